What follows belongs to an exercise in optimizing a design on an open flow for small area; a production flow would make more cautious choices. Only simulation tests tie the RTL to the original design; equivalence was not proved. Runs are listed by start time; runs that overlapped did not see each other's results, and the first one shown may already differ from the original design. Not every run is shown, and edits may drop behaviour that the tests do not exercise. Power figures rest on the tool's default switching activity, not on a simulated workload.

## flow/design.v

```verilog
package accel_pkg;
    localparam int DATA_WIDTH = 8;
    typedef logic signed [DATA_WIDTH-1:0] sample_t;
    typedef enum logic [1:0] {
        ACT_PASS  = 2'd0,
        ACT_RELU  = 2'd1,
        ACT_LEAKY = 2'd2,
        ACT_RELU6 = 2'd3
    } act_mode_t;
    typedef enum logic {
        POOL_MAX = 1'b0,
        POOL_AVG = 1'b1
    } pool_type_t;
    localparam int LEAKY_SHIFT = 3;
    localparam sample_t RELU6_MAX = 8'sd96;
endpackage
package csr_pkg;
    localparam int CSR_ADDR_WIDTH = 8;
    localparam int CSR_DATA_WIDTH = 32;
    localparam int CSR_STRB_WIDTH = CSR_DATA_WIDTH / 8;
    localparam int NUM_REGS      = 16;
    localparam int REG_IDX_WIDTH = $clog2(NUM_REGS);
    localparam int REGION_WIDTH = 2;
    localparam logic [REGION_WIDTH-1:0] REGION_CSR = 2'd0;
    localparam logic [REG_IDX_WIDTH-1:0] REG_CTRL         = 4'd0;
    localparam logic [REG_IDX_WIDTH-1:0] REG_ACT_MODE     = 4'd4;
    localparam logic [REG_IDX_WIDTH-1:0] REG_POOL_MODE    = 4'd5;
    localparam logic [REG_IDX_WIDTH-1:0] REG_TOTAL_CYCLES = 4'd10;
    localparam logic [REG_IDX_WIDTH-1:0] REG_BUSY_CYCLES  = 4'd11;
    localparam logic [REG_IDX_WIDTH-1:0] REG_IDLE_CYCLES  = 4'd12;
    localparam logic [1:0] RESP_OKAY   = 2'b00;
    localparam logic [1:0] RESP_DECERR = 2'b11;
    localparam int COUNTER_WIDTH = 32;
endpackage
module csr_block (
    input  logic                                  clk,
    input  logic                                  sync_reset,
    input  logic                                  awvalid,
    output logic                                  awready,
    input  logic [csr_pkg::CSR_ADDR_WIDTH-1:0]    awaddr,
    input  logic                                  wvalid,
    output logic                                  wready,
    input  logic [csr_pkg::CSR_DATA_WIDTH-1:0]    wdata,
    input  logic [csr_pkg::CSR_STRB_WIDTH-1:0]    wstrb,
    output logic                                  bvalid,
    input  logic                                  bready,
    output logic [1:0]                            bresp,
    input  logic                                  arvalid,
    output logic                                  arready,
    input  logic [csr_pkg::CSR_ADDR_WIDTH-1:0]    araddr,
    output logic                                  rvalid,
    input  logic                                  rready,
    output logic [csr_pkg::CSR_DATA_WIDTH-1:0]    rdata,
    output logic [1:0]                            rresp,
    input  logic [csr_pkg::COUNTER_WIDTH-1:0]     total_cycles,
    input  logic [csr_pkg::COUNTER_WIDTH-1:0]     busy_cycles,
    input  logic [csr_pkg::COUNTER_WIDTH-1:0]     idle_cycles,
    output logic [2:0]                            cnt_wr,
    output logic [csr_pkg::CSR_DATA_WIDTH-1:0]    cnt_wdata,
    output logic [csr_pkg::CSR_STRB_WIDTH-1:0]    cnt_wstrb,
    output logic                                  enable,
    output accel_pkg::act_mode_t                  act_mode,
    output accel_pkg::pool_type_t                 pool_type
);
    logic [csr_pkg::CSR_DATA_WIDTH-1:0] regs [csr_pkg::NUM_REGS];
    logic                                wr_take;
    logic                                wr_hit;
    logic [csr_pkg::REG_IDX_WIDTH-1:0]   wr_idx;
    logic                                rd_take;
    logic                                rd_hit;
    logic [csr_pkg::REG_IDX_WIDTH-1:0]   rd_idx;
    logic [csr_pkg::CSR_DATA_WIDTH-1:0]  rd_word;
    assign wr_take = awvalid && wvalid && !bvalid;
    assign rd_take = arvalid && !rvalid;
    assign wr_hit = awaddr[csr_pkg::CSR_ADDR_WIDTH-1 -: csr_pkg::REGION_WIDTH]
                    == csr_pkg::REGION_CSR;
    assign rd_hit = araddr[csr_pkg::CSR_ADDR_WIDTH-1 -: csr_pkg::REGION_WIDTH]
                    == csr_pkg::REGION_CSR;
    assign wr_idx = awaddr[2 +: csr_pkg::REG_IDX_WIDTH];
    assign rd_idx = araddr[2 +: csr_pkg::REG_IDX_WIDTH];
    always_comb begin
        case (rd_idx)
            csr_pkg::REG_TOTAL_CYCLES: rd_word = total_cycles;
            csr_pkg::REG_BUSY_CYCLES:  rd_word = busy_cycles;
            csr_pkg::REG_IDLE_CYCLES:  rd_word = idle_cycles;
            default:                   rd_word = regs[rd_idx];
        endcase
    end
    always_ff @(posedge clk or posedge sync_reset) begin
        if (sync_reset) begin
            awready <= 1'b0;
            wready  <= 1'b0;
            bvalid  <= 1'b0;
            arready <= 1'b0;
            rvalid  <= 1'b0;
            for (int i = 0; i < csr_pkg::NUM_REGS; i++) begin
                regs[i] <= '0;
            end
        end else begin
            awready <= wr_take;
            wready  <= wr_take;
            arready <= rd_take;
            if (wr_take) begin
                bvalid <= 1'b1;
            end else if (bready) begin
                bvalid <= 1'b0;
            end
            if (rd_take) begin
                rvalid <= 1'b1;
            end else if (rready) begin
                rvalid <= 1'b0;
            end
            if (wr_take && wr_hit && cnt_wr == 3'b000) begin
                for (int b = 0; b < csr_pkg::CSR_STRB_WIDTH; b++) begin
                    if (wstrb[b]) begin
                        regs[wr_idx][b*8 +: 8] <= wdata[b*8 +: 8];
                    end
                end
            end
        end
    end
    always_ff @(posedge clk) begin
        if (wr_take) begin
            bresp <= wr_hit ? csr_pkg::RESP_OKAY : csr_pkg::RESP_DECERR;
        end
        if (rd_take) begin
            rdata <= rd_hit ? rd_word : '0;
            rresp <= rd_hit ? csr_pkg::RESP_OKAY : csr_pkg::RESP_DECERR;
        end
    end
    assign cnt_wr[0] = wr_take && wr_hit && (wr_idx == csr_pkg::REG_TOTAL_CYCLES);
    assign cnt_wr[1] = wr_take && wr_hit && (wr_idx == csr_pkg::REG_BUSY_CYCLES);
    assign cnt_wr[2] = wr_take && wr_hit && (wr_idx == csr_pkg::REG_IDLE_CYCLES);
    assign cnt_wdata = wdata;
    assign cnt_wstrb = wstrb;
    assign enable    = regs[csr_pkg::REG_CTRL][0];
    assign act_mode  = accel_pkg::act_mode_t'(regs[csr_pkg::REG_ACT_MODE][1:0]);
    assign pool_type = accel_pkg::pool_type_t'(regs[csr_pkg::REG_POOL_MODE][0]);
endmodule
module activation_unit (
    input  logic                 clk,
    input  logic                 sync_reset,
    input  logic                 in_valid,
    output logic                 in_ready,
    input  accel_pkg::sample_t   in_data,
    input  logic                 in_last,
    input  accel_pkg::act_mode_t act_mode,
    output logic                 out_valid,
    input  logic                 out_ready,
    output accel_pkg::sample_t   out_data,
    output logic                 out_last
);
    accel_pkg::sample_t act_result;
    logic               in_fire;
    assign in_ready = !out_valid || out_ready;
    assign in_fire  = in_valid && in_ready;
    always_comb begin
        case (act_mode)
            accel_pkg::ACT_RELU: begin
                act_result = (in_data < 0) ? '0 : in_data;
            end
            accel_pkg::ACT_LEAKY: begin
                act_result = (in_data < 0) ? (in_data >>> accel_pkg::LEAKY_SHIFT) : in_data;
            end
            accel_pkg::ACT_RELU6: begin
                if (in_data < 0) begin
                    act_result = '0;
                end else if (in_data > accel_pkg::RELU6_MAX) begin
                    act_result = accel_pkg::RELU6_MAX;
                end else begin
                    act_result = in_data;
                end
            end
            default: begin
                act_result = in_data;
            end
        endcase
    end
    always_ff @(posedge clk or posedge sync_reset) begin
        if (sync_reset) begin
            out_valid <= 1'b0;
        end else if (in_ready) begin
            out_valid <= in_valid;
        end
    end
    always_ff @(posedge clk) begin
        if (in_fire) begin
            out_data <= act_result;
            out_last <= in_last;
        end
    end
endmodule
module pool_unit (
    input  logic                  clk,
    input  logic                  sync_reset,
    input  logic                  in_valid,
    output logic                  in_ready,
    input  accel_pkg::sample_t    in_data,
    input  logic                  in_last,
    input  accel_pkg::pool_type_t pool_type,
    output logic                  out_valid,
    input  logic                  out_ready,
    output accel_pkg::sample_t    out_data,
    output logic                  out_last
);
    logic                                have_first;
    accel_pkg::sample_t                  first_data;
    logic                                in_fire;
    logic                                close;
    logic signed [accel_pkg::DATA_WIDTH:0] pair_sum;
    accel_pkg::sample_t                  pooled;
    assign in_ready = !out_valid || out_ready;
    assign in_fire  = in_valid && in_ready;
    assign close = in_fire && (have_first || in_last);
    assign pair_sum = first_data + in_data;
    always_comb begin
        if (!have_first) begin
            pooled = in_data;
        end else if (pool_type == accel_pkg::POOL_AVG) begin
            pooled = accel_pkg::sample_t'(pair_sum[accel_pkg::DATA_WIDTH:1]);
        end else begin
            pooled = (in_data > first_data) ? in_data : first_data;
        end
    end
    always_ff @(posedge clk or posedge sync_reset) begin
        if (sync_reset) begin
            have_first <= 1'b0;
            out_valid  <= 1'b0;
        end else begin
            if (in_fire) begin
                have_first <= !close;
            end
            if (close) begin
                out_valid <= 1'b1;
            end else if (out_ready) begin
                out_valid <= 1'b0;
            end
        end
    end
    always_ff @(posedge clk) begin
        if (in_fire && !close) begin
            first_data <= in_data;
        end
        if (close) begin
            out_data <= pooled;
            out_last <= in_last;
        end
    end
endmodule
module perf_monitor (
    input  logic                              clk,
    input  logic                              sync_reset,
    input  logic                              busy,
    input  logic [2:0]                        cnt_wr,
    input  logic [csr_pkg::CSR_DATA_WIDTH-1:0] cnt_wdata,
    input  logic [csr_pkg::CSR_STRB_WIDTH-1:0] cnt_wstrb,
    output logic [csr_pkg::COUNTER_WIDTH-1:0] total_cycles,
    output logic [csr_pkg::COUNTER_WIDTH-1:0] busy_cycles,
    output logic [csr_pkg::COUNTER_WIDTH-1:0] idle_cycles
);
    always_ff @(posedge clk or posedge sync_reset) begin
        if (sync_reset) begin
            total_cycles <= '0;
            busy_cycles  <= '0;
            idle_cycles  <= '0;
        end else begin
            total_cycles <= total_cycles + 1'b1;
            if (busy) begin
                busy_cycles <= busy_cycles + 1'b1;
            end else begin
                idle_cycles <= idle_cycles + 1'b1;
            end
            for (int b = 0; b < csr_pkg::CSR_STRB_WIDTH; b++) begin
                if (cnt_wstrb[b]) begin
                    if (cnt_wr[0]) total_cycles[b*8 +: 8] <= cnt_wdata[b*8 +: 8];
                    if (cnt_wr[1]) busy_cycles[b*8 +: 8]  <= cnt_wdata[b*8 +: 8];
                    if (cnt_wr[2]) idle_cycles[b*8 +: 8]  <= cnt_wdata[b*8 +: 8];
                end
            end
        end
    end
endmodule
module accel_top (
    input  logic                               clk,
    input  logic                               sync_reset,
    input  logic                               awvalid,
    output logic                               awready,
    input  logic [csr_pkg::CSR_ADDR_WIDTH-1:0] awaddr,
    input  logic                               wvalid,
    output logic                               wready,
    input  logic [csr_pkg::CSR_DATA_WIDTH-1:0] wdata,
    input  logic [csr_pkg::CSR_STRB_WIDTH-1:0] wstrb,
    output logic                               bvalid,
    input  logic                               bready,
    output logic [1:0]                         bresp,
    input  logic                               arvalid,
    output logic                               arready,
    input  logic [csr_pkg::CSR_ADDR_WIDTH-1:0] araddr,
    output logic                               rvalid,
    input  logic                               rready,
    output logic [csr_pkg::CSR_DATA_WIDTH-1:0] rdata,
    output logic [1:0]                         rresp,
    input  logic                               s_axis_tvalid,
    output logic                               s_axis_tready,
    input  accel_pkg::sample_t                 s_axis_tdata,
    input  logic                               s_axis_tlast,
    output logic                               m_axis_tvalid,
    input  logic                               m_axis_tready,
    output accel_pkg::sample_t                 m_axis_tdata,
    output logic                               m_axis_tlast
);
    logic                              enable;
    accel_pkg::act_mode_t              act_mode;
    accel_pkg::pool_type_t             pool_type;
    logic [csr_pkg::COUNTER_WIDTH-1:0] total_cycles;
    logic [csr_pkg::COUNTER_WIDTH-1:0] busy_cycles;
    logic [csr_pkg::COUNTER_WIDTH-1:0] idle_cycles;
    logic                              act_in_ready;
    logic                              act_valid;
    logic                              act_ready;
    accel_pkg::sample_t                act_data;
    logic                              act_last;
    logic                              busy;
    logic [2:0]                        cnt_wr;
    logic [csr_pkg::CSR_DATA_WIDTH-1:0] cnt_wdata;
    logic [csr_pkg::CSR_STRB_WIDTH-1:0] cnt_wstrb;
    assign s_axis_tready = enable && act_in_ready;
    assign busy = act_valid || m_axis_tvalid;
    csr_block csr0 (
        .clk          (clk),
        .sync_reset   (sync_reset),
        .awvalid      (awvalid),
        .awready      (awready),
        .awaddr       (awaddr),
        .wvalid       (wvalid),
        .wready       (wready),
        .wdata        (wdata),
        .wstrb        (wstrb),
        .bvalid       (bvalid),
        .bready       (bready),
        .bresp        (bresp),
        .arvalid      (arvalid),
        .arready      (arready),
        .araddr       (araddr),
        .rvalid       (rvalid),
        .rready       (rready),
        .rdata        (rdata),
        .rresp        (rresp),
        .total_cycles (total_cycles),
        .busy_cycles  (busy_cycles),
        .idle_cycles  (idle_cycles),
        .cnt_wr       (cnt_wr),
        .cnt_wdata    (cnt_wdata),
        .cnt_wstrb    (cnt_wstrb),
        .enable       (enable),
        .act_mode     (act_mode),
        .pool_type    (pool_type)
    );
    activation_unit act0 (
        .clk        (clk),
        .sync_reset (sync_reset),
        .in_valid   (s_axis_tvalid && enable),
        .in_ready   (act_in_ready),
        .in_data    (s_axis_tdata),
        .in_last    (s_axis_tlast),
        .act_mode   (act_mode),
        .out_valid  (act_valid),
        .out_ready  (act_ready),
        .out_data   (act_data),
        .out_last   (act_last)
    );
    pool_unit pool0 (
        .clk        (clk),
        .sync_reset (sync_reset),
        .in_valid   (act_valid),
        .in_ready   (act_ready),
        .in_data    (act_data),
        .in_last    (act_last),
        .pool_type  (pool_type),
        .out_valid  (m_axis_tvalid),
        .out_ready  (m_axis_tready),
        .out_data   (m_axis_tdata),
        .out_last   (m_axis_tlast)
    );
    perf_monitor perf0 (
        .clk          (clk),
        .sync_reset   (sync_reset),
        .busy         (busy),
        .cnt_wr       (cnt_wr),
        .cnt_wdata    (cnt_wdata),
        .cnt_wstrb    (cnt_wstrb),
        .total_cycles (total_cycles),
        .busy_cycles  (busy_cycles),
        .idle_cycles  (idle_cycles)
    );
endmodule
```

## flow/run.sh

```bash
#!/bin/bash
# synth_recipe.tcl (not shown) runs the flow's synth.tcl, then flattens the netlist and writes it again
# the make line also repeats each setting of config.mk as NAME=value (left out here)
make -C /OpenROAD-flow-scripts/flow DESIGN_CONFIG=/design/flow/config.mk WORK_HOME=/design/flow/orfs CLKGATE_MAP_FILE= SYNTH_SCRIPT=/design/flow/synth_recipe.tcl finish
```

## flow/config.mk

```make
export PLATFORM = sky130hd
export DESIGN_NAME = accel_top
export DESIGN_NICKNAME = accel_top
export VERILOG_FILES = /design/flow/design.v
export SDC_FILE = /design/flow/constraint.sdc
export NUM_CORES = 4
export LEC_CHECK = 0
export CAP_MARGIN = 20
export CORE_MARGIN = 2
export CORE_UTILIZATION = 40
export SLEW_MARGIN = 20
```

## flow/constraint.sdc

```tcl
create_clock -name core_clock -period 4.0 [get_ports {clk}]
set_input_delay 0.8000 -clock core_clock [delete_from_list [all_inputs] [get_ports {clk}]]
set_output_delay 0.8000 -clock core_clock [all_outputs]
set_load 0.01 [all_outputs]
```

==> impl_metrics.env, run 1 <==
export IMPL_cp_endpoint="csr0.regs[4][5]"
export IMPL_first_pass_iters=8
export IMPL_cts_setup_buffers=0
export IMPL_postCtsHoldBufs=0
export IMPL_grt_usage=0.2644
export IMPL_numCtsBuffers=61
export IMPL_slew_headroom=0.2522
export IMPL_syn_inst=2367
export IMPL_hold_class="flop to flop"
export IMPL_drive_gt1_frac=0.2867
export IMPL_rr_worst_depth=7
export IMPL_synth_nets=2457
export IMPL_row_count=97
export IMPL_clk_pin_slew_ns=0.06
export IMPL_placed_area_sq_um=30810
export IMPL_detail_route_antenna_nets=0
export IMPL_seqCellArea_sq_um=14790
export IMPL_synth_cell_types=79
export IMPL_final_design_area_no_fill_sq_um=32860
export IMPL_clock_sinks=579
export IMPL_clockRootBuffer="clkbuf_16"
export IMPL_ioPinCount=122
export IMPL_portBuffers=117
export IMPL_grt_first_pass_wirelength_um=140400
export IMPL_cts_tree="built"
export IMPL_layout_nets=2622
export IMPL_ys_async_sr_fraction=0.8964
export IMPL_syn2layout_area_growth_pct=17.29
export IMPL_r2r_end="csr0.regs[4][5]"
export IMPL_hold_start="act0.out_last"
export IMPL_clock_fmax_ghz=0.3100
export IMPL_num_vias=21010
export IMPL_synth_area_sq_um=28020
export IMPL_grt_ovfl_total=0
export IMPL_fill_cells=6323
export IMPL_final_cell_mix="dfrtp_1 (519), mux2_2 (438), nor2_1 (175)"
export IMPL_route_detailed_drc=0
export IMPL_clkLatencyLatePin_ns=0.64
export IMPL_die_y_um=268.7
export IMPL_grt_pass1_vias=21120
export IMPL_ys_seq_area_frac=0.5278
export IMPL_critPathRequiredTime_ns=4.50
export IMPL_crit_path_start="awaddr[4]"
export IMPL_syn_area_per_cell_sq_um=11.84
export IMPL_wire_per_inst_um=26.95
export IMPL_drt_iter0_drc=2225
export IMPL_utilization=0.4717
export IMPL_grt_max_degree=113
export IMPL_period_share=0.8065
export IMPL_ir_drop_mv=0.3325
export IMPL_htree_levels=2
export IMPL_setup_viol=0
export IMPL_clockBufferDepth=3
export IMPL_rrSetupSlack_ns=1.16
export IMPL_powerDensity_nw_per_um2=440.9
export IMPL_die_x_um=268.7
export IMPL_worstSetupEndpointType="flop"
export IMPL_crit_arrival_ns=3.73
export IMPL_cts_resized=0
export IMPL_skew_ns=0.02024
export IMPL_max_cap_violations=0
export IMPL_grt_antenna_before_repair=1
export IMPL_rsz0062_at_grt="false"
export IMPL_ys_ff_latch=579
export IMPL_multiInputGateArea_sq_um=12500
export IMPL_finalHoldViolations=0
export IMPL_dieArea_sq_um=72180
export IMPL_place_congestion=0.9373
export IMPL_synth_main_ff_cell="dfrtp_1"
export IMPL_routed_wl_um=94840
export IMPL_synth_edf_count=60
export IMPL_maxSlewViolCount=0
export IMPL_crit_path_start_kind="input pin"
export IMPL_crit_reg2reg_launch="csr0.bvalid"
export IMPL_yosysWarnings=5
export IMPL_final_common_cell="dfrtp_1"
export IMPL_layout_min_cycle_time_ns=3.226
export IMPL_status="timing/DRC/antenna clean"
export IMPL_fp_coreArea_sq_um=69660
export IMPL_avgViaCountPerCell=5.971
export IMPL_worstMarginPinSlew_ns=1.113
export IMPL_hpwl_um=66660
export IMPL_initial_core_util=0.4022
export IMPL_path_class="input pin to flop"
export IMPL_p_leak_nw=14.64
export IMPL_crit_fanout=13
export IMPL_p_total_mw=14.49
where the power goes:
part	total [mW]	internal, mW	leakage (nW)	switching (mW)
Combinational	1.82	0.751	6.14	1.07
Clock	5.89	3.46	1.01	2.42
Sequential	6.78	6.36	7.49	0.420
cells in the mapped netlist, drive strengths merged (27+ instances only):
| master | count | area (sq um) |
|---|---|---|
| dfrtp | 519 | 12990 |
| mux2 | 438 | 4932 |
| nor2 | 180 | 678.2 |
| nand2 | 156 | 683.2 |
| a21oi | 140 | 704.4 |
| clkbuf | 87 | 326.6 |
| a22oi | 60 | 450.4 |
| edfxtp | 60 | 1802 |
| o21ai | 60 | 311.5 |
| xor2 | 55 | 481.7 |
| buf | 54 | 314.0 |
| nand3 | 48 | 240.2 |
| xnor2 | 40 | 350.3 |
| a222oi | 39 | 390.4 |
| mux2i | 37 | 370.4 |
| o22ai | 37 | 231.5 |
| nor3 | 33 | 225.2 |
| inv | 31 | 116.4 |
| a22o | 27 | 236.5 |
logic make-up after synthesis:
family | count (synthesis) | share of synthesized area
adder cells (fa/ha/maj) | 20 | 0.009199
AO/OA/AOI/OAI | 478 | 0.1185
buffers and inverters | 173 | 0.02715
XOR/XNOR | 95 | 0.02970
multiplexers | 478 | 0.1917
flip-flops | 579 | 0.5278
AND/OR/NAND/NOR | 544 | 0.09592
area by class of cell:
class                      count  area share
clock buffer                  75     0.05109
antenna                        1  0.00007615
timing repair buffer         243     0.06769
inverter                      32    0.003769
clock inverter                34     0.01127
sequential                   579      0.4500
multi-input combinational   1615      0.3803
tap                          940     0.03579
stage by stage:
stage | setup slack [ns] | TNS [ns] | hold WS [ns] | cells
floorplan | -3.850 | -1998.27 | 0.4524 | 2367
finish | 0.7738 | 0 | 0.4810 | 3519
global placement | 0.2609 | 0 | 0.4661 | 3409
detailed placement | 0.2270 | 0 | 0.4713 | 3409
global route | 0.7279 | 0 | 0.5127 | 3518
CTS | 0.8515 | 0 | 0.4869 | 3518
worst max-delay path, cell delays in order:
cell	delay, ns
clkdlybuf4s50_1	0.74
mux2_2	0.40
a21oi_2	0.23
and2_1	0.56
nand2_1	0.54
mux2_2	0.44
worst min-delay path by stage:
| stage | cells past startpoint | slack, ns | endpoint |
|---|---|---|---|
| global route | 1 | 0.51 | csr0.regs[14][10] |
| detailed placement | 0 | 0.47 | pool0.out_last |
| finish | 0 | 0.48 | pool0.out_last |
| global placement | 0 | 0.47 | pool0.out_last |
| CTS | 0 | 0.49 | pool0.out_last |
| floorplan | 0 | 0.45 | pool0.out_last |
metal layers:
metal / GRT usage / part of all wire / vias to the layer above
li1: - / - / 9083
met1: 0.3644 / 0.42 / 10830
met2: 0.4140 / 0.46 / 899
met3: 0.04895 / 0.082 / 204
met4: 0.1029 / 0.040 / 2
met5: 0 / 0.000084 / -
state kept, by name, summed over array words and instances, names as in the netlist, 8 cells and up:
| signal | count |
|---|---|
| perf0.total_cycles | 32 |
| perf0.idle_cycles | 32 |
| pool0.out_data | 8 |
| perf0.busy_cycles | 32 |
| act0.out_data | 8 |
| csr0.regs | 416 |
| csr0.rdata | 32 |
| pool0.first_data | 8 |
==> run 2, diff against run 1 <==
==> flow/design.v (replaced) <==
package accel_pkg;
    localparam int DATA_WIDTH = 8;
    typedef logic signed [DATA_WIDTH-1:0] sample_t;
    typedef enum logic [1:0] {
        ACT_PASS  = 2'd0,
        ACT_RELU  = 2'd1,
        ACT_LEAKY = 2'd2,
        ACT_RELU6 = 2'd3
    } act_mode_t;
    typedef enum logic {
        POOL_MAX = 1'b0,
        POOL_AVG = 1'b1
    } pool_type_t;
    localparam int LEAKY_SHIFT = 3;
    localparam sample_t RELU6_MAX = 8'sd96;
endpackage
package csr_pkg;
    localparam int CSR_ADDR_WIDTH = 8;
    localparam int CSR_DATA_WIDTH = 32;
    localparam int CSR_STRB_WIDTH = CSR_DATA_WIDTH / 8;
    localparam int NUM_REGS      = 16;
    localparam int REG_IDX_WIDTH = $clog2(NUM_REGS);
    localparam int REGION_WIDTH = 2;
    localparam logic [REGION_WIDTH-1:0] REGION_CSR = 2'd0;
    localparam logic [REG_IDX_WIDTH-1:0] REG_CTRL         = 4'd0;
    localparam logic [REG_IDX_WIDTH-1:0] REG_ACT_MODE     = 4'd4;
    localparam logic [REG_IDX_WIDTH-1:0] REG_POOL_MODE    = 4'd5;
    localparam logic [REG_IDX_WIDTH-1:0] REG_TOTAL_CYCLES = 4'd10;
    localparam logic [REG_IDX_WIDTH-1:0] REG_BUSY_CYCLES  = 4'd11;
    localparam logic [REG_IDX_WIDTH-1:0] REG_IDLE_CYCLES  = 4'd12;
    localparam logic [1:0] RESP_OKAY   = 2'b00;
    localparam logic [1:0] RESP_DECERR = 2'b11;
    localparam int COUNTER_WIDTH = 32;
endpackage
module accel_top (
    input  logic                               clk,
    input  logic                               sync_reset,
    input  logic                               awvalid,
    output logic                               awready,
    input  logic [csr_pkg::CSR_ADDR_WIDTH-1:0] awaddr,
    input  logic                               wvalid,
    output logic                               wready,
    input  logic [csr_pkg::CSR_DATA_WIDTH-1:0] wdata,
    input  logic [csr_pkg::CSR_STRB_WIDTH-1:0] wstrb,
    output logic                               bvalid,
    input  logic                               bready,
    output logic [1:0]                         bresp,
    input  logic                               arvalid,
    output logic                               arready,
    input  logic [csr_pkg::CSR_ADDR_WIDTH-1:0] araddr,
    output logic                               rvalid,
    input  logic                               rready,
    output logic [csr_pkg::CSR_DATA_WIDTH-1:0] rdata,
    output logic [1:0]                         rresp,
    input  logic                               s_axis_tvalid,
    output logic                               s_axis_tready,
    input  accel_pkg::sample_t                 s_axis_tdata,
    input  logic                               s_axis_tlast,
    output logic                               m_axis_tvalid,
    input  logic                               m_axis_tready,
    output accel_pkg::sample_t                 m_axis_tdata,
    output logic                               m_axis_tlast
);
    localparam int DW = csr_pkg::CSR_DATA_WIDTH;
    localparam int NB = csr_pkg::CSR_STRB_WIDTH;
    localparam int NR = csr_pkg::NUM_REGS;
    logic       wr_take, wr_hit, rd_take, rd_hit;
    logic [3:0] wr_idx, rd_idx;
    logic       wr_ack;
    logic       bresp_err, rresp_err;
    assign wr_take = awvalid && wvalid && !bvalid;
    assign rd_take = arvalid && !rvalid;
    assign wr_hit  = (awaddr[7:6] == csr_pkg::REGION_CSR);
    assign rd_hit  = (araddr[7:6] == csr_pkg::REGION_CSR);
    assign wr_idx  = awaddr[5:2];
    assign rd_idx  = araddr[5:2];
    assign awready = wr_ack;
    assign wready  = wr_ack;
    assign bresp   = {2{bresp_err}};
    assign rresp   = {2{rresp_err}};
    always_ff @(posedge clk or posedge sync_reset) begin
        if (sync_reset) begin
            wr_ack  <= 1'b0;
            arready <= 1'b0;
            bvalid  <= 1'b0;
            rvalid  <= 1'b0;
        end else begin
            wr_ack  <= wr_take;
            arready <= rd_take;
            bvalid  <= wr_take || (bvalid && !bready);
            rvalid  <= rd_take || (rvalid && !rready);
        end
    end
    logic [DW-1:0] regs [NR];
    logic [NR-1:0] wvld;
    logic [NR-1:0] we;
    logic [DW-1:0] wd_strb;
    for (genvar b = 0; b < NB; b++) begin : g_wd
        assign wd_strb[b*8 +: 8] = wdata[b*8 +: 8] & {8{wstrb[b]}};
    end
    for (genvar w = 0; w < NR; w++) begin : g_word
        if (w == csr_pkg::REG_TOTAL_CYCLES || w == csr_pkg::REG_BUSY_CYCLES ||
            w == csr_pkg::REG_IDLE_CYCLES) begin : g_cnt
            assign we[w] = 1'b0;
        end else begin : g_reg
            assign we[w] = wr_take && wr_hit && (wr_idx == w);
        end
        always_ff @(posedge clk or posedge sync_reset) begin
            if (sync_reset) begin
                wvld[w] <= 1'b0;
            end else if (we[w]) begin
                wvld[w] <= 1'b1;
            end
        end
        for (genvar b = 0; b < NB; b++) begin : g_byte
            always_ff @(posedge clk) begin
                if (we[w] && (wstrb[b] || !wvld[w])) begin
                    regs[w][b*8 +: 8] <= wd_strb[b*8 +: 8];
                end
            end
        end
    end
    logic                  enable;
    accel_pkg::act_mode_t  act_mode;
    accel_pkg::pool_type_t pool_type;
    assign enable    = regs[csr_pkg::REG_CTRL][0] && wvld[csr_pkg::REG_CTRL];
    assign act_mode  = accel_pkg::act_mode_t'(regs[csr_pkg::REG_ACT_MODE][1:0]
                                              & {2{wvld[csr_pkg::REG_ACT_MODE]}});
    assign pool_type = accel_pkg::pool_type_t'(regs[csr_pkg::REG_POOL_MODE][0]
                                               && wvld[csr_pkg::REG_POOL_MODE]);
    logic          cvld;
    logic          busy;
    logic [DW-1:0] tot_q, bsy_q, idl_q;
    logic [DW-1:0] tot_inc, bsy_inc, idl_inc;
    logic [DW-1:0] tot_d, bsy_d, idl_d;
    logic [2:0]    cnt_wr;
    always_ff @(posedge clk or posedge sync_reset) begin
        if (sync_reset) begin
            cvld <= 1'b0;
        end else begin
            cvld <= 1'b1;
        end
    end
    assign cnt_wr[0] = wr_take && wr_hit && (wr_idx == csr_pkg::REG_TOTAL_CYCLES);
    assign cnt_wr[1] = wr_take && wr_hit && (wr_idx == csr_pkg::REG_BUSY_CYCLES);
    assign cnt_wr[2] = wr_take && wr_hit && (wr_idx == csr_pkg::REG_IDLE_CYCLES);
    assign tot_inc = (cvld ? tot_q : '0) + 1'b1;
    assign bsy_inc = (cvld ? bsy_q : '0) + busy;
    assign idl_inc = (cvld ? idl_q : '0) + !busy;
    for (genvar b = 0; b < NB; b++) begin : g_cnt_byte
        assign tot_d[b*8 +: 8] = (cnt_wr[0] && wstrb[b]) ? wdata[b*8 +: 8] : tot_inc[b*8 +: 8];
        assign bsy_d[b*8 +: 8] = (cnt_wr[1] && wstrb[b]) ? wdata[b*8 +: 8] : bsy_inc[b*8 +: 8];
        assign idl_d[b*8 +: 8] = (cnt_wr[2] && wstrb[b]) ? wdata[b*8 +: 8] : idl_inc[b*8 +: 8];
    end
    always_ff @(posedge clk) begin
        tot_q <= tot_d;
        bsy_q <= bsy_d;
        idl_q <= idl_d;
    end
    logic [DW-1:0] rd_word;
    always_comb begin
        rd_word = '0;
        for (int w = 0; w < NR; w++) begin
            if (w == csr_pkg::REG_TOTAL_CYCLES) begin
                rd_word |= tot_q & {DW{rd_idx == w && cvld}};
            end else if (w == csr_pkg::REG_BUSY_CYCLES) begin
                rd_word |= bsy_q & {DW{rd_idx == w && cvld}};
            end else if (w == csr_pkg::REG_IDLE_CYCLES) begin
                rd_word |= idl_q & {DW{rd_idx == w && cvld}};
            end else begin
                rd_word |= regs[w] & {DW{rd_idx == w && wvld[w]}};
            end
        end
    end
    always_ff @(posedge clk) begin
        if (!bvalid) begin
            bresp_err <= !wr_hit;
        end
        if (!rvalid) begin
            rresp_err <= !rd_hit;
            rdata     <= rd_word & {DW{rd_hit}};
        end
    end
    logic               act_valid, act_last, act_in_ready;
    accel_pkg::sample_t act_data, act_result;
    logic               pool_in_ready;
    always_comb begin
        case (act_mode)
            accel_pkg::ACT_RELU: begin
                act_result = (s_axis_tdata < 0) ? '0 : s_axis_tdata;
            end
            accel_pkg::ACT_LEAKY: begin
                act_result = (s_axis_tdata < 0) ? (s_axis_tdata >>> accel_pkg::LEAKY_SHIFT)
                                                : s_axis_tdata;
            end
            accel_pkg::ACT_RELU6: begin
                if (s_axis_tdata < 0) begin
                    act_result = '0;
                end else if (s_axis_tdata > accel_pkg::RELU6_MAX) begin
                    act_result = accel_pkg::RELU6_MAX;
                end else begin
                    act_result = s_axis_tdata;
                end
            end
            default: begin
                act_result = s_axis_tdata;
            end
        endcase
    end
    assign act_in_ready  = !act_valid || pool_in_ready;
    assign s_axis_tready = enable && act_in_ready;
    always_ff @(posedge clk or posedge sync_reset) begin
        if (sync_reset) begin
            act_valid <= 1'b0;
        end else if (act_in_ready) begin
            act_valid <= s_axis_tvalid && enable;
        end
    end
    always_ff @(posedge clk) begin
        if (act_in_ready) begin
            act_data <= act_result;
            act_last <= s_axis_tlast;
        end
    end
    logic                           have_first, pool_fire, pool_close;
    accel_pkg::sample_t             first_data, pooled;
    logic signed [accel_pkg::DATA_WIDTH:0] pair_sum;
    assign pool_in_ready = !m_axis_tvalid || m_axis_tready;
    assign pool_fire     = act_valid && pool_in_ready;
    assign pool_close    = pool_fire && (have_first || act_last);
    assign pair_sum      = first_data + act_data;
    always_comb begin
        if (!have_first) begin
            pooled = act_data;
        end else if (pool_type == accel_pkg::POOL_AVG) begin
            pooled = accel_pkg::sample_t'(pair_sum[accel_pkg::DATA_WIDTH:1]);
        end else begin
            pooled = (act_data > first_data) ? act_data : first_data;
        end
    end
    always_ff @(posedge clk or posedge sync_reset) begin
        if (sync_reset) begin
            have_first    <= 1'b0;
            m_axis_tvalid <= 1'b0;
        end else begin
            if (pool_fire) begin
                have_first <= !pool_close;
            end
            m_axis_tvalid <= pool_close || (m_axis_tvalid && !m_axis_tready);
        end
    end
    always_ff @(posedge clk) begin
        if (!have_first) begin
            first_data <= act_data;
        end
        if (pool_in_ready) begin
            m_axis_tdata <= pooled;
            m_axis_tlast <= act_last;
        end
    end
    assign busy = act_valid || m_axis_tvalid;
endmodule
==> run 2 against run 1 <==
Hold slack improved by 0.0064 ns. Total power decreased by 6.7%. Design area is 11% lower. Clock skew increased by 0.0087 ns. Synthesized cell count down 22%. Clock-buffer cell count decreased by 3. Sequential share of layout area increased by 12 points. Routed wire length is 19% lower. Clock power fell by 2%. Register-to-register slack worse by 0.23 ns. Largest cell class unchanged.
==> impl_metrics.env, run 2 <==
export IMPL_syn_area_per_cell_sq_um=13.27
export IMPL_crit_buf_inv=1
export IMPL_ys_ff_latch=593
export IMPL_max_stage_delay_ns=0.49
export IMPL_hold_depth=0
export IMPL_ys_seq_area_frac=0.6803
export IMPL_fp_coreArea_sq_um=60580
export IMPL_die_y_um=252.0
export IMPL_path_class="flop to flop"
export IMPL_largest_reg_flops=416
export IMPL_hpwl_um=52850
export IMPL_postCtsHoldBufs=0
export IMPL_crit_arrival_ns=3.56
export IMPL_slew_headroom=0.3198
export IMPL_critPathRequiredTime_ns=4.49
export IMPL_critPathTopFamily="simple AND/OR/NAND/NOR gates"
export IMPL_ir_drop_mv=0.3507
export IMPL_final_cell_mix="edfxtp_1 (476), nand2_1 (139), buf_4 (121)"
export IMPL_regMostFlops="regs"
export IMPL_clockRootBuffer="clkbuf_16"
export IMPL_drt_iter0_drc=2218
export IMPL_cts_resized=0
export IMPL_synth_area_sq_um=24610
export IMPL_clockBufferDepth=3
export IMPL_drive_gt1_frac=0.1096
export IMPL_path_cells="or2_2 -> inv_1 -> ha_1 -> ha_1 -> nand4_1 -> or3_1 -> or2_1 -> nor4_2 -> xor2_1 -> a21oi_1"
export IMPL_synth_nets=1947
export IMPL_fill_cells=5231
export IMPL_cts_setup_buffers=0
export IMPL_numCtsBuffers=59
export IMPL_worstSetupEndpointType="flop"
export IMPL_wire_per_inst_um=26.71
export IMPL_ys_async_sr_fraction=0.03541
export IMPL_htree_levels=2
export IMPL_multiInputGateArea_sq_um=7203
export IMPL_clk_pin_slew_ns=0.06
export IMPL_clock_fmax_ghz=0.3262
export IMPL_grt_usage=0.2397
export IMPL_grt_ovfl_total=0
export IMPL_syn2layout_area_growth_pct=19.05
export IMPL_first_pass_iters=5
export IMPL_syn_inst=1855
export IMPL_final_common_cell="edfxtp_1"
export IMPL_status="timing/DRC/antenna clean"
export IMPL_crit_path_start_kind="flop"
export IMPL_placed_area_sq_um=27300
export IMPL_synth_common_cells="edfxtp_1 (476), nand2_1 (139), a22o_1 (100)"
export IMPL_max_cap_violations=0
export IMPL_setup_viol=0
export IMPL_num_vias=17260
export IMPL_maxSlewViolCount=0
export IMPL_seqCellArea_sq_um=16740
export IMPL_grt_antenna_before_repair=3
export IMPL_grt_first_pass_wirelength_um=111800
export IMPL_grt_pass1_vias=16620
export IMPL_dieArea_sq_um=63520
export IMPL_cp_slowest_cell="or3_1"
export IMPL_yosysWarnings=2
export IMPL_synth_most_common_cell="edfxtp_1"
export IMPL_route_detailed_drc=0
export IMPL_crit_fanout=7
export IMPL_detail_route_antenna_nets=0
export IMPL_rr_worst_depth=10
export IMPL_skew_ns=0.02897
export IMPL_synthTopCellsByArea="edfxtp_1 (58%), dfxtp_1 (7.8%), a22o_1 (3.6%)"
export IMPL_synth_cell_types=61
export IMPL_tns_ns=0
export IMPL_routed_wl_um=76980
export IMPL_p_leak_nw=9.909
export IMPL_rsz0062_at_grt="false"
export IMPL_period_share=0.7664
export IMPL_cpMostUsedCell="ha_1"
export IMPL_cts_tree="built"
export IMPL_layout_min_cycle_time_ns=3.066
export IMPL_place_congestion=0.8925
export IMPL_avgViaCountPerCell=5.988
export IMPL_synth_main_ff_cell="edfxtp_1"
export IMPL_die_x_um=252.0
export IMPL_final_design_area_no_fill_sq_um=29300
export IMPL_hold_class="flop to flop"
export IMPL_clkLatencyLatePin_ns=0.63
export IMPL_powerDensity_nw_per_um2=461.2
export IMPL_cp_num_cells=10
export IMPL_ioPinCount=122
export IMPL_synth_edf_count=476
export IMPL_yosys_area_top_type="edfxtp_1"
export IMPL_synthDominantCellAreaShare=0.5808
export IMPL_row_count=90
export IMPL_portBuffers=117
export IMPL_initial_core_util=0.4062
export IMPL_grt_max_degree=64
export IMPL_clock_sinks=593
export IMPL_worstMarginPinSlew_ns=1.017
export IMPL_layout_nets=2142
export IMPL_finalHoldViolations=0
==> run 2: logic make-up after synthesis <==
group,share of synthesized area
AO/OA/AOI/OAI,0.1401
XOR/XNOR,0.03345
adder cells (fa/ha/maj),0.01149
buffers and inverters,0.02705
flip-flops,0.6803
multiplexers,0.003559
other,0.0001524
AND/OR/NAND/NOR,0.1040
==> run 2: layout make-up <==
class,instances,share of cell area
antenna,1,0.00008541
clock buffer,72,0.05240
clock inverter,38,0.01550
inverter,57,0.007345
multi-input combinational,1097,0.2459
sequential,593,0.5714
tap,782,0.03340
timing repair buffer,242,0.07397
==> run 2: metal layers <==
layer | GRT usage | wire (um) | up-vias
li1 | - | - | 7566
met1 | 0.3445 | 32970 | 8703
met2 | 0.3675 | 34410 | 899
met3 | 0.05726 | 8158 | 86
met4 | 0.05714 | 1418 | 4
met5 | 0 | 23 | -
==> run 2: worst register-to-register path, cell delays in order, from the launching register on <==
cell     delay, ns
dfrtp_1       0.40
or2_2         0.35
inv_1         0.07
ha_1          0.19
ha_1          0.22
nand4_1       0.20
or3_1         0.49
or2_1         0.40
nor4_2        0.36
xor2_1        0.18
a21oi_1       0.07
==> run 2: power breakdown <==
group	switching, mW	internal, mW	total [mW]
Combinational	0.493	0.357	0.850
Sequential	0.107	6.81	6.92
Clock	2.37	3.37	5.75
Total	2.97	10.5	13.5
==> run 2: final timing paths <==
path	start	endpoint	slack [ns]
max	m_axis_tvalid	idl_q[26]	0.93
min	act_last	m_axis_tlast	0.49
max reg2reg	m_axis_tvalid	idl_q[26]	0.93
min reg2reg	act_last	m_axis_tlast	0.49
max in group asynchronous	sync_reset	wvld[7]	2.96
min in group asynchronous	sync_reset	arready	0.54
==> run 2: through the flow <==
stage | std cells | setup slack [ns] | total power, mW | hold slack (ns) | utilization
final | 2882 | 0.9344 | 13.51 | 0.4874 | 0.4836
after CTS | 2881 | 0.9199 | 13.58 | 0.4873 | 0.4835
after global routing | 2882 | 0.7621 | 13.90 | 0.5035 | 0.4836
after floorplan | 1855 | 0.3036 | 7.435 | 0.4456 | -
after global placement | 2770 | 0.4912 | 7.876 | 0.4646 | 0.4502
after detailed placement | 2771 | 0.4893 | 7.889 | 0.4730 | 0.4507
==> run 3, diff against run 2 <==
--- a/flow/config.mk
+++ b/flow/config.mk
@@ -9,3 +9,5 @@
 export CORE_MARGIN = 2
 export CORE_UTILIZATION = 40
+export CTS_BUF_LIST = sky130_fd_sc_hd__clkbuf_4 sky130_fd_sc_hd__clkbuf_8
+export GPL_TIMING_DRIVEN = 0
 export SLEW_MARGIN = 20
==> run 3 against run 2 <==
The layout now fails its checks (negative setup slack). Final cell count is 1.9% higher. Sequential share of layout area is 0.73 points higher. Combinational power is 5.8% higher. Hold slack worse by 0.0041 ns. Synthesized cell count stayed put. Flip-flop and latch count stayed put. Sequential power hardly changed. Core utilization is 0.61 points lower. Clock power is 7.8% lower. Critical path type is now input pin to flop. Largest cell class unchanged. Highest routed layer unchanged.
==> impl_metrics.env, run 3 <==
export IMPL_drt_iter0_drc=2784
export IMPL_first_pass_iters=7
export IMPL_syn_inst=1855
export IMPL_finalHoldViolations=0
export IMPL_path_class="input pin to flop"
export IMPL_routed_wl_um=90850
export IMPL_detail_route_antenna_nets=0
export IMPL_synth_xor_area_share=0.03345
export IMPL_syn_area_per_cell_sq_um=13.27
export IMPL_clock_fmax_ghz=0.2475
export IMPL_syn2layout_area_growth_pct=17.54
export IMPL_yosysWarnings=2
export IMPL_crit_fanout=10
export IMPL_layout_min_cycle_time_ns=4.041
export IMPL_grt_antenna_before_repair=3
export IMPL_slew_headroom=0.1927
export IMPL_largest_reg_flops=416
export IMPL_regMostFlops="regs"
export IMPL_cp_slowest_cell="clkdlybuf4s15_1"
export IMPL_clock_sinks=593
export IMPL_ys_seq_area_frac=0.6803
export IMPL_powerDensity_nw_per_um2=453.6
export IMPL_synth_most_common_cell="edfxtp_1"
export IMPL_place_congestion=1.005
export IMPL_synth_simple_area_share=0.1040
export IMPL_grt_pass1_vias=17350
export IMPL_rrSetupSlack_ns=0.25
export IMPL_dieArea_sq_um=63520
export IMPL_tns_ns=-0.05875
export IMPL_path_cells="clkdlybuf4s50_1 -> nor2b_1 -> and3_1 -> clkbuf_1 -> clkbuf_1 -> clkdlybuf4s15_1 -> a221oi_2 -> a31oi_1"
export IMPL_wire_per_inst_um=30.94
export IMPL_hold_class="input pin to asynchronous set/reset pin"
export IMPL_synth_edf_count=476
export IMPL_final_common_cell="edfxtp_1"
export IMPL_crit_path_start_kind="input pin"
export IMPL_grt_usage=0.2835
export IMPL_route_detailed_drc=0
export IMPL_fin_ws_ns=-0.04054
export IMPL_ys_async_sr_fraction=0.03541
export IMPL_drive_gt1_frac=0.1208
export IMPL_r2r_end="idl_q[26]"
export IMPL_rr_worst_depth=14
export IMPL_p_leak_nw=9.595
export IMPL_ioPinCount=122
export IMPL_avgViaCountPerCell=6.185
export IMPL_fill_cells=5330
export IMPL_layout_nets=2167
export IMPL_period_share=1.010
export IMPL_cts_tree="built"
export IMPL_worstSetupEndpointType="flop"
export IMPL_cpMostUsedCell="clkbuf_1"
export IMPL_row_count=90
export IMPL_worstMarginPinSlew_ns=1.211
export IMPL_synth_cell_types=61
export IMPL_grt_ovfl_total=0
export IMPL_failed_checks="negative setup slack"
export IMPL_max_stage_delay_ns=0.85
export IMPL_crit_buf_inv=4
export IMPL_synthDominantCellAreaShare=0.5808
export IMPL_max_cap_violations=0
export IMPL_grt_max_degree=22
export IMPL_htree_levels=3
export IMPL_portBuffers=115
export IMPL_die_x_um=252.0
export IMPL_synthAdderAreaFrac=0.01149
export IMPL_clkLatencyLatePin_ns=0.73
export IMPL_skew_ns=0.05560
export IMPL_seqCellArea_sq_um=16740
export IMPL_final_cell_mix="edfxtp_1 (476), nand2_1 (139), clkdlybuf4s50_1 (115)"
export IMPL_hpwl_um=64360
export IMPL_numCtsBuffers=93
export IMPL_synth_area_sq_um=24610
export IMPL_setup_viol=3
export IMPL_grt_first_pass_wirelength_um=126800
export IMPL_cp_num_cells=8
export IMPL_maxSlewViolCount=0
export IMPL_ir_drop_mv=0.2479
export IMPL_crit_reg2reg_launch="cvld"
export IMPL_synth_nets=1947
export IMPL_ys_ff_latch=593
export IMPL_synth_area_mux_share=0.003559
export IMPL_critPathRequiredTime_ns=4.49
export IMPL_utilization=0.4775
export IMPL_yosys_area_top_type="edfxtp_1"
export IMPL_synth_common_cells="edfxtp_1 (476), nand2_1 (139), a22o_1 (100)"
export IMPL_synth_compound_area_frac=0.1401
export IMPL_clockRootBuffer="clkbuf_8"
export IMPL_cts_setup_buffers=0
export IMPL_rsz0062_at_grt="false"
export IMPL_synth_main_ff_cell="edfxtp_1"
export IMPL_p_total_mw=13.12
export IMPL_synth_comb_area_leader="compound AO/OA/AOI/OAI gates"
export IMPL_synthTopCellsByArea="edfxtp_1 (58%), dfxtp_1 (7.8%), a22o_1 (3.6%)"
export IMPL_clockBufferDepth=3
export IMPL_initial_core_util=0.4062
export IMPL_fp_coreArea_sq_um=60580
export IMPL_multiInputGateArea_sq_um=7340
export IMPL_crit_arrival_ns=4.53
export IMPL_die_y_um=252.0
export IMPL_critPathTopFamily="buffers and inverters"
export IMPL_num_vias=18160
export IMPL_status="finished with violations"
export IMPL_clk_pin_slew_ns=0.07
==> run 3: cell types whose count changed in the layout (fill, tap and decap cells not counted), sizes merged <==
cell           delta
buf              -80
bufinv            -7
clkdlybuf4s50     -2
clkinv            +6
clkbuf          +135
diode             +1
clkdlybuf4s15     +1
==> run 3: what timing repair did <==
action,CTS,global route
hold buffers,0,0
setup endpoints to repair,66,8
gates resized for setup,5,10
==> run 3: layout make-up <==
type,count,area share
sequential,593,0.5788
multi-input combinational,1097,0.2537
clock buffer,135,0.05710
timing repair buffer,127,0.04373
tap,782,0.03382
buffer,106,0.01648
clock inverter,37,0.008781
inverter,57,0.007397
antenna,2,0.0001730
==> run 3: layer usage <==
metal,share of wire,track usage
met5,0.00014,0
met2,0.44,0.4316
met1,0.40,0.3894
met3,0.12,0.07015
met4,0.037,0.1145
==> run 3: worst max path at each step <==
| stage | from | endpoint | slack (ns) |
|---|---|---|---|
| floorplan | cvld | idl_q[26] | 0.30 |
| global placement | cvld | idl_q[26] | -1.40 |
| detailed placement | cvld | idl_q[26] | -1.35 |
| CTS | araddr[3] | rdata[13] | 0.02 |
| global route | cvld | idl_q[28] | 0.05 |
| finish | araddr[5] | rdata[15] | -0.04 |
==> run 3: cells by family (layout without fill, tap and decap cells) <==
logic type	count (synthesis)	count (layout)
buf+inv	165	462
flops	593	593
compound gates	476	476
simple gates	496	496
other cells	1	3
xor+xnor	94	94
mux	8	8
fa+ha+maj	22	22
==> run 3: power breakdown <==
| group | total, mW | internal [mW] | leakage [nW] | switching [mW] |
|---|---|---|---|---|
| clock network | 5.30 | 2.85 | 1.02 | 2.45 |
| logic | 0.899 | 0.354 | 3.08 | 0.545 |
| registers | 6.92 | 6.81 | 5.50 | 0.110 |
==> run 3: through the flow <==
step	worst slack, ns	instance area, sq um	hold slack [ns]	instances
floorplan	0.3036	24610	0.4456	1855
global placement	-1.404	26740	0.4472	2752
detailed placement	-1.353	26930	0.4752	2761
CTS	0.02421	28840	0.4606	2931
global route	0.04812	28930	0.5088	2936
finish	-0.04054	28930	0.4833	2936
==> run 4, diff against run 3 <==
--- a/flow/design.v
+++ b/flow/design.v
@@ -132,6 +132,4 @@
     logic          busy;
     logic [DW-1:0] tot_q, bsy_q, idl_q;
-    logic [DW-1:0] tot_inc, bsy_inc, idl_inc;
-    logic [DW-1:0] tot_d, bsy_d, idl_d;
     logic [2:0]    cnt_wr;
     always_ff @(posedge clk or posedge sync_reset) begin
@@ -145,17 +143,46 @@
     assign cnt_wr[1] = wr_take && wr_hit && (wr_idx == csr_pkg::REG_BUSY_CYCLES);
     assign cnt_wr[2] = wr_take && wr_hit && (wr_idx == csr_pkg::REG_IDLE_CYCLES);
-    assign tot_inc = (cvld ? tot_q : '0) + 1'b1;
-    assign bsy_inc = (cvld ? bsy_q : '0) + busy;
-    assign idl_inc = (cvld ? idl_q : '0) + !busy;
-    for (genvar b = 0; b < NB; b++) begin : g_cnt_byte
-        assign tot_d[b*8 +: 8] = (cnt_wr[0] && wstrb[b]) ? wdata[b*8 +: 8] : tot_inc[b*8 +: 8];
-        assign bsy_d[b*8 +: 8] = (cnt_wr[1] && wstrb[b]) ? wdata[b*8 +: 8] : bsy_inc[b*8 +: 8];
-        assign idl_d[b*8 +: 8] = (cnt_wr[2] && wstrb[b]) ? wdata[b*8 +: 8] : idl_inc[b*8 +: 8];
-    end
-    always_ff @(posedge clk) begin
-        tot_q <= tot_d;
-        bsy_q <= bsy_d;
-        idl_q <= idl_d;
-    end
+    logic [2:0]    cnt_inc;
+    logic [DW-1:0] cnt_q [3];
+    logic [DW-1:0] cnt_d [3];
+    assign cnt_inc = {!busy, busy, 1'b1};
+    for (genvar n = 0; n < 3; n++) begin : g_cnt
+        logic [NB-1:0] ones, cin;
+        logic [DW-1:0] sum;
+        for (genvar k = 0; k < NB; k++) begin : g_ones
+            assign ones[k] = &cnt_q[n][8*k +: 8];
+        end
+        assign cin[0] = cnt_inc[n];
+        for (genvar k = 1; k < NB; k++) begin : g_cin
+            assign cin[k] = cin[k-1] && ones[k-1];
+        end
+        for (genvar k = 0; k < NB; k++) begin : g_sum
+            always_comb begin
+                logic c;
+                c = cin[k];
+                for (int i = 0; i < 8; i++) begin
+                    sum[8*k+i] = cnt_q[n][8*k+i] ^ c;
+                    c          = cnt_q[n][8*k+i] & c;
+                end
+            end
+        end
+        for (genvar k = 0; k < NB; k++) begin : g_d
+            for (genvar i = 0; i < 8; i++) begin : g_bit
+                if (k == 0 && i == 0) begin : g_lsb
+                    assign cnt_d[n][0] = (cnt_wr[n] && wstrb[0]) ? wdata[0]
+                                         : (cvld ? sum[0] : cnt_inc[n]);
+                end else begin : g_rest
+                    assign cnt_d[n][8*k+i] = (cnt_wr[n] && wstrb[k]) ? wdata[8*k+i]
+                                             : (cvld && sum[8*k+i]);
+                end
+            end
+        end
+        always_ff @(posedge clk) begin
+            cnt_q[n] <= cnt_d[n];
+        end
+    end
+    assign tot_q = cnt_q[0];
+    assign bsy_q = cnt_q[1];
+    assign idl_q = cnt_q[2];
     logic [DW-1:0] rd_word;
     always_comb begin
==> flow/flow/run.sh (new file) <==
#!/bin/bash
# The standard layout (standard.sh, unchanged synthesis, floorplan,
# power grid and routing) with two changes to how it is built:
#  - the port buffers that buffer_ports inserts are the smallest plain buffer
#    (sky130_fd_sc_hd__buf_1) instead of a delay cell; repair_design still
#    resizes any that need more drive;
#  - clock tree synthesis clusters up to 25 sinks within 80 um per leaf
#    buffer, uses clkbuf_16 only and inserts no dummy loads.
# Each tool's full output goes to the ORFS logs under orfs/logs/ and the make
# output to standard.log, both in this folder.
set -euo pipefail
CTS="-sink_clustering_enable -repair_clock_nets -dont_use_dummy_load"
CTS="$CTS -buf_list {sky130_fd_sc_hd__clkbuf_16}"
CTS="$CTS -sink_clustering_size 25 -sink_clustering_max_diameter 80"
bash standard.sh \
  "BUFFER_PORTS_ARGS=-buffer_cell sky130_fd_sc_hd__buf_1" \
  "CTS_ARGS=$CTS" \
  finish > standard.log 2>&1
==> flow/standard.sh (new file) <==
#!/bin/bash
# synth_recipe.tcl (not shown) runs the flow's synth.tcl, then flattens the netlist and writes it again
# the make line also repeats each setting of config.mk as NAME=value (left out here)
make -C /OpenROAD-flow-scripts/flow DESIGN_CONFIG=/design/flow/config.mk WORK_HOME=/design/flow/orfs CLKGATE_MAP_FILE= SYNTH_SCRIPT=/design/flow/synth_recipe.tcl "${@:-finish}"
--- a/flow/config.mk
+++ b/flow/config.mk
@@ -9,5 +9,3 @@
 export CORE_MARGIN = 2
 export CORE_UTILIZATION = 40
-export CTS_BUF_LIST = sky130_fd_sc_hd__clkbuf_4 sky130_fd_sc_hd__clkbuf_8
-export GPL_TIMING_DRIVEN = 0
 export SLEW_MARGIN = 20
removed: flow/run.sh
==> run 4 against run 3 <==
The run now finishes clean. Design area decreased by 5.6%. Critical path depth increased by 9. Synthesized cell count decreased by 1.2%. Final cell count decreased by 5.9%. Global-route usage decreased by 4.6 points. Clock-buffer cell count decreased by 104. Combinational power decreased by 21%. Maximum frequency increased by 20%. Register-to-register slack improved by 0.40 ns. Setup slack improved by 0.69 ns. Critical endpoint is now cnt_q[2][31]. Largest cell class unchanged.
==> impl_metrics.env, run 4 <==
export IMPL_status="timing/DRC/antenna clean"
export IMPL_avgViaCountPerCell=5.994
export IMPL_clockRootBuffer="clkbuf_16"
export IMPL_synth_main_ff_cell="edfxtp_1"
export IMPL_cp_slowest_cell="dfrtp_1"
export IMPL_drive_gt1_frac=0.08266
export IMPL_grt_max_degree=53
export IMPL_layout_nets=2144
export IMPL_syn_inst=1833
export IMPL_ys_ff_latch=593
export IMPL_synth_cell_types=59
export IMPL_numCtsBuffers=31
export IMPL_clock_fmax_ghz=0.2982
export IMPL_rsz0062_at_grt="false"
export IMPL_detail_route_antenna_nets=0
export IMPL_ys_async_sr_fraction=0.03541
export IMPL_row_count=91
export IMPL_final_cell_mix="edfxtp_1 (476), nand2_1 (209), and3_1 (145)"
export IMPL_grt_first_pass_wirelength_um=109500
export IMPL_crit_reg2reg_launch="act_valid"
export IMPL_synth_most_common_cell="edfxtp_1"
export IMPL_n_antenna_cell=0
export IMPL_synthTopCellsByArea="edfxtp_1 (58%), dfxtp_1 (7.8%), ha_1 (5.0%)"
export IMPL_synth_area_sq_um=24760
export IMPL_slew_headroom=0.2656
export IMPL_htree_levels=1
export IMPL_regMostFlops="regs"
export IMPL_routed_wl_um=76830
export IMPL_crit_fanout=4
export IMPL_grt_usage=0.2373
export IMPL_critPathRequiredTime_ns=4.55
export IMPL_worstSetupEndpointType="flop"
export IMPL_drt_iter0_drc=2039
export IMPL_grt_antenna_before_repair=2
export IMPL_maxSlewViolCount=0
export IMPL_largest_reg_flops=416
export IMPL_finalHoldViolations=0
export IMPL_clock_sinks=593
export IMPL_layout_min_cycle_time_ns=3.354
export IMPL_r2r_end="cnt_q[2][31]"
export IMPL_crit_path_start_kind="flop"
export IMPL_p_leak_nw=9.875
export IMPL_post_place_ws_ns=0.4285
export IMPL_cp_endpoint="cnt_q[2][31]"
export IMPL_ir_drop_mv=0.3652
export IMPL_clockBufferDepth=3
export IMPL_skew_ns=0.08083
export IMPL_rrSetupSlack_ns=0.65
export IMPL_clk_pin_slew_ns=0.10
export IMPL_tns_ns=0
export IMPL_dieArea_sq_um=63900
export IMPL_setup_viol=0
export IMPL_powerDensity_nw_per_um2=399.2
export IMPL_synth_edf_count=476
export IMPL_worstMarginPinSlew_ns=1.102
export IMPL_portBuffers=117
export IMPL_first_pass_iters=6
export IMPL_postCtsHoldBufs=0
export IMPL_period_share=0.8385
export IMPL_synth_nets=2003
export IMPL_ioPinCount=122
export IMPL_synthDominantCellAreaShare=0.5773
export IMPL_max_cap_violations=0
export IMPL_utilization=0.4439
export IMPL_path_class="flop to flop"
export IMPL_die_x_um=252.8
export IMPL_die_y_um=252.8
export IMPL_syn_area_per_cell_sq_um=13.51
export IMPL_cts_setup_buffers=0
export IMPL_yosysWarnings=4
export IMPL_initial_core_util=0.4027
export IMPL_hold_class="input pin to asynchronous set/reset pin"
export IMPL_wire_per_inst_um=27.82
export IMPL_grt_pass1_vias=16020
export IMPL_route_detailed_drc=0
export IMPL_fin_ws_ns=0.6460
export IMPL_syn2layout_area_growth_pct=10.25
export IMPL_cpMostUsedCell="ha_1"
export IMPL_ys_seq_area_frac=0.6762
export IMPL_crit_arrival_ns=3.90
export IMPL_clkLatencyLatePin_ns=0.65
export IMPL_cts_resized=0
export IMPL_crit_path_start="act_valid"
export IMPL_num_vias=16560
export IMPL_final_common_cell="edfxtp_1"
export IMPL_cts_tree="built"
export IMPL_hpwl_um=51660
export IMPL_place_congestion=0.8747
export IMPL_fp_coreArea_sq_um=61480
export IMPL_path_cells="or2_2 -> nor3_1 -> buf_4 -> inv_1 -> nor3_1 -> buf_4 -> and2_1 -> ha_1 -> ha_1 -> ha_1 -> ha_1 -> ha_1 -> ha_1 -> ha_1 -> xor2_1 -> nand2_1 -> o21ai_0"
export IMPL_max_stage_delay_ns=0.41
export IMPL_synth_common_cells="edfxtp_1 (476), nand2_1 (209), and3_1 (145)"
export IMPL_yosys_area_top_type="edfxtp_1"
export IMPL_top_regs="regs x416, cnt_q x96, rdata x32"
export IMPL_rr_worst_depth=17
export IMPL_grt_ovfl_total=0
-- run 4: changes by cell type after synthesis, moves of 60 or more --
cell      change
o21ai_0      +91
nor2_1       -83
ha_1         +78
a22o_1       -64
and3_1       +90
a221oi_1     -60
nand2_1      +70
-- run 4: kinds of logic (layout without fill, tap and decap cells) --
kind of cell	count (synthesis)	after routing	share of synthesized area
AO/OA/AOI/OAI	449	449	0.1283
AND/OR/NAND/NOR	514	514	0.1097
flip-flops	593	593	0.6762
XOR/XNOR	15	15	0.005307
multiplexers	4	4	0.001668
other	1	1	0.0001515
adder cells (fa/ha/maj)	100	100	0.05084
buffers and inverters	157	296	0.02785
-- run 4: where the power goes --
group          switching [mW]  internal, mW
clock                    1.89          1.37
sequential              0.141          6.79
combinational           0.487         0.221
total                    2.51          8.38
-- run 4: how the worst min path moves through the flow --
stage                       from      endpoint  slack [ns]  cells past startpoint
detailed placement        rvalid       arready        0.48                      1
floorplan               act_last  m_axis_tlast        0.45                      0
global placement          rvalid       arready        0.46                      1
finish                sync_reset       wvld[1]        0.31                      2
CTS                   sync_reset       wvld[1]        0.34                      2
global route        s_axis_tlast      act_last        0.36                      1
-- run 4: area by class of cell --
type | count | area, sq um
Sequential cell | 593 | 16740
Multi-Input combinational cell | 1083 | 7338
Inverter | 34 | 127.6
Clock buffer | 31 | 775.7
Timing Repair Buffer | 231 | 1320
Fill cell | 5534 | 34190
Tap cell | 790 | 988.4
-- run 4: critical path: cells and delay by family (launching register included) --
kind                       cells  cell delay, ns
AOI/OAI and AO/OA              1            0.15
xor gates and xnor gates       1            0.15
adders and majority gates      7            1.12
buffers and inverters          3            0.39
DFF                            1            0.41
and+or+nand+nor                5            1.09
-- run 4: routing by layer --
metal	vias to the layer above	wire length, um	GRT usage
li1	7325	-	-
met1	8260	30370	0.3172
met2	815	36480	0.3908
met3	152	7506	0.04410
met4	4	2441	0.07743
met5	-	25	0
-- run 4: metrics by stage --
stage	power, mW	cell area [sq um]	hold WS, ns	cells
final	10.90	27290	0.3145	2762
after global routing	11.21	27290	0.3587	2762
after CTS	10.94	27290	0.3427	2762
after detailed placement	7.770	26520	0.4782	2731
after global placement	7.749	26520	0.4635	2731
after floorplan	7.429	24760	0.4456	1833
==> run 5, diff against run 4 <==
==> flow/design.v (replaced) <==
package accel_pkg;
    localparam int DATA_WIDTH = 8;
    typedef logic signed [DATA_WIDTH-1:0] sample_t;
    typedef enum logic [1:0] {
        ACT_PASS  = 2'd0,
        ACT_RELU  = 2'd1,
        ACT_LEAKY = 2'd2,
        ACT_RELU6 = 2'd3
    } act_mode_t;
    typedef enum logic {
        POOL_MAX = 1'b0,
        POOL_AVG = 1'b1
    } pool_type_t;
    localparam int LEAKY_SHIFT = 3;
    localparam sample_t RELU6_MAX = 8'sd96;
endpackage
package csr_pkg;
    localparam int CSR_ADDR_WIDTH = 8;
    localparam int CSR_DATA_WIDTH = 32;
    localparam int CSR_STRB_WIDTH = CSR_DATA_WIDTH / 8;
    localparam int NUM_REGS      = 16;
    localparam int REG_IDX_WIDTH = $clog2(NUM_REGS);
    localparam int REGION_WIDTH = 2;
    localparam logic [REGION_WIDTH-1:0] REGION_CSR = 2'd0;
    localparam logic [REG_IDX_WIDTH-1:0] REG_CTRL         = 4'd0;
    localparam logic [REG_IDX_WIDTH-1:0] REG_ACT_MODE     = 4'd4;
    localparam logic [REG_IDX_WIDTH-1:0] REG_POOL_MODE    = 4'd5;
    localparam logic [REG_IDX_WIDTH-1:0] REG_TOTAL_CYCLES = 4'd10;
    localparam logic [REG_IDX_WIDTH-1:0] REG_BUSY_CYCLES  = 4'd11;
    localparam logic [REG_IDX_WIDTH-1:0] REG_IDLE_CYCLES  = 4'd12;
    localparam logic [1:0] RESP_OKAY   = 2'b00;
    localparam logic [1:0] RESP_DECERR = 2'b11;
    localparam int COUNTER_WIDTH = 32;
endpackage
module csr_block (
    input  logic                                  clk,
    input  logic                                  sync_reset,
    input  logic                                  awvalid,
    output logic                                  awready,
    input  logic [csr_pkg::CSR_ADDR_WIDTH-1:0]    awaddr,
    input  logic                                  wvalid,
    output logic                                  wready,
    input  logic [csr_pkg::CSR_DATA_WIDTH-1:0]    wdata,
    input  logic [csr_pkg::CSR_STRB_WIDTH-1:0]    wstrb,
    output logic                                  bvalid,
    input  logic                                  bready,
    output logic [1:0]                            bresp,
    input  logic                                  arvalid,
    output logic                                  arready,
    input  logic [csr_pkg::CSR_ADDR_WIDTH-1:0]    araddr,
    output logic                                  rvalid,
    input  logic                                  rready,
    output logic [csr_pkg::CSR_DATA_WIDTH-1:0]    rdata,
    output logic [1:0]                            rresp,
    input  logic                                  cvld,
    input  logic [csr_pkg::COUNTER_WIDTH-1:0]     total_cycles,
    input  logic [csr_pkg::COUNTER_WIDTH-1:0]     busy_cycles,
    input  logic [csr_pkg::COUNTER_WIDTH-1:0]     idle_cycles,
    output logic [2:0]                            cnt_wr,
    output logic                                  enable,
    output accel_pkg::act_mode_t                  act_mode,
    output accel_pkg::pool_type_t                 pool_type
);
    localparam int DW = csr_pkg::CSR_DATA_WIDTH;
    localparam int NB = csr_pkg::CSR_STRB_WIDTH;
    localparam int NR = csr_pkg::NUM_REGS;
    logic       wr_take, wr_hit, rd_take, rd_hit;
    logic [3:0] wr_idx, rd_idx;
    logic       wr_ack;
    logic       bresp_err, rresp_err;
    assign wr_take = awvalid && wvalid && !bvalid;
    assign rd_take = arvalid && !rvalid;
    assign wr_hit  = (awaddr[7:6] == csr_pkg::REGION_CSR);
    assign rd_hit  = (araddr[7:6] == csr_pkg::REGION_CSR);
    assign wr_idx  = awaddr[5:2];
    assign rd_idx  = araddr[5:2];
    assign awready = wr_ack;
    assign wready  = wr_ack;
    assign bresp   = {2{bresp_err}};
    assign rresp   = {2{rresp_err}};
    always_ff @(posedge clk or posedge sync_reset) begin
        if (sync_reset) begin
            wr_ack  <= 1'b0;
            arready <= 1'b0;
            bvalid  <= 1'b0;
            rvalid  <= 1'b0;
        end else begin
            wr_ack  <= wr_take;
            arready <= rd_take;
            bvalid  <= wr_take || (bvalid && !bready);
            rvalid  <= rd_take || (rvalid && !rready);
        end
    end
    logic [DW-1:0] regs [NR];
    logic [NR-1:0] wvld;
    logic [NR-1:0] we;
    logic [DW-1:0] wd_strb;
    for (genvar b = 0; b < NB; b++) begin : g_wd
        assign wd_strb[b*8 +: 8] = wdata[b*8 +: 8] & {8{wstrb[b]}};
    end
    for (genvar w = 0; w < NR; w++) begin : g_word
        if (w == csr_pkg::REG_TOTAL_CYCLES || w == csr_pkg::REG_BUSY_CYCLES ||
            w == csr_pkg::REG_IDLE_CYCLES) begin : g_cnt
            assign we[w] = 1'b0;
        end else begin : g_reg
            assign we[w] = wr_take && wr_hit && (wr_idx == w);
        end
        always_ff @(posedge clk or posedge sync_reset) begin
            if (sync_reset) begin
                wvld[w] <= 1'b0;
            end else if (we[w]) begin
                wvld[w] <= 1'b1;
            end
        end
        for (genvar b = 0; b < NB; b++) begin : g_byte
            always_ff @(posedge clk) begin
                if (we[w] && (wstrb[b] || !wvld[w])) begin
                    regs[w][b*8 +: 8] <= wd_strb[b*8 +: 8];
                end
            end
        end
    end
    assign enable    = regs[csr_pkg::REG_CTRL][0] && wvld[csr_pkg::REG_CTRL];
    assign act_mode  = accel_pkg::act_mode_t'(regs[csr_pkg::REG_ACT_MODE][1:0]
                                              & {2{wvld[csr_pkg::REG_ACT_MODE]}});
    assign pool_type = accel_pkg::pool_type_t'(regs[csr_pkg::REG_POOL_MODE][0]
                                               && wvld[csr_pkg::REG_POOL_MODE]);
    assign cnt_wr[0] = wr_take && wr_hit && (wr_idx == csr_pkg::REG_TOTAL_CYCLES);
    assign cnt_wr[1] = wr_take && wr_hit && (wr_idx == csr_pkg::REG_BUSY_CYCLES);
    assign cnt_wr[2] = wr_take && wr_hit && (wr_idx == csr_pkg::REG_IDLE_CYCLES);
    logic [DW-1:0] rd_word;
    always_comb begin
        rd_word = '0;
        for (int w = 0; w < NR; w++) begin
            if (w == csr_pkg::REG_TOTAL_CYCLES) begin
                rd_word |= total_cycles & {DW{rd_idx == w && cvld}};
            end else if (w == csr_pkg::REG_BUSY_CYCLES) begin
                rd_word |= busy_cycles & {DW{rd_idx == w && cvld}};
            end else if (w == csr_pkg::REG_IDLE_CYCLES) begin
                rd_word |= idle_cycles & {DW{rd_idx == w && cvld}};
            end else begin
                rd_word |= regs[w] & {DW{rd_idx == w && wvld[w]}};
            end
        end
    end
    always_ff @(posedge clk) begin
        if (!bvalid) begin
            bresp_err <= !wr_hit;
        end
        if (!rvalid) begin
            rresp_err <= !rd_hit;
            rdata     <= rd_word & {DW{rd_hit}};
        end
    end
endmodule
module activation_unit (
    input  logic                 clk,
    input  logic                 sync_reset,
    input  logic                 in_valid,
    output logic                 in_ready,
    input  accel_pkg::sample_t   in_data,
    input  logic                 in_last,
    input  accel_pkg::act_mode_t act_mode,
    output logic                 out_valid,
    input  logic                 out_ready,
    output accel_pkg::sample_t   out_data,
    output logic                 out_last
);
    accel_pkg::sample_t act_result;
    assign in_ready = !out_valid || out_ready;
    always_comb begin
        case (act_mode)
            accel_pkg::ACT_RELU: begin
                act_result = (in_data < 0) ? '0 : in_data;
            end
            accel_pkg::ACT_LEAKY: begin
                act_result = (in_data < 0) ? (in_data >>> accel_pkg::LEAKY_SHIFT) : in_data;
            end
            accel_pkg::ACT_RELU6: begin
                if (in_data < 0) begin
                    act_result = '0;
                end else if (in_data > accel_pkg::RELU6_MAX) begin
                    act_result = accel_pkg::RELU6_MAX;
                end else begin
                    act_result = in_data;
                end
            end
            default: begin
                act_result = in_data;
            end
        endcase
    end
    always_ff @(posedge clk or posedge sync_reset) begin
        if (sync_reset) begin
            out_valid <= 1'b0;
        end else if (in_ready) begin
            out_valid <= in_valid;
        end
    end
    always_ff @(posedge clk) begin
        if (in_ready) begin
            out_data <= act_result;
            out_last <= in_last;
        end
    end
endmodule
module pool_unit (
    input  logic                  clk,
    input  logic                  sync_reset,
    input  logic                  in_valid,
    output logic                  in_ready,
    input  accel_pkg::sample_t    in_data,
    input  logic                  in_last,
    input  accel_pkg::pool_type_t pool_type,
    output logic                  out_valid,
    input  logic                  out_ready,
    output accel_pkg::sample_t    out_data,
    output logic                  out_last
);
    logic                                  have_first;
    accel_pkg::sample_t                    first_data;
    logic                                  in_fire;
    logic                                  close;
    logic signed [accel_pkg::DATA_WIDTH:0] pair_sum;
    accel_pkg::sample_t                    pooled;
    assign in_ready = !out_valid || out_ready;
    assign in_fire  = in_valid && in_ready;
    assign close = in_fire && (have_first || in_last);
    assign pair_sum = first_data + in_data;
    always_comb begin
        if (!have_first) begin
            pooled = in_data;
        end else if (pool_type == accel_pkg::POOL_AVG) begin
            pooled = accel_pkg::sample_t'(pair_sum[accel_pkg::DATA_WIDTH:1]);
        end else begin
            pooled = (in_data > first_data) ? in_data : first_data;
        end
    end
    always_ff @(posedge clk or posedge sync_reset) begin
        if (sync_reset) begin
            have_first <= 1'b0;
            out_valid  <= 1'b0;
        end else begin
            if (in_fire) begin
                have_first <= !close;
            end
            out_valid <= close || (out_valid && !out_ready);
        end
    end
    always_ff @(posedge clk) begin
        if (!have_first) begin
            first_data <= in_data;
        end
        if (in_ready) begin
            out_data <= pooled;
            out_last <= in_last;
        end
    end
endmodule
module perf_monitor (
    input  logic                               clk,
    input  logic                               sync_reset,
    input  logic                               busy,
    input  logic [2:0]                         cnt_wr,
    input  logic [csr_pkg::CSR_DATA_WIDTH-1:0] wdata,
    input  logic [csr_pkg::CSR_STRB_WIDTH-1:0] wstrb,
    output logic                               cvld,
    output logic [csr_pkg::COUNTER_WIDTH-1:0]  total_cycles,
    output logic [csr_pkg::COUNTER_WIDTH-1:0]  busy_cycles,
    output logic [csr_pkg::COUNTER_WIDTH-1:0]  idle_cycles
);
    localparam int DW = csr_pkg::COUNTER_WIDTH;
    localparam int NB = csr_pkg::CSR_STRB_WIDTH;
    always_ff @(posedge clk or posedge sync_reset) begin
        if (sync_reset) begin
            cvld <= 1'b0;
        end else begin
            cvld <= 1'b1;
        end
    end
    logic [2:0]    cnt_inc;
    logic [DW-1:0] cnt_q [3];
    logic [DW-1:0] cnt_d [3];
    assign cnt_inc = {!busy, busy, 1'b1};
    for (genvar n = 0; n < 3; n++) begin : g_cnt
        logic [NB-1:0] ones, cin;
        logic [DW-1:0] sum;
        for (genvar k = 0; k < NB; k++) begin : g_ones
            assign ones[k] = &cnt_q[n][8*k +: 8];
        end
        assign cin[0] = cnt_inc[n];
        for (genvar k = 1; k < NB; k++) begin : g_cin
            assign cin[k] = cin[k-1] && ones[k-1];
        end
        for (genvar k = 0; k < NB; k++) begin : g_sum
            always_comb begin
                logic c;
                c = cin[k];
                for (int i = 0; i < 8; i++) begin
                    sum[8*k+i] = cnt_q[n][8*k+i] ^ c;
                    c          = cnt_q[n][8*k+i] & c;
                end
            end
        end
        for (genvar k = 0; k < NB; k++) begin : g_d
            for (genvar i = 0; i < 8; i++) begin : g_bit
                if (k == 0 && i == 0) begin : g_lsb
                    assign cnt_d[n][0] = (cnt_wr[n] && wstrb[0]) ? wdata[0]
                                         : (cvld ? sum[0] : cnt_inc[n]);
                end else begin : g_rest
                    assign cnt_d[n][8*k+i] = (cnt_wr[n] && wstrb[k]) ? wdata[8*k+i]
                                             : (cvld && sum[8*k+i]);
                end
            end
        end
        always_ff @(posedge clk) begin
            cnt_q[n] <= cnt_d[n];
        end
    end
    assign total_cycles = cnt_q[0];
    assign busy_cycles  = cnt_q[1];
    assign idle_cycles  = cnt_q[2];
endmodule
module accel_top (
    input  logic                               clk,
    input  logic                               sync_reset,
    input  logic                               awvalid,
    output logic                               awready,
    input  logic [csr_pkg::CSR_ADDR_WIDTH-1:0] awaddr,
    input  logic                               wvalid,
    output logic                               wready,
    input  logic [csr_pkg::CSR_DATA_WIDTH-1:0] wdata,
    input  logic [csr_pkg::CSR_STRB_WIDTH-1:0] wstrb,
    output logic                               bvalid,
    input  logic                               bready,
    output logic [1:0]                         bresp,
    input  logic                               arvalid,
    output logic                               arready,
    input  logic [csr_pkg::CSR_ADDR_WIDTH-1:0] araddr,
    output logic                               rvalid,
    input  logic                               rready,
    output logic [csr_pkg::CSR_DATA_WIDTH-1:0] rdata,
    output logic [1:0]                         rresp,
    input  logic                               s_axis_tvalid,
    output logic                               s_axis_tready,
    input  accel_pkg::sample_t                 s_axis_tdata,
    input  logic                               s_axis_tlast,
    output logic                               m_axis_tvalid,
    input  logic                               m_axis_tready,
    output accel_pkg::sample_t                 m_axis_tdata,
    output logic                               m_axis_tlast
);
    logic                              enable;
    accel_pkg::act_mode_t              act_mode;
    accel_pkg::pool_type_t             pool_type;
    logic                              cvld;
    logic [csr_pkg::COUNTER_WIDTH-1:0] total_cycles;
    logic [csr_pkg::COUNTER_WIDTH-1:0] busy_cycles;
    logic [csr_pkg::COUNTER_WIDTH-1:0] idle_cycles;
    logic [2:0]                        cnt_wr;
    logic                              act_in_ready;
    logic                              act_valid;
    logic                              act_ready;
    accel_pkg::sample_t                act_data;
    logic                              act_last;
    logic                              busy;
    assign s_axis_tready = enable && act_in_ready;
    assign busy = act_valid || m_axis_tvalid;
    csr_block csr0 (
        .clk          (clk),
        .sync_reset   (sync_reset),
        .awvalid      (awvalid),
        .awready      (awready),
        .awaddr       (awaddr),
        .wvalid       (wvalid),
        .wready       (wready),
        .wdata        (wdata),
        .wstrb        (wstrb),
        .bvalid       (bvalid),
        .bready       (bready),
        .bresp        (bresp),
        .arvalid      (arvalid),
        .arready      (arready),
        .araddr       (araddr),
        .rvalid       (rvalid),
        .rready       (rready),
        .rdata        (rdata),
        .rresp        (rresp),
        .cvld         (cvld),
        .total_cycles (total_cycles),
        .busy_cycles  (busy_cycles),
        .idle_cycles  (idle_cycles),
        .cnt_wr       (cnt_wr),
        .enable       (enable),
        .act_mode     (act_mode),
        .pool_type    (pool_type)
    );
    activation_unit act0 (
        .clk        (clk),
        .sync_reset (sync_reset),
        .in_valid   (s_axis_tvalid && enable),
        .in_ready   (act_in_ready),
        .in_data    (s_axis_tdata),
        .in_last    (s_axis_tlast),
        .act_mode   (act_mode),
        .out_valid  (act_valid),
        .out_ready  (act_ready),
        .out_data   (act_data),
        .out_last   (act_last)
    );
    pool_unit pool0 (
        .clk        (clk),
        .sync_reset (sync_reset),
        .in_valid   (act_valid),
        .in_ready   (act_ready),
        .in_data    (act_data),
        .in_last    (act_last),
        .pool_type  (pool_type),
        .out_valid  (m_axis_tvalid),
        .out_ready  (m_axis_tready),
        .out_data   (m_axis_tdata),
        .out_last   (m_axis_tlast)
    );
    perf_monitor perf0 (
        .clk          (clk),
        .sync_reset   (sync_reset),
        .busy         (busy),
        .cnt_wr       (cnt_wr),
        .wdata        (wdata),
        .wstrb        (wstrb),
        .cvld         (cvld),
        .total_cycles (total_cycles),
        .busy_cycles  (busy_cycles),
        .idle_cycles  (idle_cycles)
    );
endmodule
--- a/flow/flow/run.sh
+++ b/flow/flow/run.sh
@@ -1,5 +1,10 @@
 #!/bin/bash
-# The standard layout (standard.sh, unchanged synthesis, floorplan,
-# power grid and routing) with two changes to how it is built:
+# The standard layout (standard.sh: ORFS synthesis, floorplan, power
+# grid, placement, CTS and routing) with three changes to how it is built:
+#  - synthesis is the standard flow's own synthesis script, except that ABC maps the
+#    logic with flow/abc.script (ABC's usual liberty-mapping recipe:
+#    fraig/scorr/dc2 then dch -f and &nf) instead of ORFS's speed script;
+#    the flip-flops are mapped exactly as before, by dfflibmap, and ABC does
+#    not see them;
 #  - the port buffers that buffer_ports inserts are the smallest plain buffer
 #    (sky130_fd_sc_hd__buf_1) instead of a delay cell; repair_design still
@@ -10,8 +15,20 @@
 # output to standard.log, both in this folder.
 set -euo pipefail
+here=$(pwd)
+
+# synth_core.tcl: ORFS's synth.tcl with the ABC script swapped
+sed "s#^source \$::env(SCRIPTS_DIR)/synth_preamble.tcl\$#&\nset abc_args [lreplace \$abc_args 1 1 $here/flow/abc.script]#" \
+  "$FLOW_HOME/scripts/synth.tcl" > synth_core.tcl
+grep -q "flow/abc.script" synth_core.tcl
+# flow_synth.tcl: the standard flow's synthesis script, sourcing synth_core.tcl
+sed "s#^source \$::env(SCRIPTS_DIR)/synth.tcl\$#source $here/synth_core.tcl#" \
+  synth_recipe.tcl > flow_synth.tcl
+grep -q "synth_core.tcl" flow_synth.tcl
+
 CTS="-sink_clustering_enable -repair_clock_nets -dont_use_dummy_load"
 CTS="$CTS -buf_list {sky130_fd_sc_hd__clkbuf_16}"
 CTS="$CTS -sink_clustering_size 25 -sink_clustering_max_diameter 80"
 bash standard.sh \
+  "SYNTH_SCRIPT=$here/flow_synth.tcl" \
   "BUFFER_PORTS_ARGS=-buffer_cell sky130_fd_sc_hd__buf_1" \
   "CTS_ARGS=$CTS" \
==> flow/flow/abc.script (new file) <==
strash
&get -n
&fraig -x
&put
scorr
dc2
strash
&get -n
&dch -f
&nf
&put
buffer -c
topo
stime -c
upsize -c
dnsize -c
==> run 5 against run 4 <==
Still clean on timing, DRC and antenna. Clock skew fell by 0.022 ns. Total power increased by 0.89%. Design area is 3.5% lower. Non-clock buffer count down 11. First-iteration DRC count up 0.39%. Critical path depth is the same. Via count fell by 4.5%. Critical endpoint is now perf0.cnt_q[2][31].
==> impl_metrics.env, run 5 <==
export IMPL_synth_edf_count=476
export IMPL_final_common_cell="edfxtp_1"
export IMPL_drive_gt1_frac=0.09474
export IMPL_largest_reg_flops=416
export IMPL_p_leak_nw=9.476
export IMPL_synth_area_sq_um=23840
export IMPL_clockBufferDepth=3
export IMPL_fp_coreArea_sq_um=59020
export IMPL_ys_async_sr_fraction=0.03541
export IMPL_finalHoldViolations=0
export IMPL_path_cells="nor2_1 -> inv_1 -> nor3_1 -> inv_1 -> nor3_1 -> buf_4 -> and2_1 -> ha_1 -> ha_1 -> ha_1 -> ha_1 -> ha_1 -> ha_1 -> ha_1 -> o21ai_0 -> a211oi_1 -> a21o_1"
export IMPL_worstSetupEndpointType="flop"
export IMPL_grt_pass1_vias=15130
export IMPL_status="timing/DRC/antenna clean"
export IMPL_grt_first_pass_wirelength_um=101600
export IMPL_hpwl_um=46570
export IMPL_route_detailed_drc=0
export IMPL_ioPinCount=122
export IMPL_first_pass_iters=8
export IMPL_tns_ns=0
export IMPL_cts_resized=0
export IMPL_wire_per_inst_um=27.37
export IMPL_clockRootBuffer="clkbuf_16"
export IMPL_p_clk_frac=0.294
export IMPL_p_int_mw=8.464
export IMPL_yosys_area_top_type="edfxtp_1"
export IMPL_clkLatencyLatePin_ns=0.63
export IMPL_r2r_end="perf0.cnt_q[2][31]"
export IMPL_swShare=0.2301
export IMPL_detail_route_antenna_nets=0
export IMPL_die_x_um=248.1
export IMPL_synthTopCellsByArea="edfxtp_1 (60%), dfxtp_1 (8.1%), ha_1 (5.2%)"
export IMPL_syn2layout_area_growth_pct=10.52
export IMPL_clk_pin_slew_ns=0.10
export IMPL_period_share=0.8779
export IMPL_regMostFlops="csr0.regs"
export IMPL_critPathTopFamily="simple AND/OR/NAND/NOR gates"
export IMPL_pwr_share_seq=0.634
export IMPL_path_class="flop to flop"
export IMPL_cts_setup_buffers=0
export IMPL_cp_slowest_cell="dfrtp_1"
export IMPL_cpMostUsedCell="ha_1"
export IMPL_synth_nets=1830
export IMPL_numCtsBuffers=31
export IMPL_dieArea_sq_um=61560
export IMPL_hold_class="input pin to asynchronous set/reset pin"
export IMPL_grt_ovfl_total=0
export IMPL_initial_core_util=0.4039
export IMPL_synth_main_ff_cell="edfxtp_1"
export IMPL_setup_viol=0
export IMPL_placed_area_sq_um=25560
export IMPL_synth_most_common_cell="edfxtp_1"
export IMPL_layout_nets=1977
export IMPL_powerDensity_nw_per_um2=417.3
export IMPL_final_cell_mix="edfxtp_1 (476), buf_1 (117), buf_4 (102)"
export IMPL_worstMarginPinSlew_ns=1.177
export IMPL_clock_fmax_ghz=0.2848
export IMPL_max_stage_delay_ns=0.40
export IMPL_top_regs="csr0.regs x416, perf0.cnt_q x96, csr0.rdata x32"
export IMPL_place_congestion=0.8931
export IMPL_ys_ff_latch=593
export IMPL_maxSlewViolCount=0
export IMPL_combPwrFrac=0.073
export IMPL_drt_iter0_drc=2047
export IMPL_final_design_area_no_fill_sq_um=26340
export IMPL_critPathRequiredTime_ns=4.56
export IMPL_slew_headroom=0.2156
export IMPL_rrSetupSlack_ns=0.49
export IMPL_crit_reg2reg_launch="pool0.out_valid"
export IMPL_synth_common_cells="edfxtp_1 (476), ha_1 (99), dfxtp_1 (96)"
export IMPL_synth_cell_types=57
export IMPL_row_count=89
export IMPL_cts_tree="built"
export IMPL_htree_levels=1
export IMPL_synthDominantCellAreaShare=0.5997
export IMPL_routed_wl_um=70620
export IMPL_num_vias=15800
export IMPL_die_y_um=248.1
export IMPL_crit_fanout=3
export IMPL_rsz0062_at_grt="false"
export IMPL_clock_sinks=593
export IMPL_crit_path_start_kind="flop"
export IMPL_grt_usage=0.2266
export IMPL_avgViaCountPerCell=6.126
export IMPL_rr_worst_depth=17
export IMPL_p_switching_mw=2.530
export IMPL_ir_drop_mv=0.3517
export IMPL_grt_max_degree=98
export IMPL_grt_antenna_before_repair=7
export IMPL_layout_min_cycle_time_ns=3.512
export IMPL_syn_area_per_cell_sq_um=14.36
export IMPL_postCtsHoldBufs=0
export IMPL_crit_arrival_ns=4.07
export IMPL_max_cap_violations=0
export IMPL_crit_buf_inv=3
export IMPL_ys_seq_area_frac=0.7024
export IMPL_portBuffers=117
export IMPL_skew_ns=0.05930
export IMPL_syn_inst=1660
export IMPL_yosysWarnings=7
run 5: cell types whose count changed in the layout (fill, tap and decap cells not counted), moves of 21 or more:
cell / before / now
and3_1: 145 / 17
o22ai_1: 0 / 27
nand3_1: 17 / 91
a2111oi_0: 33 / 0
a222oi_1: 1 / 91
and2_1: 48 / 12
nand2_1: 209 / 95
a31oi_1: 7 / 37
nor2_1: 12 / 33
inv_1: 33 / 54
a41oi_1: 28 / 0
a22oi_1: 120 / 60
run 5: power groups by stage:
stage	sequential (mW)	combinational [mW]	clock (mW)
after floorplan	7.09	0.470	0
after global placement	7.10	0.776	0
after detailed placement	7.11	0.797	0
after CTS	6.97	0.800	3.29
after global routing	6.99	0.884	3.48
final	6.97	0.798	3.23
run 5: how the worst max path moves through the flow:
stage | slack (ns) | endpoint | cells past startpoint | startpoint
5_1_grt | 0.23 | perf0.cnt_q[2][31] | 17 | pool0.out_valid
6_report | 0.49 | perf0.cnt_q[2][31] | 17 | pool0.out_valid
2_1_floorplan | 1.28 | perf0.cnt_q[0][31] | 16 | perf0.cnt_q[0][0]
3_5_place_dp | 0.44 | perf0.cnt_q[2][31] | 17 | pool0.out_valid
4_1_cts | 0.42 | perf0.cnt_q[2][31] | 17 | pool0.out_valid
3_3_place_gp | 0.47 | perf0.cnt_q[2][31] | 17 | pool0.out_valid
run 5: cells by family (layout without fill, tap and decap cells):
group	after synthesis	after routing	share of synthesized area
flip-flops	593	593	0.7024
AO/OA/AOI/OAI	460	460	0.1395
AND/OR/NAND/NOR	326	326	0.06903
buffers and inverters	163	308	0.02861
adder cells (fa/ha/maj)	100	100	0.05281
multiplexers	17	17	0.007559
other	1	3	0.0001573
run 5: worst reg2reg max path: stages, from the launching register on:
cell and delay [ns]:
dfrtp_1 0.40, nor2_1 0.40, inv_1 0.16, nor3_1 0.36
inv_1 0.08, nor3_1 0.25, buf_4 0.19, and2_1 0.15
ha_1 0.16, ha_1 0.16, ha_1 0.15, ha_1 0.16
ha_1 0.15, ha_1 0.15, ha_1 0.17, o21ai_0 0.08
a211oi_1 0.22, a21o_1 0.10
run 5: layer usage:
metal  part of all wire  GRT usage  up-vias
met4              0.024    0.06075       12
met3              0.095    0.04406      108
met2               0.47     0.3661      709
li1                   -          -     6899
met1               0.41     0.3138     8076
met5            0.00099          0        -
run 5: layout make-up:
class	count	area (sq um)
Fill cell	5338	32680
Sequential cell	593	16740
Tap cell	773	967.2
Antenna cell	2	5.005
Timing Repair Buffer	220	1225
Inverter	57	214.0
Clock buffer	31	775.7
Multi-Input combinational cell	904	6415
run 5: through the flow:
stage               power (mW)    util  setup slack (ns)  instances  hold slack (ns)
finish                   10.99  0.4464            0.4882       2580           0.2365
floorplan                7.562       -             1.285       1660           0.4275
detailed placement       7.904  0.4331            0.4424       2547           0.4758
global placement         7.878  0.4331            0.4695       2547           0.4664
global route             11.35  0.4463            0.2274       2578           0.2797
CTS                      11.06  0.4463            0.4207       2578           0.3626
==> run 6, diff against run 5 <==
--- a/flow/design.v
+++ b/flow/design.v
@@ -227,12 +227,17 @@
     assign in_fire  = in_valid && in_ready;
     assign close = in_fire && (have_first || in_last);
-    assign pair_sum = first_data + in_data;
+    logic                                  use_avg;
+    logic signed [accel_pkg::DATA_WIDTH:0] addend;
+    assign use_avg  = (pool_type == accel_pkg::POOL_AVG);
+    assign addend   = {in_data[accel_pkg::DATA_WIDTH-1], in_data} ^ {(accel_pkg::DATA_WIDTH+1){!use_avg}};
+    assign pair_sum = {first_data[accel_pkg::DATA_WIDTH-1], first_data} + addend
+                      + {{accel_pkg::DATA_WIDTH{1'b0}}, !use_avg};
     always_comb begin
         if (!have_first) begin
             pooled = in_data;
-        end else if (pool_type == accel_pkg::POOL_AVG) begin
+        end else if (use_avg) begin
             pooled = accel_pkg::sample_t'(pair_sum[accel_pkg::DATA_WIDTH:1]);
         end else begin
-            pooled = (in_data > first_data) ? in_data : first_data;
+            pooled = pair_sum[accel_pkg::DATA_WIDTH] ? in_data : first_data;
         end
     end
==> run 6 against run 5 <==
Via count decreased by 2.4%. Clock skew increased by 0.014 ns. Critical path depth decreased by 1. Clock-buffer cell count fell by 2. Flip-flop and latch count stayed put. Combinational power increased by 1%. Die area decreased by 0.88%. Area after synthesis fell by 0.89%. Largest cell class unchanged.
==> impl_metrics.env, run 6 <==
export IMPL_clk_pin_slew_ns=0.10
export IMPL_clockRootBuffer="clkbuf_16"
export IMPL_synth_compound_area_frac=0.1408
export IMPL_clock_fmax_ghz=0.2850
export IMPL_critPathRequiredTime_ns=4.57
export IMPL_place_congestion=0.8962
export IMPL_fill_cells=5199
export IMPL_final_design_area_no_fill_sq_um=26140
export IMPL_clkLatencyLatePin_ns=0.62
export IMPL_hold_class="input pin to asynchronous set/reset pin"
export IMPL_worstMarginPinSlew_ns=0.8653
export IMPL_seqCellArea_sq_um=16740
export IMPL_synth_area_mux_share=0.008951
export IMPL_cts_setup_buffers=0
export IMPL_synth_common_cells="edfxtp_1 (476), clkbuf_1 (99), dfxtp_1 (96)"
export IMPL_synth_area_sq_um=23620
export IMPL_wire_per_inst_um=27.07
export IMPL_syn_inst=1624
export IMPL_path_class="flop to flop"
export IMPL_avgViaCountPerCell=6.076
export IMPL_p_leak_nw=9.303
export IMPL_grt_usage=0.2227
export IMPL_placed_area_sq_um=25380
export IMPL_rrSetupSlack_ns=0.49
export IMPL_hpwl_um=44920
export IMPL_powerDensity_nw_per_um2=415.1
export IMPL_initial_core_util=0.4025
export IMPL_layout_min_cycle_time_ns=3.509
export IMPL_synth_nets=1785
export IMPL_max_cap_violations=0
export IMPL_cts_tree="built"
export IMPL_drive_gt1_frac=0.08442
export IMPL_grt_pass1_vias=14980
export IMPL_synth_xor_area_share=0.003337
export IMPL_synth_comb_area_leader="compound AO/OA/AOI/OAI gates"
export IMPL_grt_max_degree=51
export IMPL_synth_most_common_cell="edfxtp_1"
export IMPL_syn2layout_area_growth_pct=10.64
export IMPL_yosysWarnings=7
export IMPL_numCtsBuffers=29
export IMPL_worstSetupEndpointType="flop"
export IMPL_slew_headroom=0.4231
export IMPL_detail_route_antenna_nets=0
export IMPL_fp_coreArea_sq_um=58690
export IMPL_layout_nets=1928
export IMPL_synth_main_ff_cell="edfxtp_1"
export IMPL_routed_wl_um=68720
export IMPL_clockBufferDepth=3
export IMPL_setup_viol=0
export IMPL_ys_seq_area_frac=0.7087
export IMPL_crit_arrival_ns=4.08
export IMPL_grt_antenna_before_repair=3
export IMPL_synthAdderAreaFrac=0.04852
export IMPL_synth_edf_count=476
export IMPL_row_count=89
export IMPL_maxSlewViolCount=0
export IMPL_grt_ovfl_total=0
export IMPL_num_vias=15420
export IMPL_grt_first_pass_wirelength_um=99660
export IMPL_fin_cells=2538
export IMPL_ioPinCount=122
export IMPL_dieArea_sq_um=61020
export IMPL_ys_async_sr_fraction=0.03541
export IMPL_synth_simple_area_share=0.06404
export IMPL_htree_levels=1
export IMPL_final_cell_mix="edfxtp_1 (476), buf_1 (117), buf_4 (103)"
export IMPL_final_common_cell="edfxtp_1"
export IMPL_top_regs="csr0.regs x416, perf0.cnt_q x96, csr0.rdata x32"
export IMPL_placed_cells=2508
export IMPL_finalHoldViolations=0
export IMPL_synthTopCellsByArea="edfxtp_1 (61%), dfxtp_1 (8.1%), ha_1 (4.8%)"
export IMPL_first_pass_iters=7
export IMPL_skew_ns=0.07361
export IMPL_portBuffers=117
export IMPL_syn_area_per_cell_sq_um=14.55
export IMPL_status="timing/DRC/antenna clean"
export IMPL_synthDominantCellAreaShare=0.6051
export IMPL_die_x_um=247.0
export IMPL_multiInputGateArea_sq_um=6280
export IMPL_cts_resized=0
export IMPL_ys_ff_latch=593
export IMPL_rsz0062_at_grt="false"
export IMPL_route_detailed_drc=0
export IMPL_regMostFlops="csr0.regs"
export IMPL_synth_cell_types=60
export IMPL_clock_sinks=593
export IMPL_die_y_um=247.0
export IMPL_postCtsHoldBufs=0
export IMPL_tns_ns=0
export IMPL_crit_path_start_kind="flop"
export IMPL_ir_drop_mv=0.3684
export IMPL_largest_reg_flops=416
export IMPL_drt_iter0_drc=2134
export IMPL_yosys_area_top_type="edfxtp_1"
export IMPL_n_antenna_cell=0
export IMPL_crit_fanout=5
export IMPL_period_share=0.8772
export IMPL_utilization=0.4454
## run 6: layout make-up
cell class                      instances  share of cell area
Clock buffer                           29             0.02777
Tap cell                              773             0.03701
Timing Repair Buffer                  222             0.04821
Sequential cell                       593              0.6406
Multi-Input combinational cell        878              0.2403
Inverter                               43            0.006176
## run 6: routing by layer
layer  wire [um]  part of all wire  up-vias  GRT usage
li1            -                 -     6803          -
met1       28840              0.42     7841     0.3107
met3        5811             0.085       99    0.03310
met4        1959             0.029        6    0.06662
met5          35           0.00051        -          0
met2       32070              0.47      672     0.3607
## run 6: cells by family (layout without fill, tap and decap cells)
group / count (synthesis) / in the layout
adders and majority gates: 91 / 91
xor gates and xnor gates: 9 / 9
other: 1 / 1
buffers and inverters: 153 / 294
DFF: 593 / 593
and+or+nand+nor: 293 / 293
muxes: 20 / 20
AOI/OAI and AO/OA: 464 / 464
## run 6: metrics by stage
step / hold WS [ns] / power (mW) / setup slack (ns)
6_report: 0.1875 / 10.85 / 0.4910
2_1_floorplan: 0.4275 / 7.576 / 0.3533
3_5_place_dp: 0.4455 / 7.893 / 0.4547
4_1_cts: 0.3833 / 10.93 / 0.4900
5_1_grt: 0.1974 / 11.20 / 0.2045
3_3_place_gp: 0.4433 / 7.868 / 0.4571
## run 6: report_power, final
part	total [mW]	leakage [nW]	switching (mW)	internal (mW)
clock network	3.09	0.357	1.80	1.29
registers	6.95	5.49	0.115	6.83
logic	0.807	3.46	0.527	0.280
total	10.8	9.30	2.44	8.40
## run 6: critical path: stages (launching register included)
cell	delay [ns]
dfrtp_1	0.41
or2_0	0.38
nor3_1	0.57
inv_1	0.09
nor3_1	0.22
buf_4	0.17
and2_1	0.16
ha_1	0.18
ha_1	0.17
ha_1	0.17
ha_1	0.16
ha_1	0.15
ha_1	0.15
ha_1	0.16
o21ai_0	0.08
a211oi_1	0.20
a21o_1	0.11
## run 6: worst paths after layout
path                           startpoint                 end  depth (start not counted)
setup / recovery           act0.out_valid  perf0.cnt_q[2][31]                         16
hold / removal                 sync_reset     pool0.out_valid                          2
setup reg to reg           act0.out_valid  perf0.cnt_q[2][31]                         16
hold reg to reg             act0.out_last      pool0.out_last                          0
max in group asynchronous      sync_reset         csr0.bvalid                          3
min in group core_clock            rready         csr0.rvalid                          2
==> run 7, diff against run 6 <==
--- a/flow/flow/run.sh
+++ b/flow/flow/run.sh
@@ -1,5 +1,5 @@
 #!/bin/bash
 # The standard layout (standard.sh: ORFS synthesis, floorplan, power
-# grid, placement, CTS and routing) with three changes to how it is built:
+# grid, placement, CTS and routing) with these changes to how it is built:
 #  - synthesis is the standard flow's own synthesis script, except that ABC maps the
 #    logic with flow/abc.script (ABC's usual liberty-mapping recipe:
@@ -10,4 +10,9 @@
 #    (sky130_fd_sc_hd__buf_1) instead of a delay cell; repair_design still
 #    resizes any that need more drive;
+#  - timing-driven global placement only reweights nets: the buffers its
+#    internal repair inserts are not kept (GPL_KEEP_OVERFLOW=0);
+#    repair_design then fixes slew and capacitance against the library
+#    limits (SLEW_MARGIN/CAP_MARGIN=MARGIN below), and repair_timing aims
+#    for 0.2 ns of setup slack;
 #  - clock tree synthesis clusters up to 25 sinks within 80 um per leaf
 #    buffer, uses clkbuf_16 only and inserts no dummy loads.
@@ -16,4 +21,5 @@
 set -euo pipefail
 here=$(pwd)
+MARGIN=0
 
 # synth_core.tcl: ORFS's synth.tcl with the ABC script swapped
@@ -32,4 +38,7 @@
   "SYNTH_SCRIPT=$here/flow_synth.tcl" \
   "BUFFER_PORTS_ARGS=-buffer_cell sky130_fd_sc_hd__buf_1" \
+  GPL_KEEP_OVERFLOW=0 \
+  SLEW_MARGIN=$MARGIN CAP_MARGIN=$MARGIN \
+  SETUP_SLACK_MARGIN=0.2 \
   "CTS_ARGS=$CTS" \
   finish > standard.log 2>&1
==> run 7 against run 6 <==
The layout now fails its checks (max-capacitance violations, max-slew violations). Setup slack worse by 0.12 ns. Clock power about the same. Routed wire length shrank 1.2%. Flip-flop and latch count unchanged. Synthesized cell count unchanged. Clock-buffer cell count did not move. Via count fell by 2.1%. Sequential power about the same. Core utilization decreased by 0.40 points. Critical path depth decreased by 3. Design area decreased by 0.89%. Area after synthesis did not move. Largest cell class unchanged. Highest routed layer unchanged.
==> impl_metrics.env, run 7 <==
export IMPL_status="finished with violations"
export IMPL_failed_checks="max-capacitance violations, max-slew violations"
export IMPL_worstMarginPinSlew_ns=1.549
export IMPL_numCtsBuffers=29
export IMPL_max_cap_violations=1
export IMPL_post_place_ws_ns=-0.03329
export IMPL_synthTopCellsByArea="edfxtp_1 (61%), dfxtp_1 (8.1%), ha_1 (4.8%)"
export IMPL_cts_tree="built"
export IMPL_cts_setup_buffers=0
export IMPL_worstSetupEndpointType="flop"
export IMPL_p_total_mw=10.86
export IMPL_clockBufferDepth=3
export IMPL_portBuffers=117
export IMPL_r2r_end="pool0.out_data[1]"
export IMPL_final_common_cell="edfxtp_1"
export IMPL_num_vias=15100
export IMPL_fp_coreArea_sq_um=58690
export IMPL_fin_hold_ws_ns=0.3536
export IMPL_cpMostUsedCell="a21oi_1"
export IMPL_ioPinCount=122
export IMPL_maxSlewViolCount=9
export IMPL_synth_nets=1785
export IMPL_crit_fanout=16
export IMPL_path_cells="and2_4 -> xnor2_1 -> fa_1 -> a21o_1 -> a21oi_1 -> nor2b_1 -> o21ai_1 -> nand2b_1 -> and2_4 -> o22ai_4 -> mux2_1 -> a21oi_1 -> a21oi_1"
export IMPL_multiInputGateArea_sq_um=6350
export IMPL_tns_ns=0
export IMPL_clock_fmax_ghz=0.2759
export IMPL_grt_pass1_vias=14390
export IMPL_max_stage_delay_ns=0.55
export IMPL_setup_viol=0
export IMPL_synth_common_cells="edfxtp_1 (476), clkbuf_1 (99), dfxtp_1 (96)"
export IMPL_ys_ff_latch=593
export IMPL_synth_cell_types=60
export IMPL_clockRootBuffer="clkbuf_16"
export IMPL_ir_drop_mv=0.3820
export IMPL_row_count=89
export IMPL_syn2layout_area_growth_pct=9.656
export IMPL_avgViaCountPerCell=6.132
export IMPL_clkLatencyLatePin_ns=0.63
export IMPL_synth_most_common_cell="edfxtp_1"
export IMPL_syn_area_per_cell_sq_um=14.55
export IMPL_p_leak_nw=8.939
export IMPL_period_share=0.9063
export IMPL_fin_ws_ns=0.3748
export IMPL_synth_edf_count=476
export IMPL_grt_max_degree=77
export IMPL_route_detailed_drc=0
export IMPL_clock_sinks=593
export IMPL_postCtsHoldBufs=0
export IMPL_grt_usage=0.2190
export IMPL_die_y_um=247.0
export IMPL_crit_reg2reg_launch="csr0.wvld[5]"
export IMPL_critPathRequiredTime_ns=4.35
export IMPL_finalHoldViolations=0
export IMPL_rsz0062_at_grt="false"
export IMPL_ys_seq_area_frac=0.7087
export IMPL_wire_per_inst_um=27.58
export IMPL_cp_slowest_cell="dfrtp_2"
export IMPL_place_congestion=0.8654
export IMPL_initial_core_util=0.4025
export IMPL_first_pass_iters=6
export IMPL_synth_area_sq_um=23620
export IMPL_grt_first_pass_wirelength_um=96950
export IMPL_layout_min_cycle_time_ns=3.625
export IMPL_powerDensity_nw_per_um2=419.2
export IMPL_die_x_um=247.0
export IMPL_yosys_area_top_type="edfxtp_1"
export IMPL_regMostFlops="csr0.regs"
export IMPL_grt_antenna_before_repair=6
export IMPL_path_class="flop to flop"
export IMPL_grt_ovfl_total=0
export IMPL_synthDominantCellAreaShare=0.6051
export IMPL_skew_ns=0.08496
export IMPL_crit_path_start_kind="flop"
export IMPL_routed_wl_um=67910
export IMPL_seqCellArea_sq_um=16750
export IMPL_crit_arrival_ns=3.98
export IMPL_top_regs="csr0.regs x416, perf0.cnt_q x96, csr0.rdata x32"
export IMPL_dieArea_sq_um=61020
export IMPL_fill_cells=5176
export IMPL_syn_inst=1624
export IMPL_detail_route_antenna_nets=0
export IMPL_utilization=0.4414
export IMPL_yosysWarnings=7
export IMPL_htree_levels=1
export IMPL_ys_async_sr_fraction=0.03541
export IMPL_drive_gt1_frac=0.05816
export IMPL_final_cell_mix="edfxtp_1 (476), buf_1 (117), dfxtp_1 (96)"
export IMPL_layout_nets=1848
export IMPL_synth_main_ff_cell="edfxtp_1"
export IMPL_rrSetupSlack_ns=0.37
export IMPL_critPathTopFamily="compound AO/OA/AOI/OAI gates"
export IMPL_clk_pin_slew_ns=0.10
export IMPL_hold_class="input pin to asynchronous set/reset pin"
export IMPL_crit_buf_inv=0
export IMPL_largest_reg_flops=416
export IMPL_slew_headroom=-0.03273
export IMPL_rr_worst_depth=13
export IMPL_hpwl_um=43900
export IMPL_drt_iter0_drc=2106
## run 7: cell counts after synthesis
No cell type changed its count.
## run 7: per-layer routing
metal | global-route usage | wire length [um] | up-vias
met5 | 0 | 16 | -
met4 | 0.07867 | 2287 | 4
met3 | 0.02952 | 6030 | 103
met2 | 0.3492 | 31730 | 747
met1 | 0.3072 | 27850 | 7622
li1 | - | - | 6621
## run 7: cell families after synthesis
kind of cell             share of synthesized area
flip-flops                                  0.7087
AND/OR/NAND/NOR                            0.06404
AO/OA/AOI/OAI                               0.1408
multiplexers                              0.008952
other                                    0.0001587
buffers and inverters                      0.02548
adder cells (fa/ha/maj)                    0.04852
XOR/XNOR                                  0.003337
## run 7: worst max path at each step
stage | cells after the start | endpoint | startpoint
after floorplan | 16 | pool0.out_data[1] | csr0.wvld[5]
final | 13 | pool0.out_data[1] | csr0.wvld[5]
after global placement | 5 | csr0.rdata[15] | perf0.cvld
after global routing | 13 | pool0.out_data[1] | csr0.wvld[5]
after CTS | 13 | pool0.out_data[1] | csr0.wvld[5]
after detailed placement | 9 | perf0.cnt_q[0][31] | awaddr[7]
## run 7: stage by stage
stage / cell area, sq um / std cells
final: 25900 / 2462
after global routing: 25900 / 2461
after CTS: 25820 / 2453
after detailed placement: 25090 / 2424
after global placement: 24590 / 2404
after floorplan: 23620 / 1624
## run 7: what timing repair did
action                     in CTS  in global routing
setup endpoints to repair       6                 10
gates cloned                    0                  0
resized for setup               2                  3
hold endpoints to repair        0                  0
## run 7: where the power goes
part | internal [mW] | switching (mW) | total [mW]
clock | 1.29 | 1.82 | 3.11
combinational | 0.281 | 0.511 | 0.792
sequential | 6.83 | 0.122 | 6.96
## run 7: area by class of cell
| class | instances | share of cell area |
|---|---|---|
| diodes | 4 | 0.0003864 |
| inverters | 43 | 0.006231 |
| repair buffers | 142 | 0.03642 |
| flip-flops and latches | 593 | 0.6465 |
| multi-input cells | 878 | 0.2451 |
| well taps | 773 | 0.03734 |
| clock buffers | 29 | 0.02802 |
==> run 8, diff against run 7 <==
--- a/flow/flow/run.sh
+++ b/flow/flow/run.sh
@@ -21,5 +21,5 @@
 set -euo pipefail
 here=$(pwd)
-MARGIN=0
+MARGIN=10
 
 # synth_core.tcl: ORFS's synth.tcl with the ABC script swapped
==> run 8 against run 7 <==
Design area increased by 0.41%. Clock skew decreased by 0.023 ns. Hold slack improved by 0.019 ns. Via count about the same. Now clean on timing, DRC and antenna. Final cell count about the same. Flip-flop and latch count unchanged. Highest routed layer unchanged. Setup slack got worse by 0.059 ns. Sequential share of layout area decreased by 0.26 points. Sequential power about the same. Combinational power about the same. Global-route usage increased by 0.12 points. Die area unchanged.
==> impl_metrics.env, run 8 <==
export IMPL_layout_min_cycle_time_ns=3.684
export IMPL_crit_buf_inv=1
export IMPL_p_clk_frac=0.287
export IMPL_synth_nets=1785
export IMPL_max_cap_violations=0
export IMPL_path_cells="ha_1 -> nand3_1 -> nor2_1 -> inv_1 -> nor3_1 -> and2_1 -> ha_1 -> ha_1 -> ha_1 -> ha_1 -> ha_1 -> ha_1 -> ha_1 -> o21ai_0 -> a211oi_1 -> a21o_1"
export IMPL_powerDensity_nw_per_um2=417.9
export IMPL_grt_max_degree=77
export IMPL_grt_usage=0.2203
export IMPL_synth_common_cells="edfxtp_1 (476), clkbuf_1 (99), dfxtp_1 (96)"
export IMPL_row_count=89
export IMPL_setup_viol=0
export IMPL_finalHoldViolations=0
export IMPL_path_class="flop to flop"
export IMPL_dieArea_sq_um=61020
export IMPL_combPwrFrac=0.073
export IMPL_max_stage_delay_ns=0.57
export IMPL_syn2layout_area_growth_pct=10.11
export IMPL_crit_reg2reg_launch="perf0.cnt_q[0][0]"
export IMPL_hpwl_um=44620
export IMPL_maxSlewViolCount=0
export IMPL_fin_cells=2463
export IMPL_initial_core_util=0.4025
export IMPL_htree_levels=1
export IMPL_syn_inst=1624
export IMPL_avgViaCountPerCell=6.125
export IMPL_p_int_mw=8.405
export IMPL_grt_pass1_vias=14470
export IMPL_num_vias=15090
export IMPL_fin_ws_ns=0.3156
export IMPL_period_share=0.9211
export IMPL_post_place_ws_ns=0.04642
export IMPL_layout_nets=1850
export IMPL_synth_area_sq_um=23620
export IMPL_grt_antenna_before_repair=5
export IMPL_cpMostUsedCell="ha_1"
export IMPL_synthTopCellsByArea="edfxtp_1 (61%), dfxtp_1 (8.1%), ha_1 (4.8%)"
export IMPL_detail_route_antenna_nets=0
export IMPL_ys_async_sr_fraction=0.03541
export IMPL_clockBufferDepth=3
export IMPL_ys_ff_latch=593
export IMPL_syn_area_per_cell_sq_um=14.55
export IMPL_worstMarginPinSlew_ns=1.381
export IMPL_route_detailed_drc=0
export IMPL_synth_cell_types=60
export IMPL_fill_cells=5159
export IMPL_fp_coreArea_sq_um=58690
export IMPL_crit_fanout=3
export IMPL_synth_main_ff_cell="edfxtp_1"
export IMPL_p_total_mw=10.87
export IMPL_swShare=0.2269
export IMPL_placed_cells=2431
export IMPL_clkLatencyLatePin_ns=0.62
export IMPL_portBuffers=117
export IMPL_synth_edf_count=476
export IMPL_cts_setup_buffers=0
export IMPL_first_pass_iters=9
export IMPL_place_congestion=0.8654
export IMPL_top_regs="csr0.regs x416, perf0.cnt_q x96, csr0.rdata x32"
export IMPL_final_common_cell="edfxtp_1"
export IMPL_ioPinCount=122
export IMPL_drive_gt1_frac=0.06995
export IMPL_critPathTopFamily="adder cells"
export IMPL_skew_ns=0.06218
export IMPL_numCtsBuffers=29
export IMPL_p_switching_mw=2.466
export IMPL_clock_fmax_ghz=0.2714
export IMPL_crit_path_start_kind="flop"
export IMPL_yosys_area_top_type="edfxtp_1"
export IMPL_regMostFlops="csr0.regs"
export IMPL_largest_reg_flops=416
export IMPL_hold_class="input pin to asynchronous set/reset pin"
export IMPL_synth_most_common_cell="edfxtp_1"
export IMPL_routed_wl_um=68200
export IMPL_wire_per_inst_um=27.69
export IMPL_status="timing/DRC/antenna clean"
export IMPL_die_y_um=247.0
export IMPL_cp_slowest_cell="nor3_1"
export IMPL_grt_first_pass_wirelength_um=97860
export IMPL_crit_path_start="perf0.cnt_q[0][0]"
export IMPL_clk_pin_slew_ns=0.09
export IMPL_rsz0062_at_grt="false"
export IMPL_crit_arrival_ns=4.24
export IMPL_clockRootBuffer="clkbuf_16"
export IMPL_drt_iter0_drc=2092
export IMPL_ir_drop_mv=0.4044
export IMPL_clock_sinks=593
export IMPL_slew_headroom=0.07950
export IMPL_synthDominantCellAreaShare=0.6051
export IMPL_critPathRequiredTime_ns=4.55
export IMPL_p_leak_nw=8.952
export IMPL_final_cell_mix="edfxtp_1 (476), buf_1 (117), dfxtp_1 (96)"
export IMPL_cts_tree="built"
export IMPL_pwr_share_seq=0.640
export IMPL_ys_seq_area_frac=0.7087
export IMPL_worstSetupEndpointType="flop"
export IMPL_postCtsHoldBufs=0
export IMPL_grt_ovfl_total=0
export IMPL_die_x_um=247.0
export IMPL_yosysWarnings=7
-- run 8: layer usage --
metal / GRT usage / wire, um
met5: 0 / 20
met4: 0.07211 / 2220
met3: 0.03701 / 5822
met2: 0.3510 / 31870
met1: 0.3070 / 28270
-- run 8: cell type report --
class	instances	area, sq um	area share
Antenna cell	3	7.507	0.0002886
Clock buffer	29	725.7	0.02790
Inverter	43	161.4	0.006206
Multi-Input combinational cell	878	6416	0.2467
Sequential cell	593	16750	0.6438
Tap cell	773	967.2	0.03718
Timing Repair Buffer	144	985.9	0.03791
-- run 8: final timing paths --
path / depth (start not counted) / slack (ns) / end
worst min-delay path: 2 / 0.37 / csr0.wvld[7]
min in group core_clock: 2 / 0.40 / csr0.rvalid
worst max-delay path: 16 / 0.32 / perf0.cnt_q[0][31]
max in group asynchronous: 2 / 2.93 / perf0.cvld
worst max register to register: 16 / 0.32 / perf0.cnt_q[0][31]
worst min register to register: 0 / 0.48 / pool0.out_last
-- run 8: what timing repair did --
action / 4_1_cts / 5_1_grt
gates resized for setup: 2 / 3
cloned: 0 / 0
endpoints found under the setup margin: 8 / 13
-- run 8: per-stage QoR --
stage	hold slack, ns	cell area [sq um]	util	TNS, ns
finish	0.3725	26010	0.4432	0
global route	0.4119	26010	0.4432	0
CTS	0.3759	25970	0.4426	0
detailed placement	0.4623	25240	0.4301	0
global placement	0.4464	24590	0.4190	-48.16
floorplan	0.4275	23620	-	0
-- run 8: logic make-up (layout without fill, tap and decap cells) --
| family | Yosys count | count (layout) | synth area share |
|---|---|---|---|
| DFF | 593 | 593 | 0.7087 |
| buffers and inverters | 153 | 216 | 0.02548 |
| AOI/OAI and AO/OA | 464 | 464 | 0.1408 |
| and+or+nand+nor | 293 | 293 | 0.06404 |
| adders and majority gates | 91 | 91 | 0.04852 |
| muxes | 20 | 20 | 0.008952 |
| other | 1 | 4 | 0.0001587 |
| xor gates and xnor gates | 9 | 9 | 0.003337 |
-- run 8: power by group through the flow --
stage	sequential (mW)	combinational [mW]	clock (mW)
after CTS	6.96	0.803	3.17
after global routing	6.98	0.875	3.36
after floorplan	7.09	0.490	0
after global placement	7.10	0.743	0
after detailed placement	7.10	0.800	0
final	6.96	0.794	3.12
==> run 9, diff against run 8 <==
--- a/flow/flow/run.sh
+++ b/flow/flow/run.sh
@@ -15,4 +15,8 @@
 #    limits (SLEW_MARGIN/CAP_MARGIN=MARGIN below), and repair_timing aims
 #    for 0.2 ns of setup slack;
+#  - repair_design may not use the largest plain buffers (buf_6 and up,
+#    bufbuf_*) or the mid-size clock buffers for data nets: it picked
+#    buf_12/buf_16 for nets of about 20 loads where buf_4 does; these cells
+#    are added to the platform's own DONT_USE_CELLS list;
 #  - clock tree synthesis clusters up to 25 sinks within 80 um per leaf
 #    buffer, uses clkbuf_16 only and inserts no dummy loads.
@@ -32,4 +36,12 @@
 grep -q "synth_core.tcl" flow_synth.tcl
 
+# The platform's don't-use list, plus the buffers named above
+DU=$(make -s -C "$FLOW_HOME" DESIGN_CONFIG="$here/config.mk" WORK_HOME="$here/orfs" \
+       print-DONT_USE_CELLS 2>dont_use.log | sed -n 's/^DONT_USE_CELLS: //p')
+echo "$DU" > dont_use.txt
+[[ "$DU" == *sky130_fd_sc_hd__probe_p_8* ]]
+P=sky130_fd_sc_hd__
+DU="$DU ${P}buf_6 ${P}buf_8 ${P}buf_12 ${P}buf_16 ${P}bufbuf_8 ${P}bufbuf_16 ${P}clkbuf_4 ${P}clkbuf_8"
+
 CTS="-sink_clustering_enable -repair_clock_nets -dont_use_dummy_load"
 CTS="$CTS -buf_list {sky130_fd_sc_hd__clkbuf_16}"
@@ -41,4 +53,5 @@
   SLEW_MARGIN=$MARGIN CAP_MARGIN=$MARGIN \
   SETUP_SLACK_MARGIN=0.2 \
+  "DONT_USE_CELLS=$DU" \
   "CTS_ARGS=$CTS" \
   finish > standard.log 2>&1
==> run 9 against run 8 <==
Flip-flop and latch count did not move. Non-clock buffer count rose by 4. Total power rose by 0.16%. Setup slack improved by 0.043 ns. Via count rose by 1.4%. Die area barely moved. Clock skew rose by 0.034 ns. Combinational power barely moved. Largest power group unchanged. Highest routed layer unchanged.
==> impl_metrics.env, run 9 <==
export IMPL_row_count=89
export IMPL_rr_worst_depth=15
export IMPL_die_x_um=247.0
export IMPL_syn_area_per_cell_sq_um=14.54
export IMPL_rrSetupSlack_ns=0.36
export IMPL_rsz0062_at_grt="false"
export IMPL_period_share=0.9105
export IMPL_r2r_end="perf0.cnt_q[1][31]"
export IMPL_crit_arrival_ns=4.18
export IMPL_route_detailed_drc=0
export IMPL_htree_levels=1
export IMPL_yosys_area_top_type="edfxtp_1"
export IMPL_final_common_cell="edfxtp_1"
export IMPL_fp_coreArea_sq_um=58690
export IMPL_clockRootBuffer="clkbuf_16"
export IMPL_placed_cells=2429
export IMPL_powerDensity_nw_per_um2=424.6
export IMPL_clock_fmax_ghz=0.2746
export IMPL_ir_drop_mv=0.3479
export IMPL_utilization=0.4370
export IMPL_gr_usage_met3=0.03538
export IMPL_grt_antenna_before_repair=6
export IMPL_setup_viol=0
export IMPL_hpwl_um=44180
export IMPL_grt_usage=0.2222
export IMPL_dieArea_sq_um=60990
export IMPL_worstMarginPinSlew_ns=1.345
export IMPL_synthDominantCellAreaShare=0.6053
export IMPL_synth_nets=1785
export IMPL_clock_sinks=593
export IMPL_clk_pin_slew_ns=0.11
export IMPL_ioPinCount=122
export IMPL_fin_cells=2467
export IMPL_crit_fanout=5
export IMPL_synth_edf_count=476
export IMPL_slew_headroom=0.1030
export IMPL_tns_ns=0
export IMPL_place_congestion=0.8673
export IMPL_synth_cell_types=57
export IMPL_wire_per_inst_um=27.66
export IMPL_synth_common_cells="edfxtp_1 (476), clkbuf_1 (97), dfxtp_1 (96)"
export IMPL_finalHoldViolations=0
export IMPL_path_class="flop to flop"
export IMPL_max_cap_violations=0
export IMPL_syn2layout_area_growth_pct=8.600
export IMPL_regMostFlops="csr0.regs"
export IMPL_syn_inst=1624
export IMPL_grt_pass1_vias=14870
export IMPL_ys_seq_area_frac=0.7089
export IMPL_synthTopCellsByArea="edfxtp_1 (61%), dfxtp_1 (8.1%), ha_1 (4.8%)"
export IMPL_critPathRequiredTime_ns=4.54
export IMPL_grt_ovfl_total=0
export IMPL_numCtsBuffers=29
export IMPL_largest_reg_flops=416
export IMPL_avgViaCountPerCell=6.200
export IMPL_crit_path_start_kind="flop"
export IMPL_p_total_mw=10.89
export IMPL_met1_usage=0.3107
export IMPL_top_usage_layer="met2"
export IMPL_crit_reg2reg_launch="act0.out_valid"
export IMPL_top_regs="csr0.regs x416, perf0.cnt_q x96, csr0.rdata x32"
export IMPL_synth_most_common_cell="edfxtp_1"
export IMPL_drt_iter0_drc=2242
export IMPL_clkLatencyLatePin_ns=0.64
export IMPL_p_leak_nw=8.871
export IMPL_maxSlewViolCount=0
export IMPL_die_y_um=247.0
export IMPL_num_vias=15300
export IMPL_ys_ff_latch=593
export IMPL_portBuffers=117
export IMPL_layout_nets=1854
export IMPL_skew_ns=0.09633
export IMPL_worstSetupEndpointType="flop"
export IMPL_clockBufferDepth=3
export IMPL_final_cell_mix="edfxtp_1 (476), buf_1 (119), dfxtp_1 (96)"
export IMPL_use_met2=0.3552
export IMPL_grt_max_degree=77
export IMPL_detail_route_antenna_nets=0
export IMPL_hold_class="input pin to asynchronous set/reset pin"
export IMPL_initial_core_util=0.4024
export IMPL_cts_tree="built"
export IMPL_ys_async_sr_fraction=0.03541
export IMPL_synth_area_sq_um=23610
export IMPL_routed_wl_um=68230
export IMPL_synth_main_ff_cell="edfxtp_1"
export IMPL_drive_gt1_frac=0.06682
export IMPL_grt_first_pass_wirelength_um=99360
export IMPL_first_pass_iters=9
export IMPL_status="timing/DRC/antenna clean"
export IMPL_yosysWarnings=7
export IMPL_layout_min_cycle_time_ns=3.642
-- run 9: cell types whose count changed in the layout (fill, tap and decap cells not counted), moves of 3 or more --
cell / before / now
buf_6: 7 / 0
a21oi_2: 24 / 19
o21ai_0: 21 / 24
buf_12: 11 / 0
buf_2: 0 / 9
a21oi_1: 51 / 56
buf_16: 9 / 0
buf_4: 0 / 20
-- run 9: power breakdown --
part	total [mW]	leakage [nW]	switching (mW)	internal, mW
clock network	3.13	0.357	1.85	1.29
logic	0.795	3.03	0.514	0.281
registers	6.96	5.49	0.124	6.83
total	10.9	8.87	2.48	8.40
-- run 9: metrics by stage --
stage / hold WS (ns) / cell area [sq um] / setup WS, ns
global route: 0.3823 / 25640 / 0.2510
CTS: 0.3493 / 25590 / 0.3176
global placement: 0.4461 / 24580 / -1.784
detailed placement: 0.4662 / 24850 / -0.1862
finish: 0.3452 / 25640 / 0.3582
floorplan: 0.4275 / 23610 / 0.3804
-- run 9: logic make-up after synthesis --
group,share of synthesized area
AO/OA/AOI/OAI,0.1407
XOR/XNOR,0.003338
adder cells (fa/ha/maj),0.04853
buffers and inverters,0.02527
flip-flops,0.7089
multiplexers,0.008955
other,0.0001588
AND/OR/NAND/NOR,0.06406
-- run 9: per-layer routing --
layer	wire [um]	vias up
li1	-	6642
met1	27530	7678
met2	31810	840
met3	6749	129
met4	2113	6
met5	31	-
-- run 9: cell type report --
class / count / area [sq um]
multi-input combinational: 878 / 6395
tap: 773 / 967.2
inverter: 43 / 161.4
sequential: 593 / 16750
antenna: 3 / 7.507
timing repair buffer: 148 / 641.9
clock buffer: 29 / 725.7
fill: 5196 / 33040
-- run 9: worst max-delay path: stages, from the launching register on --
cell	delay, ns
dfrtp_1	0.41
or2_1	0.27
inv_1	0.10
nor3_1	0.56
inv_1	0.12
nor3_2	0.47
and2_1	0.25
ha_1	0.17
ha_1	0.16
ha_1	0.16
ha_1	0.15
ha_1	0.15
ha_1	0.14
ha_1	0.15
a21oi_1	0.07
mux2_1	0.28
-- run 9: worst max path at each step --
| stage | startpoint | endpoint | slack (ns) | cells past startpoint |
|---|---|---|---|---|
| 4_1_cts | act0.out_valid | perf0.cnt_q[2][31] | 0.32 | 15 |
| 2_1_floorplan | csr0.wvld[5] | pool0.out_data[1] | 0.38 | 16 |
| 6_report | act0.out_valid | perf0.cnt_q[1][31] | 0.36 | 15 |
| 3_5_place_dp | csr0.wvld[5] | pool0.out_data[1] | -0.19 | 13 |
| 5_1_grt | act0.out_valid | perf0.cnt_q[1][31] | 0.25 | 16 |
| 3_3_place_gp | perf0.cvld | csr0.rdata[31] | -1.78 | 5 |
-- run 9: timing repair --
action | CTS | global route
pin swaps | 0 | 1
hold buffers | 0 | 0
setup endpoints to repair | 9 | 3
resized for setup | 4 | 2
setup buffers | 0 | 5

static timing again, ports no longer ideal:
Ports are ideal in the flow. The routed layouts listed here were re-timed in OpenROAD. Step 1 (the two cells are an assumption about what drives the block):
set clk [get_ports {clk}]
set_driving_cell -lib_cell sky130_fd_sc_hd__clkbuf_16 $clk
set_driving_cell -lib_cell sky130_fd_sc_hd__buf_2 [delete_from_list [all_inputs] $clk]
Step 2 also shifts input and output timing later by t, the mid clock arrival at the registers, as if the neighbouring blocks saw the same clock. Three values: no drivers, after step 1, after step 2; two values: the first two.
run | t (ns) | setup WS [ns] | hold slack, ns | latest minus earliest clock arrival (ns)
run 1 | 0.692 | 0.774 / 0.814 / 0.122 | 0.481 / 0.481 / 0.481 | 0.024 / 0.024
run 2 | 0.677 | 0.934 / 0.934 / 0.365 | 0.487 / 0.487 / 0.487 | 0.030 / 0.030
run 3 | 0.760 | -0.041 / -0.003 / -0.763 | 0.483 / 0.447 / 0.491 | 0.060 / 0.060
run 4 | 0.669 | 0.646 / 0.646 / 0.272 | 0.315 / 0.273 / 0.488 | 0.081 / 0.081
run 5 | 0.663 | 0.488 / 0.488 / 0.488 | 0.236 / 0.196 / 0.485 | 0.060 / 0.060
run 6 | 0.643 | 0.491 / 0.491 / 0.491 | 0.188 / 0.147 / 0.463 | 0.074 / 0.073
run 7 | 0.651 | 0.375 / 0.375 / 0.191 | 0.354 / 0.315 / 0.473 | 0.085 / 0.085
run 8 | 0.650 | 0.316 / 0.316 / 0.316 | 0.373 / 0.330 / 0.476 | 0.063 / 0.062
run 9 | 0.655 | 0.358 / 0.358 / 0.358 | 0.345 / 0.302 / 0.481 | 0.097 / 0.097
For run 3, which loses most, drivers alone change the setup slack by +0.038 ns; drivers and shift together by -0.722 ns.
